Context: an optimization exercise on an open-source flow, tuned for small area and a short achievable clock period. The choices shown serve that exercise and are no tape-out recipe. At most, simulation tests tie the RTL to the original design; equivalence was not proved. Runs are listed by start time; runs that overlapped did not see each other's results, and the first one shown may already differ from the original design. Some runs may be left out. An edit can pass the tests and still lose a function that they never use. Only the layout flow was run in runs 3 and 4; the RTL was not checked for function there. No activity file was given, so power comes from the tool's default toggle rates.

## flow/run.sh

```bash
#!/bin/bash
# synth_recipe.tcl (not shown) runs the flow's synth.tcl, then flattens the netlist and writes it again
# the make line also repeats each setting of config.mk as NAME=value (left out here)
make -C /OpenROAD-flow-scripts/flow DESIGN_CONFIG=/design/flow/config.mk WORK_HOME=/design/flow/orfs CLKGATE_MAP_FILE= SYNTH_SCRIPT=/design/flow/synth_recipe.tcl finish
```

## flow/config.mk

```make
export PLATFORM = sky130hd
export DESIGN_NAME = camCacheTop
export DESIGN_NICKNAME = camCacheTop
export VERILOG_FILES = /design/flow/design.v
export SDC_FILE = /design/flow/constraint.sdc
export NUM_CORES = 8
export LEC_CHECK = 0
export CAP_MARGIN = 20
export CORE_MARGIN = 2
export CORE_UTILIZATION = 25
export PLACE_DENSITY = 0.35
export SLEW_MARGIN = 20
export SYNTH_MEMORY_MAX_BITS = 16384
```

## flow/constraint.sdc

```tcl
create_clock -name core_clock -period 10.0 [get_ports {CLK}]
set_input_delay 2.0000 -clock core_clock [delete_from_list [all_inputs] [get_ports {CLK}]]
set_output_delay 2.0000 -clock core_clock [all_outputs]
set_load 0.01 [all_outputs]
```

## flow/design.v

```verilog
`default_nettype none
package cacheGeomPkg;
    localparam int numEntries = 64;
    localparam int tagWidth = 16;
    localparam int lineWidth = 128;
    localparam int indexWidth = $clog2(numEntries);
    typedef logic [tagWidth-1:0] tagT;
    typedef logic [indexWidth-1:0] indexT;
    typedef logic [lineWidth-1:0] lineT;
    typedef logic [numEntries-1:0] entryMaskT;
endpackage
`default_nettype wire
`default_nettype none
package cacheCmdPkg;
    typedef enum logic [0:0] {
        cmdWrite  = 1'b0,
        cmdLookup = 1'b1
    } cmdT;
endpackage
`default_nettype wire
`timescale 1ns/1ps
`default_nettype none
module tagCam (
    input  logic                    CLK,
    input  logic                    rst,
    input  logic                    enable,
    input  cacheCmdPkg::cmdT        cmd,
    input  cacheGeomPkg::indexT     writeIndex,
    input  cacheGeomPkg::tagT       tag,
    output cacheGeomPkg::entryMaskT matchVec
);
    cacheGeomPkg::entryMaskT validVec;
    cacheGeomPkg::entryMaskT writeSel;
    logic      writeEn;
    assign writeEn = enable && (cmd == cacheCmdPkg::cmdWrite);
    always_comb begin
        writeSel = '0;
        writeSel[writeIndex] = writeEn;
    end
    always_ff @(posedge CLK) begin
        if (rst) begin
            validVec <= '0;
        end else begin
            validVec <= validVec | writeSel;
        end
    end
    for (genvar i = 0; i < cacheGeomPkg::numEntries; i++) begin : gEntry
        cacheGeomPkg::tagT tagReg;
        always_ff @(posedge CLK) begin
            if (writeSel[i]) begin
                tagReg <= tag;
            end
        end
        assign matchVec[i] = validVec[i] && (tagReg == tag);
    end
endmodule
`default_nettype wire
`timescale 1ns/1ps
`default_nettype none
module matchEncoder (
    input  cacheGeomPkg::entryMaskT matchVec,
    output cacheGeomPkg::indexT     matchIndex,
    output logic                    matchAny
);
    always_comb begin
        matchIndex = '0;
        for (int i = cacheGeomPkg::numEntries - 1; i >= 0; i--) begin
            if (matchVec[i]) begin
                matchIndex = cacheGeomPkg::indexT'(i);
            end
        end
    end
    assign matchAny = |matchVec;
endmodule
`default_nettype wire
`timescale 1ns/1ps
`default_nettype none
module lineStore (
    input  logic                CLK,
    input  logic                rst,
    input  logic                enable,
    input  cacheCmdPkg::cmdT    cmd,
    input  cacheGeomPkg::indexT writeIndex,
    input  cacheGeomPkg::lineT  writeLine,
    input  cacheGeomPkg::indexT matchIndex,
    input  logic                matchAny,
    output logic                hit,
    output cacheGeomPkg::lineT  line
);
    cacheGeomPkg::lineT  memArray [cacheGeomPkg::numEntries];
    cacheGeomPkg::indexT memAddr;
    cacheGeomPkg::lineT  readLine;
    logic  writeEn;
    logic  lookupEn;
    assign writeEn  = enable && (cmd == cacheCmdPkg::cmdWrite);
    assign lookupEn = enable && (cmd == cacheCmdPkg::cmdLookup);
    assign memAddr = (cmd == cacheCmdPkg::cmdWrite) ? writeIndex : matchIndex;
    always_ff @(posedge CLK) begin
        if (writeEn) begin
            memArray[memAddr] <= writeLine;
        end
    end
    assign readLine = matchAny ? memArray[memAddr] : '0;
    always_ff @(posedge CLK) begin
        if (rst) begin
            hit  <= 1'b0;
            line <= '0;
        end else if (lookupEn) begin
            hit  <= matchAny;
            line <= readLine;
        end else if (writeEn) begin
            hit <= 1'b0;
        end
    end
endmodule
`default_nettype wire
`timescale 1ns/1ps
`default_nettype none
module camCacheTop (
    input  logic                CLK,
    input  logic                rst,
    input  logic                enable,
    input  cacheCmdPkg::cmdT    cmd,
    input  cacheGeomPkg::indexT writeIndex,
    input  cacheGeomPkg::tagT   tag,
    input  cacheGeomPkg::lineT  writeLine,
    output logic                hit,
    output cacheGeomPkg::lineT  line
);
    cacheGeomPkg::entryMaskT matchVec;
    cacheGeomPkg::indexT     matchIndex;
    logic      matchAny;
    tagCam tagCamInst (
        .CLK        (CLK),
        .rst        (rst),
        .enable     (enable),
        .cmd        (cmd),
        .writeIndex (writeIndex),
        .tag        (tag),
        .matchVec   (matchVec)
    );
    matchEncoder matchEncoderInst (
        .matchVec   (matchVec),
        .matchIndex (matchIndex),
        .matchAny   (matchAny)
    );
    lineStore lineStoreInst (
        .CLK        (CLK),
        .rst        (rst),
        .enable     (enable),
        .cmd        (cmd),
        .writeIndex (writeIndex),
        .writeLine  (writeLine),
        .matchIndex (matchIndex),
        .matchAny   (matchAny),
        .hit        (hit),
        .line       (line)
    );
endmodule
`default_nettype wire
```

==> results.txt, run 1 <==
post-DR wirelength/cell=around 38 µm; Worst-Margin Slew=between 1 and 1.5 ns; total gr overflow=0; crit path DAT=between 9 and 10 ns; I/O pin count=between 200 and 300; min Tclk post-route=~8 ns; Critical Path Max Stage Delay=between 0.8 and 0.9 ns; post-synthesis compound-gate area fraction=0.09262; CP max-delay cell=a211oi_1; Cells after DPL=43730; fmax=125.0 MHz; Fin Clk Skew=~0.15 ns; Die Area=1.484 mm²; vias per std cell=just over 5; Port Buffers=~280; Fin. Hold Viols=0; RSZ-0062 raised after global routing=false; drt total wl=between 1500 and 2000 mm; mux contribution to synthesized area=0.02537; EDFF count, synth=9216; Initial DRC Count=between 20000 and 30000; FF+latch count, synth=9409; Row Count=approximately 450; Initial Utilization=0.2503; H-tree depth=7; DRC Markers=0; non-filler instance count after layout=roughly 46000; Post-Syn Nets=about 24000; leakage=139.6 nW; placed inst area=0.4087 mm²; Synth Flop Type=edfxtp_1; Simple-Gate Fraction of Synth Area=0.07390; Yosys cell types=~110; largest family of logic cells by synthesized area=compound AO/OA/AOI/OAI gates; xor and xnor area share after synthesis=0.02446; Sequential cell area=between 0.2 and 0.3 mm²; final worst-path cycle share=0.8001; share of layout cells above drive strength 1=0.1490; synth top area cells=edfxtp_1 75%, nand2_1 3.1%, nand3_1 1.6%; initial antenna violation count=261; area grow syn2layout=20.76%; number of CTS-inserted buffers=1193; Slew Limit Headroom=0.1951; final hold slack=~0.46 ns; number of global-route vias before repair=between 200k and 250k; most frequent CP cell=buf_4; # fillers=about 150k; Clock Sinks=~9400; Fin Setup TNS=0 ns; Crit Path Max Fanout=56; Skew-Pair Late Insertion Delay=~1.4 ns; Adder-Cell Fraction of Synth Area=0.00003395; core area=roughly 1.5 mm²; Finished Core Util=0.3023; post-CTS setup buffers=0; status=timing/DRC/antenna clean; DIE HEIGHT=1.218 mm; via count=236400; total of max-cap violations=0; CP Class=input port to flip-flop; chip width=~1.2 mm; GRT Overall Usage=0.2265; ys async rst share=0; sequential-to-total area share from yosys stat=0.7615; PD cells=around 200 mW/mm²; RePlAce Congestion=just under 0.8; worst hold-check path type=flip-flop to flip-flop; setup violators final=0; Finished Cell Area=0.4450 mm²; cts repair resizes=0; clk slew on worst S/H paths=0.06 ns; root buffer cell=clkbuf_16; Max VDD drop=between 100 and 150 µV; CTS tree=built; Syn Std Cell Area=between 0.3 and 0.4 mm²; Mapped Avg Cell Area=around 15 µm²; drt first pass iters=5; Synth warnings=3; CP required=roughly 11 ns; critical-path cell list=clkbuf_8 -> xnor2_1 -> nor4b_1 -> nand4b_1 -> or4_1 -> and4_1 -> a211oi_1 -> o221a_2 -> o21bai_1 -> buf_4 -> nand2_4 -> buf_12 -> buf_12 -> buf_4 -> o221ai_1 -> a21oi_1 -> o32ai_1 -> buf_4 -> a211oi_1; startpoint types=input port; CTS Hold Bufs=0; CP endpoint kind=flip-flop; multi-input logic area=slightly above 0.08 mm²; Post-Synthesis Cells=between 20000 and 25000; Final Slew Violations=0; area leader, netlist=edfxtp_1; count of nets after finishing=25590; area share of the largest cell type after synthesis=0.7510; largest net degree at the start of global routing=99; Routed Antenna Nets=0; HPWL Detailed=around 1000 mm; first-pass GRT wire length=around 2300 mm; Max clock buf depth=6
placed cells by master (no fill, tap or decap), types with 85 or more instances in the layout:
cell,count
nand2_1,2995
nor2_1,602
o221ai_1,599
xnor2_1,623
nand3_1,1173
xor2_1,406
o21ai_0,867
inv_1,121
o22ai_1,732
clkinv_2,144
a2bb2oi_1,213
a21oi_1,455
a221oi_1,155
nand4_1,205
a211oi_1,187
o21ai_1,109
nor3_1,206
o31ai_1,101
mux2i_1,547
o211ai_1,318
buf_2,104
clkbuf_1,318
or4_1,95
mux2_2,331
edfxtp_1,9216
dfxtp_1,193
a211o_1,85
clkinv_1,212
clkbuf_16,1216
diode_2,149
buf_12,618
buf_4,1067
clkdlybuf4s50_1,135
nor4_1,187
a31oi_1,246
cells in the mapped netlist (all sizes together), types with 95 or more instances:
cell	number
o221ai	600
nand3	1178
o211ai	321
xnor2	623
mux2i	547
mux2	332
a21oi	462
nand4	205
o31ai	101
nand2	3010
inv	122
xor2	406
a2bb2oi	213
a221oi	155
dfxtp	193
or4	95
a211oi	189
nor2	689
o22ai	732
nor3	216
o21ai	982
buf	1031
clkbuf	535
a31oi	246
nor4	191
edfxtp	9216
layer usage:
layer / GRT usage / up-vias / wire length (µm)
met2: 0.3648 / 9378 / 805000
met4: 0.04669 / 40 / 37560
met1: 0.3226 / 127800 / 781800
met5: 0 / - / 287
met3: 0.03625 / 1815 / 115000
li1: - / 97390 / -
state kept, by name (all words and copies together) (netlist names):
register and count:
lineStoreInst.hit 1, lineStoreInst.line 128, lineStoreInst.memArray 8192, tagCamInst.gEntry.tagReg 1024, tagCamInst.validVec 64
kinds of logic after synthesis:
family / Yosys count
flip-flops: 9409
adder cells (fa/ha/maj): 1
AO/OA/AOI/OAI: 4859
multiplexers: 885
buffers and inverters: 1688
XOR/XNOR: 1029
AND/OR/NAND/NOR: 5993
worst max-delay path, delay by kind of cell:
family / cells / cell delay, ns
AOI/OAI and AO/OA: 7 / 2.83
buffers and inverters: 6 / 2.07
and+or+nand+nor: 5 / 1.73
xor gates and xnor gates: 1 / 0.22
where the power goes:
part / internal [W] / leakage (nW) / switching (W)
clock: 0.0238 / 17.5 / 0.0171
sequential: 0.0434 / 84.4 / 0.0000369
combinational: 0.00133 / 37.7 / 0.00382
total: 0.0686 / 140 / 0.0210
worst paths after layout:
kind	slack, ns	start	end	depth (start not counted)
setup / recovery	2.00	tag[10]	lineStoreInst.line[108]	19
hold / removal	0.46	lineStoreInst.line[125]	lineStoreInst.line[125]	2
setup reg to reg	2.86	tagCamInst.gEntry[57].tagReg[4]	lineStoreInst.line[16]	18
hold reg to reg	0.46	lineStoreInst.line[125]	lineStoreInst.line[125]	2
per-stage QoR:
| step | power, W | setup slack (ns) |
|---|---|---|
| after floorplan | 0.04651 | -1.546 |
| after global placement | 0.04945 | 0.3050 |
| after detailed placement | 0.04945 | 0.6451 |
| after CTS | 0.09037 | 2.028 |
| after global routing | 0.09203 | 1.816 |
| final | 0.08956 | 1.999 |
cell type report:
type                    instances  area share
inverters                     122    0.001029
clock buffers                1602     0.07317
well taps                   19490     0.05480
flip-flops and latches       9409      0.6306
diodes                        149   0.0008379
repair buffers               1943     0.05058
clock inverters               445    0.007339
multi-input cells           12770      0.1816
==> inputs of run 2 (changes only) <==
--- a/flow/design.v
+++ b/flow/design.v
@@ -29,2 +29,3 @@
     input  cacheGeomPkg::tagT       tag,
+    output cacheGeomPkg::entryMaskT writeSel,
     output cacheGeomPkg::entryMaskT matchVec
@@ -32,3 +33,2 @@
     cacheGeomPkg::entryMaskT validVec;
-    cacheGeomPkg::entryMaskT writeSel;
     logic      writeEn;
@@ -61,13 +61,13 @@
     input  cacheGeomPkg::entryMaskT matchVec,
-    output cacheGeomPkg::indexT     matchIndex,
+    output cacheGeomPkg::entryMaskT matchSel,
     output logic                    matchAny
 );
+    cacheGeomPkg::entryMaskT below;
     always_comb begin
-        matchIndex = '0;
-        for (int i = cacheGeomPkg::numEntries - 1; i >= 0; i--) begin
-            if (matchVec[i]) begin
-                matchIndex = cacheGeomPkg::indexT'(i);
-            end
+        below[0] = 1'b0;
+        for (int i = 1; i < cacheGeomPkg::numEntries; i++) begin
+            below[i] = below[i-1] | matchVec[i-1];
         end
     end
+    assign matchSel = matchVec & ~below;
     assign matchAny = |matchVec;
@@ -78,16 +78,14 @@
 module lineStore (
-    input  logic                CLK,
-    input  logic                rst,
-    input  logic                enable,
-    input  cacheCmdPkg::cmdT    cmd,
-    input  cacheGeomPkg::indexT writeIndex,
-    input  cacheGeomPkg::lineT  writeLine,
-    input  cacheGeomPkg::indexT matchIndex,
-    input  logic                matchAny,
-    output logic                hit,
-    output cacheGeomPkg::lineT  line
+    input  logic                    CLK,
+    input  logic                    rst,
+    input  logic                    enable,
+    input  cacheCmdPkg::cmdT        cmd,
+    input  cacheGeomPkg::entryMaskT writeSel,
+    input  cacheGeomPkg::lineT      writeLine,
+    input  cacheGeomPkg::entryMaskT matchSel,
+    input  logic                    matchAny,
+    output logic                    hit,
+    output cacheGeomPkg::lineT      line
 );
-    cacheGeomPkg::lineT  memArray [cacheGeomPkg::numEntries];
-    cacheGeomPkg::indexT memAddr;
-    cacheGeomPkg::lineT  readLine;
+    cacheGeomPkg::lineT readLine;
     logic  writeEn;
@@ -96,9 +94,16 @@
     assign lookupEn = enable && (cmd == cacheCmdPkg::cmdLookup);
-    assign memAddr = (cmd == cacheCmdPkg::cmdWrite) ? writeIndex : matchIndex;
-    always_ff @(posedge CLK) begin
-        if (writeEn) begin
-            memArray[memAddr] <= writeLine;
+    cacheGeomPkg::lineT memArray [cacheGeomPkg::numEntries];
+    for (genvar i = 0; i < cacheGeomPkg::numEntries; i++) begin : gLine
+        always_ff @(posedge CLK) begin
+            if (writeSel[i]) begin
+                memArray[i] <= writeLine;
+            end
         end
     end
-    assign readLine = matchAny ? memArray[memAddr] : '0;
+    always_comb begin
+        readLine = '0;
+        for (int i = 0; i < cacheGeomPkg::numEntries; i++) begin
+            readLine = readLine | (memArray[i] & {cacheGeomPkg::lineWidth{matchSel[i]}});
+        end
+    end
     always_ff @(posedge CLK) begin
@@ -129,4 +134,5 @@
 );
+    cacheGeomPkg::entryMaskT writeSel;
     cacheGeomPkg::entryMaskT matchVec;
-    cacheGeomPkg::indexT     matchIndex;
+    cacheGeomPkg::entryMaskT matchSel;
     logic      matchAny;
@@ -139,2 +145,3 @@
         .tag        (tag),
+        .writeSel   (writeSel),
         .matchVec   (matchVec)
@@ -143,3 +150,3 @@
         .matchVec   (matchVec),
-        .matchIndex (matchIndex),
+        .matchSel   (matchSel),
         .matchAny   (matchAny)
@@ -151,5 +158,5 @@
         .cmd        (cmd),
-        .writeIndex (writeIndex),
+        .writeSel   (writeSel),
         .writeLine  (writeLine),
-        .matchIndex (matchIndex),
+        .matchSel   (matchSel),
         .matchAny   (matchAny),
==> results.txt, run 2 <==
ys async rst share=0; Critical Path Max Stage Delay=roughly 0.96 ns; status=timing/DRC/antenna clean; Crit Path Max Fanout=56; critical-path cell list=clkbuf_8 -> buf_4 -> xor2_1 -> nor4_1 -> nand2_1 -> nor4_1 -> nor4_4 -> and2_1 -> and4_2 -> and4_2 -> and3_2 -> buf_4 -> a22oi_1 -> and3_1 -> a311oi_1; Max VDD drop=~120 µV; Sequential cell area=approximately 0.28 mm²; Post-Syn Nets=around 20000; most frequent cells in the layout=9216 x edfxtp_1, 1368 x a22oi_1, 1187 x nand2_1; CP endpoint kind=flip-flop; core area=approximately 1.4 mm²; Yosys cell types=92; non-filler instance count after layout=~41000; dpl ws=1.075 ns; multi-input logic area=approximately 0.066 mm²; Fin. Hold Viols=0; via count=212400; GRT Overall Usage=0.2246; Mapped Avg Cell Area=around 18 µm²; RePlAce Congestion=between 0.8 and 0.9; drt total wl=roughly 1600 mm; area share of the largest cell type after synthesis=0.7913; Cells after DPL=a little under 40000; count of nets after finishing=around 22000; H-tree depth=7; largest net degree at the start of global routing=85; first-pass GRT wire length=between 2000 and 2500 mm; startpoint types=input port; Initial DRC Count=around 32000; Reg2Reg Depth=16; CP Class=input port to flip-flop; critical path depth=15; post-CTS setup buffers=0; CTS tree=built; total gr overflow=0; CP bufs+invs=3; RSZ-0062 raised after global routing=false; I/O pin count=about 280; Die Area=roughly 1.4 mm²; min Tclk post-route=between 7 and 8 ns; CTS Hold Bufs=0; count leader, synth=edfxtp_1; number of global-route vias before repair=a little over 200k; vias per std cell=5.201; largest register by flop count=lineStoreInst.memArray; CP delay by family, top=simple AND/OR/NAND/NOR gates; final worst-path cycle share=0.7612; Worst-Margin Slew=~1.3 ns; post-DR wirelength/cell=between 40 and 50 µm; root buffer cell=clkbuf_16; clk slew on worst S/H paths=0.06 ns; fmax=approximately 130 MHz; Routed Antenna Nets=0; EDFF count, synth=slightly above 9000; initial antenna violation count=250; Final Slew Violations=0; Fin Setup TNS=0 ns; chip width=about 1.2 mm; Row Count=434; Synth top cells by count=9216 x edfxtp_1, 1369 x a22oi_1, 1190 x nand2_1; worst hold-check path type=flip-flop to flip-flop; Fin Clk Skew=between 0.1 and 0.15 ns; synth top area cells=edfxtp_1 79%, a22oi_1 2.9%, a222oi_1 1.4%; CP max-delay cell=and4_2; Synth warnings=4; PnR worst setup slack=2.388 ns; Synth Flop Type=edfxtp_1; CP required=roughly 11 ns; Top Registers=lineStoreInst.memArray (8192), tagCamInst.gEntry.tagReg (1024), lineStoreInst.line (128); sequential-to-total area share from yosys stat=0.8024; drt first pass iters=13; total of max-cap violations=0; Syn Std Cell Area=0.3497 mm²; Max clock buf depth=6; r2r setup slk=~3.4 ns; FF+latch count, synth=between 9000 and 10000; leakage=between 100 and 150 nW; Post-Synthesis Cells=roughly 20000; DIE HEIGHT=between 1 and 1.5 mm; most common cell after layout, fill and taps aside=edfxtp_1; Clock Sinks=9409; setup violators final=0; share of layout cells above drive strength 1=0.1462; crit path DAT=~8.8 ns; HPWL Detailed=around 1000 mm; max reg flops=8192; cts repair resizes=0; Port Buffers=282; PD cells=between 200 and 250 mW/mm²; # fillers=~140k; number of CTS-inserted buffers=1144; Slew Limit Headroom=0.1180; area leader, netlist=edfxtp_1; Skew-Pair Late Insertion Delay=roughly 1.3 ns; area grow syn2layout=19.61%; hold path cells=2; DRC Markers=0; Initial Utilization=0.2506
==> run 2: changes by cell type in the layout (fill, tap and decap cells not counted), sizes merged, moves of 363 or more <==
cell    delta
a221oi   +363
a222oi   +481
a22o     +436
a22oi   +1344
buf      -425
mux2i    -543
nand2   -1820
nand3    -604
o21ai    -696
o221ai   -584
o22ai    -661
==> run 2: tightest hold or removal path, stage by stage (launching register included) <==
cell,delay (ns)
dfxtp_1,0.32
nor2_1,0.05
nor2_1,0.07
==> run 2: layout make-up <==
type	count	area share
clock inverters	409	0.006748
flip-flops and latches	9409	0.6708
inverters	85	0.0007627
repair buffers	1527	0.03372
diodes	92	0.0005504
well taps	18530	0.05542
multi-input cells	9275	0.1576
clock buffers	1513	0.07439
==> run 2: kinds of logic after synthesis <==
family | after synthesis | synth area share
flip-flops | 9409 | 0.8024
AO/OA/AOI/OAI | 4553 | 0.1023
AND/OR/NAND/NOR | 3687 | 0.05297
buffers and inverters | 1261 | 0.01644
XOR/XNOR | 1030 | 0.02579
multiplexers | 4 | 0.0001145
adder cells (fa/ha/maj) | 1 | 0.00003577
==> run 2: layer usage <==
layer | up-vias | share of wire | wire [µm] | track usage
met1 | 115800 | 0.43 | 710900 | 0.3132
met3 | 1904 | 0.071 | 116400 | 0.03688
li1 | 85200 | - | - | -
met4 | 34 | 0.031 | 51060 | 0.06118
met5 | - | 0.00014 | 232 | 0
met2 | 9482 | 0.46 | 757000 | 0.3625
==> run 2: path summary, 6_finish.rpt <==
path	from	endpoint
setup / recovery	tag[6]	lineStoreInst.line[25]
hold / removal	tagCamInst.validVec[27]	tagCamInst.validVec[27]
setup reg to reg	tagCamInst.gEntry[0].tagReg[5]	lineStoreInst.line[25]
hold reg to reg	tagCamInst.validVec[27]	tagCamInst.validVec[27]
==> run 2: power by group <==
| group | internal (W) | switching (W) | total (W) |
|---|---|---|---|
| registers | 0.0435 | 0.000114 | 0.0436 |
| clock network | 0.0227 | 0.0166 | 0.0392 |
| logic | 0.000417 | 0.00161 | 0.00203 |
==> run 2: metrics by stage <==
stage	utilization	power [W]	hold WS, ns	area (µm²)
floorplan	-	0.04497	0.4317	349700
global placement	0.2749	0.04649	0.4470	383600
detailed placement	0.2752	0.04651	0.4575	384100
CTS	0.2995	0.08562	0.4709	418000
global route	0.2997	0.08705	0.4900	418200
finish	0.2997	0.08487	0.4668	418300
==> inputs of run 3 (changes only) <==
--- a/flow/design.v
+++ b/flow/design.v
@@ -6,2 +6,4 @@
     localparam int indexWidth = $clog2(numEntries);
+    localparam int groupSize = 8;
+    localparam int numGroups = numEntries / groupSize;
     typedef logic [tagWidth-1:0] tagT;
@@ -10,2 +12,3 @@
     typedef logic [numEntries-1:0] entryMaskT;
+    typedef logic [numGroups-1:0] groupMaskT;
 endpackage
@@ -61,14 +64,27 @@
     input  cacheGeomPkg::entryMaskT matchVec,
-    output cacheGeomPkg::entryMaskT matchSel,
+    output cacheGeomPkg::entryMaskT localSel,
+    output cacheGeomPkg::groupMaskT groupSel,
     output logic                    matchAny
 );
-    cacheGeomPkg::entryMaskT below;
+    cacheGeomPkg::groupMaskT groupAny;
     always_comb begin
-        below[0] = 1'b0;
-        for (int i = 1; i < cacheGeomPkg::numEntries; i++) begin
-            below[i] = below[i-1] | matchVec[i-1];
+        for (int g = 0; g < cacheGeomPkg::numGroups; g++) begin
+            logic below;
+            below = 1'b0;
+            for (int k = 0; k < cacheGeomPkg::groupSize; k++) begin
+                localSel[g*cacheGeomPkg::groupSize+k] = matchVec[g*cacheGeomPkg::groupSize+k] & ~below;
+                below = below | matchVec[g*cacheGeomPkg::groupSize+k];
+            end
+            groupAny[g] = below;
         end
     end
-    assign matchSel = matchVec & ~below;
-    assign matchAny = |matchVec;
+    always_comb begin
+        logic below;
+        below = 1'b0;
+        for (int g = 0; g < cacheGeomPkg::numGroups; g++) begin
+            groupSel[g] = groupAny[g] & ~below;
+            below = below | groupAny[g];
+        end
+    end
+    assign matchAny = |groupAny;
 endmodule
@@ -84,3 +100,4 @@
     input  cacheGeomPkg::lineT      writeLine,
-    input  cacheGeomPkg::entryMaskT matchSel,
+    input  cacheGeomPkg::entryMaskT localSel,
+    input  cacheGeomPkg::groupMaskT groupSel,
     input  logic                    matchAny,
@@ -102,6 +119,15 @@
     end
+    cacheGeomPkg::lineT groupLine [cacheGeomPkg::numGroups];
     always_comb begin
+        for (int g = 0; g < cacheGeomPkg::numGroups; g++) begin
+            groupLine[g] = '0;
+            for (int k = 0; k < cacheGeomPkg::groupSize; k++) begin
+                groupLine[g] = groupLine[g]
+                    | (memArray[g*cacheGeomPkg::groupSize+k]
+                       & {cacheGeomPkg::lineWidth{localSel[g*cacheGeomPkg::groupSize+k]}});
+            end
+        end
         readLine = '0;
-        for (int i = 0; i < cacheGeomPkg::numEntries; i++) begin
-            readLine = readLine | (memArray[i] & {cacheGeomPkg::lineWidth{matchSel[i]}});
+        for (int g = 0; g < cacheGeomPkg::numGroups; g++) begin
+            readLine = readLine | (groupLine[g] & {cacheGeomPkg::lineWidth{groupSel[g]}});
         end
@@ -136,3 +162,4 @@
     cacheGeomPkg::entryMaskT matchVec;
-    cacheGeomPkg::entryMaskT matchSel;
+    cacheGeomPkg::entryMaskT localSel;
+    cacheGeomPkg::groupMaskT groupSel;
     logic      matchAny;
@@ -150,3 +177,4 @@
         .matchVec   (matchVec),
-        .matchSel   (matchSel),
+        .localSel   (localSel),
+        .groupSel   (groupSel),
         .matchAny   (matchAny)
@@ -160,3 +188,4 @@
         .writeLine  (writeLine),
-        .matchSel   (matchSel),
+        .localSel   (localSel),
+        .groupSel   (groupSel),
         .matchAny   (matchAny),
--- a/flow/config.mk
+++ b/flow/config.mk
@@ -7,6 +7,7 @@
 export LEC_CHECK = 0
+export ABC_CLOCK_PERIOD_IN_PS = 2500
 export CAP_MARGIN = 20
 export CORE_MARGIN = 2
-export CORE_UTILIZATION = 25
-export PLACE_DENSITY = 0.35
+export CORE_UTILIZATION = 50
+export PLACE_DENSITY = 0.6
 export SLEW_MARGIN = 20
==> results.txt, run 3 <==
drt total wl=1296 mm; Fin Clk Skew=roughly 0.15 ns; clk slew on worst S/H paths=0.06 ns; CP required=11.08 ns; Worst-Margin Slew=around 1.3 ns; post-DR wirelength/cell=~38 µm; CP max-delay cell=a222oi_1; Top Registers=lineStoreInst.memArray (8192), tagCamInst.gEntry.tagReg (1024), lineStoreInst.line (128); worst hold-check path type=flip-flop to flip-flop; largest net degree at the start of global routing=approximately 110; number of CTS-inserted buffers=930; PD cells=slightly below 200 mW/mm²; CP Class=input port to flip-flop; count leader, synth=edfxtp_1; max reg flops=a little over 8000; total of max-cap violations=0; CTS tree=built; crit path DAT=8.19 ns; EDFF count, synth=~9200; Clock Sinks=between 9000 and 10000; synth top area cells=edfxtp_1 75%, a221oi_1 2.2%, clkbuf_1 1.5%; I/O pin count=between 200 and 300; total gr overflow=0; area leader, netlist=edfxtp_1; DIE HEIGHT=863.9 µm; leakage=128.2 nW; Final Slew Violations=0; most frequent CP cell=buf_4; most common cell after layout, fill and taps aside=edfxtp_1; Mapped Avg Cell Area=around 16 µm²; Pwr Total=around 0.08 W; Finished Core Util=0.5666; Adder-Cell Fraction of Synth Area=0.00003384; Post-Syn Nets=about 24000; chip width=roughly 860 µm; Port Buffers=282; most frequent cells in the layout=9216 x edfxtp_1, 1160 x nor2_1, 1046 x nand2_1; Initial Utilization=0.5022; RePlAce Congestion=0.9150; fmax=around 140 MHz; xor and xnor area share after synthesis=0.02421; number of global-route vias before repair=227100; area grow syn2layout=12.81%; Syn Std Cell Area=0.3697 mm²; post-CTS setup buffers=0; RSZ-0062 raised after global routing=false; Synth top cells by count=9216 x edfxtp_1, 1488 x clkbuf_1, 1252 x nor2_1; share of layout cells above drive strength 1=0.1126; final worst-path cycle share=0.7117; CTS Hold Bufs=0; Die Area=roughly 0.75 mm²; sequential-to-total area share from yosys stat=0.7589; Row Count=roughly 320; mux contribution to synthesized area=0.001306; status=timing/DRC/antenna clean; vias per std cell=6.973; DRC Markers=0; Fin Setup TNS=0 ns; HPWL Detailed=between 700 and 800 mm; Post-Synthesis Cells=~24000; CP endpoint kind=flip-flop; Skew-Pair Late Insertion Delay=around 1.3 ns; core area=roughly 0.74 mm²; CP bufs+invs=3; Slew Limit Headroom=0.1292; setup violators final=0; cts repair resizes=0; CP delay by family, top=simple AND/OR/NAND/NOR gates; H-tree depth=6; Max VDD drop=~190 µV; root buffer cell=clkbuf_16; FF+latch count, synth=9409; Simple-Gate Fraction of Synth Area=0.07527; Yosys cell types=97; Max clock buf depth=4; Synth Flop Type=edfxtp_1; Routed Antenna Nets=0; post-synthesis compound-gate area fraction=0.1172; critical-path cell list=buf_6 -> buf_4 -> nor2b_1 -> or4b_1 -> nor4b_4 -> nand3_4 -> and4b_4 -> and3_4 -> buf_4 -> nand2_1 -> o2111ai_1 -> a222oi_1 -> a31oi_1; GRT Overall Usage=0.3358; Initial DRC Count=around 38000; min Tclk post-route=roughly 7.1 ns; first-pass GRT wire length=1795 mm; Critical Path Max Stage Delay=between 1 and 1.5 ns; Synth warnings=5; ys async rst share=0; area share of the largest cell type after synthesis=0.7485; startpoint types=input port; Fin. Hold Viols=0; drt first pass iters=12; largest family of logic cells by synthesized area=compound AO/OA/AOI/OAI gates; count of nets after finishing=23940; via count=roughly 240k; # fillers=57340; initial antenna violation count=119; Crit Path Max Fanout=47; largest register by flop count=lineStoreInst.memArray
## run 3: path summary, 6_finish.rpt
path / cells after the start / start / slack, ns / to
worst max-delay path: 13 / tag[6] / 2.88 / lineStoreInst.line[82]
worst min-delay path: 2 / tagCamInst.validVec[28] / 0.47 / tagCamInst.validVec[28]
worst min register to register: 2 / tagCamInst.validVec[28] / 0.47 / tagCamInst.validVec[28]
worst max register to register: 12 / tagCamInst.gEntry[10].tagReg[6] / 3.88 / lineStoreInst.line[103]
## run 3: routing by layer
metal,share of wire,GRT usage,vias up
met3,0.12,0.08230,3000
met5,0.00028,0,-
met2,0.46,0.5228,16940
met1,0.37,0.4504,123300
met4,0.054,0.1532,56
li1,-,-,96960
## run 3: cell type report
type	instances	area [µm²]	share of cell area
antenna	55	137.6	0.0003300
clock buffer	1233	25090	0.06015
clock inverter	491	5032	0.01206
inverter	105	394.1	0.0009449
multi-input combinational	12160	82530	0.1979
sequential	9409	280600	0.6727
tap	9827	12300	0.02948
timing repair buffer	1182	11020	0.02643
## run 3: stage by stage
| stage | std cells | area [µm²] | hold slack, ns | worst slack [ns] |
|---|---|---|---|---|
| after floorplan | 23610 | 369700 | 0.4317 | 0.2359 |
| after global placement | 32660 | 386600 | 0.4467 | 1.511 |
| after detailed placement | 32670 | 386700 | 0.4588 | 1.837 |
| after CTS | 34400 | 416800 | 0.4726 | 3.151 |
| after global routing | 34430 | 417000 | 0.5092 | 2.667 |
| final | 34460 | 417100 | 0.4715 | 2.883 |
## run 3: cells by family (layout without fill, tap and decap cells)
logic type | count (synthesis) | after routing
adder cells (fa/ha/maj) | 1 | 1
XOR/XNOR | 1022 | 1022
buffers and inverters | 2045 | 3011
flip-flops | 9409 | 9409
multiplexers | 48 | 48
AND/OR/NAND/NOR | 5448 | 5448
other | 0 | 55
AO/OA/AOI/OAI | 5637 | 5637
## run 3: tightest hold or removal path, stage by stage (launching register included)
cell and delay [ns]:
dfxtp_1 0.32, nor2_1 0.05, nor2_1 0.07
## run 3: report_power, final
part / total, W / switching [W] / internal [W]
clock: 0.0347 / 0.0153 / 0.0194
sequential: 0.0436 / 0.000127 / 0.0435
combinational: 0.00190 / 0.00151 / 0.000395
total: 0.0803 / 0.0169 / 0.0633
==> inputs of run 4 (changes only) <==
--- a/flow/config.mk
+++ b/flow/config.mk
@@ -12,2 +12,3 @@
 export PLACE_DENSITY = 0.6
+export SETUP_SLACK_MARGIN = 4
 export SLEW_MARGIN = 20
==> results.txt, run 4 <==
I/O pin count=approximately 280; HPWL Detailed=roughly 740 mm; Mapped Avg Cell Area=about 16 µm²; H-tree depth=6; Worst Setup SP=tag[4]; mux contribution to synthesized area=0.001306; Synth Flop Type=edfxtp_1; ys async rst share=0; RePlAce Congestion=between 0.8 and 0.9; area leader, netlist=edfxtp_1; area share of the largest cell type after synthesis=0.7485; max reg flops=8192; EDFF count, synth=about 9000; Clock Sinks=about 9400; synth top area cells=edfxtp_1 75%, a221oi_1 2.2%, clkbuf_1 1.5%; Fin Setup TNS=0 ns; Cells after DPL=~33000; Fin. Hold Viols=0; core area=about 0.74 mm²; r2r setup slk=roughly 4.8 ns; number of CTS-inserted buffers=just over 900; Die Area=about 0.75 mm²; Reg2Reg Depth=10; GRT Overall Usage=0.3358; post-synthesis compound-gate area fraction=0.1172; dpl ws=between 1.5 and 2 ns; Routed Antenna Nets=0; number of global-route vias before repair=about 230k; Post-Synthesis Cells=roughly 24000; Top Registers=lineStoreInst.memArray (8192), tagCamInst.gEntry.tagReg (1024), lineStoreInst.line (128); Synth top cells by count=9216 x edfxtp_1, 1488 x clkbuf_1, 1252 x nor2_1; final worst-path cycle share=0.6289; count of nets after finishing=approximately 24000; largest net degree at the start of global routing=approximately 110; hold path cells=2; CP required=around 11 ns; via count=240200; PD cells=roughly 190 mW/mm²; area grow syn2layout=13.24%; initial antenna violation count=around 120; root buffer cell=clkbuf_16; Syn Std Cell Area=between 0.3 and 0.4 mm²; FF+latch count, synth=around 9400; post-DR wirelength/cell=37.83 µm; count leader, synth=edfxtp_1; Fin Clk Skew=0.1359 ns; Port Buffers=approximately 280; most common cell after layout, fill and taps aside=edfxtp_1; Finished Core Util=0.5687; chip width=around 860 µm; xor and xnor area share after synthesis=0.02421; CTS tree=built; largest family of logic cells by synthesized area=compound AO/OA/AOI/OAI gates; non-filler instance count after layout=about 35000; leakage=around 130 nW; first-pass GRT wire length=1798 mm; Final Slew Violations=0; Yosys cell types=97; Worst-Margin Slew=1.477 ns; crit path DAT=roughly 7.4 ns; total gr overflow=0; PnR worst setup slack=between 3 and 4 ns; DRC Markers=0; worst hold-check path type=flip-flop to flip-flop; RSZ-0062 raised after global routing=true; share of layout cells above drive strength 1=0.1185; status=timing/DRC/antenna clean; Synth warnings=5; CP endpoint kind=flip-flop; Max clock buf depth=4; CP endpoint=lineStoreInst.line[82]; Row Count=315; Max VDD drop=around 230 µV; Initial DRC Count=between 30000 and 40000; total of max-cap violations=0; Skew-Pair Late Insertion Delay=between 1 and 1.5 ns; DIE HEIGHT=about 860 µm; Crit Reg-Reg Startpoint=tagCamInst.gEntry[51].tagReg[4]; vias per std cell=6.939; drt total wl=1310 mm; Adder-Cell Fraction of Synth Area=0.00003384; most frequent cells in the layout=9216 x edfxtp_1, 1155 x nor2_1, 1043 x nand2_1; Initial Utilization=0.5022; setup violators final=0; Simple-Gate Fraction of Synth Area=0.07527; Crit Path Max Fanout=45; min Tclk post-route=6.289 ns; Pwr Total=about 0.080 W; fmax=approximately 160 MHz; drt first pass iters=13; sequential-to-total area share from yosys stat=0.7589; clk slew on worst S/H paths=~0.07 ns; Slew Limit Headroom=0.01519; startpoint types=input port; Post-Syn Nets=around 24000; CP Class=input port to flip-flop; reg2reg end=lineStoreInst.line[82]; largest register by flop count=lineStoreInst.memArray
==> run 4: worst min-delay path by stage <==
stage | from | end | slack (ns)
after detailed placement | tagCamInst.validVec[28] | tagCamInst.validVec[28] | 0.46
after CTS | tagCamInst.validVec[2] | tagCamInst.validVec[2] | 0.47
after global routing | tagCamInst.validVec[2] | tagCamInst.validVec[2] | 0.50
after global placement | tagCamInst.validVec[2] | tagCamInst.validVec[2] | 0.44
final | tagCamInst.validVec[2] | tagCamInst.validVec[2] | 0.47
after floorplan | tagCamInst.validVec[10] | tagCamInst.validVec[10] | 0.43
==> run 4: per-layer routing <==
layer	up-vias	track usage	wire, µm
met5	-	0.0001905	262
met4	44	0.1564	71910
met3	2988	0.08431	163200
met2	16470	0.5219	595700
met1	123400	0.4484	478600
li1	97290	-	-
==> run 4: worst max-delay path: stages <==
cell	delay, ns
buf_16	0.27
buf_16	0.26
xnor2_1	0.21
nand2_1	0.72
or4_4	0.91
and2_4	0.41
and3_4	0.38
buf_6	0.27
nand2_1	0.11
o2111ai_1	0.33
a222oi_1	1.08
a31oi_1	0.17
==> run 4: cell families (layout without fill, tap and decap cells) <==
kind of cell,Yosys count,after routing
other,0,119
buffers and inverters,2045,3085
muxes,48,48
adders and majority gates,1,1
and+or+nand+nor,5448,5471
DFF,9409,9409
AOI/OAI and AO/OA,5637,5638
xor gates and xnor gates,1022,1022
==> run 4: through the flow <==
| step | hold slack (ns) | area, µm² |
|---|---|---|
| 6_report | 0.4662 | 418700 |
| 5_1_grt | 0.5012 | 418600 |
| 4_1_cts | 0.4718 | 417300 |
| 3_5_place_dp | 0.4580 | 386600 |
| 3_3_place_gp | 0.4437 | 386400 |
| 2_1_floorplan | 0.4317 | 369900 |
==> run 4: layout make-up <==
type / count / area, µm²
multi-input combinational: 12180 / 83320
sequential: 9409 / 280600
inverter: 105 / 394.1
tap: 9827 / 12300
antenna: 119 / 297.8
timing repair buffer: 1246 / 12090
clock inverter: 487 / 4474
clock buffer: 1247 / 25230
fill: 57270 / 317500
==> run 4: where the power goes <==
group | switching (W) | internal, W | total [W]
sequential | 0.000121 | 0.0435 | 0.0436
clock | 0.0152 | 0.0192 | 0.0345
combinational | 0.00155 | 0.000423 | 0.00197
total | 0.0169 | 0.0631 | 0.0800
==> run 4: timing repair <==
action / 4_1_cts / 5_1_grt
pin swaps: 35 / 37
endpoints found under the hold margin: 0 / 0
endpoints found under the setup margin: 128 / 109
resized for setup: 110 / 74
hold buffers: 0 / 0
gates cloned: 15 / 17
setup buffers: 26 / 32
==> inputs of run 5 (changes only) <==
--- a/flow/design.v
+++ b/flow/design.v
@@ -6,3 +6,3 @@
     localparam int indexWidth = $clog2(numEntries);
-    localparam int groupSize = 8;
+    localparam int groupSize = 4;
     localparam int numGroups = numEntries / groupSize;
==> flow/flow/run.sh (new file) <==
#!/bin/bash
# Layout flow: the standard ORFS flow with tuned repair settings (see args.sh).
set -o pipefail
source flow/args.sh
bash standard.sh "${ARGS[@]}" finish > standard.log 2>&1
==> flow/flow/args.sh (new file) <==
ARGS=(MATCH_CELL_FOOTPRINT=0 "BUFFER_PORTS_ARGS=-buffer_cell sky130_fd_sc_hd__buf_4")
==> flow/standard.sh (new file) <==
#!/bin/bash
# synth_recipe.tcl (not shown) runs the flow's synth.tcl, then flattens the netlist and writes it again
# the make line also repeats each setting of config.mk as NAME=value (left out here)
make -C /OpenROAD-flow-scripts/flow DESIGN_CONFIG=/design/flow/config.mk WORK_HOME=/design/flow/orfs CLKGATE_MAP_FILE= SYNTH_SCRIPT=/design/flow/synth_recipe.tcl "${@:-finish}"
--- a/flow/config.mk
+++ b/flow/config.mk
@@ -7,9 +7,12 @@
 export LEC_CHECK = 0
-export ABC_CLOCK_PERIOD_IN_PS = 2500
-export CAP_MARGIN = 20
+export CAP_MARGIN = 30
 export CORE_MARGIN = 2
 export CORE_UTILIZATION = 50
+export CTS_BUF_LIST = sky130_fd_sc_hd__clkbuf_16
+export CTS_CLUSTER_DIAMETER = 60
+export CTS_CLUSTER_SIZE = 24
 export PLACE_DENSITY = 0.6
-export SETUP_SLACK_MARGIN = 4
-export SLEW_MARGIN = 20
+export SETUP_SLACK_MARGIN = 5
+export SLEW_MARGIN = 30
 export SYNTH_MEMORY_MAX_BITS = 16384
+export TNS_END_PERCENT = 5
removed: flow/run.sh
==> results.txt, run 5 <==
status=timing/DRC/antenna clean; Crit Path Max Fanout=between 40 and 50; Row Count=about 310; FF+latch count, synth=about 9400; Port Buffers=about 280; DRC Markers=0; min Tclk post-route=between 5 and 6 ns; max reg flops=8192; crit path DAT=6.57 ns; Skew-Pair Late Insertion Delay=roughly 1.2 ns; largest register by flop count=lineStoreInst.memArray; startpoint types=input port; setup violators final=0; Post-Syn Nets=between 20000 and 25000; CP endpoint kind=flip-flop; number of CTS-inserted buffers=603; total gr overflow=0; Initial Utilization=0.5018; CP Class=input port to flip-flop; most common cell after layout, fill and taps aside=edfxtp_1; Mapped Avg Cell Area=between 15 and 20 µm²; drt total wl=1451 mm; sequential-to-total area share from yosys stat=0.7748; Fin. Hold Viols=0; CTS Hold Bufs=0; leakage=between 100 and 150 nW; GRT Overall Usage=0.3821; RSZ-0062 raised after global routing=true; Syn Std Cell Area=0.3622 mm²; EDFF count, synth=9216; Fin Setup TNS=0 ns; Final Slew Violations=0; initial antenna violation count=170; Synth top cells by count=9216 x edfxtp_1, 1676 x nor2_1, 1553 x nand2_1; Pwr Total=around 0.074 W; number of global-route vias before repair=roughly 220k; Max VDD drop=197.5 µV; H-tree depth=6; dpl ws=between 1.5 and 2 ns; CTS tree=built; ys async rst share=0; post-DR wirelength/cell=43.15 µm; share of layout cells above drive strength 1=0.1339; Synth warnings=5; most frequent cells in the layout=9216 x edfxtp_1, 1562 x nor2_1, 1521 x nand2_1; core area=around 0.72 mm²; root buffer cell=clkbuf_16; via count=between 200k and 250k; Worst-Margin Slew=around 1.2 ns; Die Area=between 0.7 and 0.8 mm²; DIE HEIGHT=about 860 µm; Finished Core Util=0.5667; final worst-path cycle share=0.5499; count of nets after finishing=roughly 24000; Yosys cell types=101; area leader, netlist=edfxtp_1; synth top area cells=edfxtp_1 76%, a221oi_1 2.8%, nor2_1 1.7%; I/O pin count=roughly 280; RePlAce Congestion=~0.94; Synth Flop Type=edfxtp_1; largest net degree at the start of global routing=between 100 and 150; chip width=around 860 µm; Top Registers=lineStoreInst.memArray (8192), tagCamInst.gEntry.tagReg (1024), lineStoreInst.line (128); fmax=~180 MHz; first-pass GRT wire length=roughly 1900 mm; Routed Antenna Nets=0; Slew Limit Headroom=0.2016; drt first pass iters=10; Fin Clk Skew=~0.13 ns; Clock Sinks=about 9400; HPWL Detailed=~800 mm; total of max-cap violations=0; Initial DRC Count=49050; PnR worst setup slack=between 4 and 5 ns; Post-Synthesis Cells=around 23000; worst hold-check path type=flip-flop to flip-flop; area grow syn2layout=12.94%; PD cells=179.8 mW/mm²; area share of the largest cell type after synthesis=0.7641; clk slew on worst S/H paths=about 0.09 ns; CP required=11.07 ns; vias per std cell=7.191; count leader, synth=edfxtp_1; Max clock buf depth=4
## run 5: what timing repair did
action,CTS,global route
pin swaps,87,68
gates resized for setup,583,282
setup buffers,133,104
endpoints found under the setup margin,129,160
cloned,63,29
## run 5: layout make-up
| cell class | instances | area [µm²] |
|---|---|---|
| Tap cell | 9577 | 11980 |
| Clock buffer | 620 | 15510 |
| Sequential cell | 9409 | 280600 |
| Fill cell | 55590 | 312800 |
| Antenna cell | 158 | 395.4 |
| Multi-Input combinational cell | 11960 | 79080 |
| Timing Repair Buffer | 1400 | 15660 |
| Inverter | 19 | 82.58 |
| Clock inverter | 479 | 5697 |
## run 5: kinds of logic after synthesis
| kind of cell | after synthesis | synth area share |
|---|---|---|
| multiplexers | 60 | 0.001748 |
| buffers and inverters | 1625 | 0.01952 |
| AND/OR/NAND/NOR | 4899 | 0.06091 |
| XOR/XNOR | 1021 | 0.02471 |
| AO/OA/AOI/OAI | 5952 | 0.1183 |
| flip-flops | 9409 | 0.7748 |
| adder cells (fa/ha/maj) | 1 | 0.00003454 |
## run 5: per-layer routing
metal,up-vias,track usage,part of all wire,routed length [µm]
li1,92690,-,-,-
met1,123300,0.5093,0.35,505700
met2,21500,0.5411,0.42,606500
met3,4161,0.1282,0.15,221300
met4,74,0.2393,0.080,115600
met5,-,0.003475,0.0012,1706
## run 5: through the flow
step	hold slack, ns	instances	instance area (µm²)
2_1_floorplan	0.4318	22970	362800
3_3_place_gp	0.4380	32000	378600
3_5_place_dp	0.4448	32020	379100
4_1_cts	0.4653	33320	405400
5_1_grt	0.4897	33490	408700
6_report	0.4640	33620	409000
## run 5: final timing paths
| kind | slack, ns | depth (start not counted) | from | endpoint |
|---|---|---|---|---|
| setup / recovery | 4.50 | 15 | tag[2] | lineStoreInst.line[10] |
| hold reg to reg | 0.46 | 1 | tagCamInst.validVec[14] | tagCamInst.validVec[14] |
| setup reg to reg | 5.42 | 13 | tagCamInst.gEntry[41].tagReg[13] | lineStoreInst.line[63] |
| hold / removal | 0.46 | 1 | tagCamInst.validVec[14] | tagCamInst.validVec[14] |
## run 5: where the power goes
group / leakage, nW / switching (W) / internal (W) / total [W]
clock network: 10.4 / 0.0148 / 0.0133 / 0.0281
logic: 30.2 / 0.00147 / 0.000413 / 0.00189
registers: 84.4 / 0.000135 / 0.0434 / 0.0436
## run 5: critical path, cell delays in order
cell       delay (ns)
buf_16           0.20
buf_12           0.22
buf_4            0.25
xnor2_1          0.20
nand4_1          0.24
nor4_2           0.26
bufbuf_16        0.45
nand2_8          0.10
buf_12           0.20
nor4bb_4         0.20
clkbuf_16        0.24
a21oi_1          0.38
a21oi_1          0.10
a222oi_1         0.78
a31oi_1          0.16
==> inputs of run 6 (changes only) <==
--- a/flow/config.mk
+++ b/flow/config.mk
@@ -16,2 +16,3 @@
 export SLEW_MARGIN = 30
+export SYNTH_HIERARCHICAL = 1
 export SYNTH_MEMORY_MAX_BITS = 16384
==> results.txt, run 6 <==
most frequent cells in the layout=9216 x edfxtp_1, 4032 x a22o_1, 1674 x o21ai_0; Final Slew Violations=0; RSZ-0062 raised after global routing=true; largest net degree at the start of global routing=between 80 and 90; clk slew on worst S/H paths=about 0.090 ns; drt total wl=around 1500 mm; EDFF count, synth=slightly above 9000; CP Class=input port to flip-flop; fmax=between 150 and 200 MHz; Finished Core Util=0.5684; CP endpoint kind=flip-flop; status=timing/DRC/antenna clean; CP bufs+invs=5; Fin Setup TNS=0 ns; CP max-delay cell=nand4_1; Sequential cell area=around 0.28 mm²; Post-Synthesis Cells=just under 20000; DIE HEIGHT=about 840 µm; Fin. Hold Viols=0; FF+latch count, synth=~9400; post-DR wirelength/cell=~48 µm; total gr overflow=0; Yosys cell types=53; Max VDD drop=about 220 µV; Sw Ratio=0.2190; Cells after DPL=~29000; I/O pin count=around 280; Synth top cells by count=9216 x edfxtp_1, 4032 x a22o_1, 1738 x o21ai_0; # fillers=around 53000; crit path DAT=6.37 ns; Routed Antenna Nets=0; chip width=842.8 µm; area leader, netlist=edfxtp_1; Comb pwr share=0.021; number of CTS-inserted buffers=595; number of global-route vias before repair=200000; count of nets after finishing=between 20000 and 25000; Fin Clk Skew=just under 0.09 ns; clock share of power=0.377; sequential power share=0.602; Top Registers=lineStoreInst.memArray (8192), tagCamInst.gEntry.tagReg (1024), lineStoreInst.line (128); Crit Path Max Fanout=between 50 and 60; Critical Path Max Stage Delay=about 0.46 ns; startpoint types=input port; RePlAce Congestion=0.8450; critical-path cell list=buf_16 -> buf_8 -> xor2_2 -> nor4_2 -> nand4_1 -> nor3_4 -> buf_4 -> clkbuf_16 -> nor3b_4 -> buf_12 -> a22o_1 -> o21ai_0 -> nand4_1 -> nor4_2 -> a211oi_1; final worst-path cycle share=0.5316; max reg flops=between 8000 and 9000; Initial DRC Count=around 50000; Synth warnings=11; internal power=between 0.05 and 0.06 W; DRC Markers=0; root buffer cell=clkbuf_16; Net Sw Power=about 0.016 W; min Tclk post-route=between 5 and 6 ns; synth top area cells=edfxtp_1 79%, a22o_1 10%, xor2_1 2.5%; Pwr Total=between 0.07 and 0.08 W; area grow syn2layout=13.46%; first-pass GRT wire length=roughly 1900 mm; vias per std cell=about 7.5; drt first pass iters=9; share of layout cells above drive strength 1=0.1334; GRT Overall Usage=0.3881; CTS Hold Bufs=0; Mapped Avg Cell Area=roughly 18 µm²; total of max-cap violations=0; core area=~0.7 mm²; initial antenna violation count=between 150 and 200; Post-Syn Nets=19700; CTS tree=built; Slew Limit Headroom=0.1214; Clock Sinks=~9400; CP required=~11 ns; Port Buffers=about 280; setup violators final=0; CP delay by family, top=simple AND/OR/NAND/NOR gates; Die Area=a little over 0.7 mm²; HPWL Detailed=~700 mm; largest register by flop count=lineStoreInst.memArray; H-tree depth=6; area share of the largest cell type after synthesis=0.7867; Worst-Margin Slew=1.318 ns; via count=approximately 230k; most common cell after layout, fill and taps aside=edfxtp_1; sequential-to-total area share from yosys stat=0.7977; Initial Utilization=0.5010; Row Count=308; Max clock buf depth=4; Syn Std Cell Area=about 0.35 mm²; worst hold-check path type=flip-flop to flip-flop; Skew-Pair Late Insertion Delay=approximately 1.2 ns; count leader, synth=edfxtp_1; leakage=between 100 and 150 nW; ys async rst share=0; multi-input logic area=~0.067 mm²; non-filler instance count after layout=around 30000; PD cells=roughly 180 mW/mm²; Synth Flop Type=edfxtp_1
-- run 6: routing by layer --
metal,up-vias,share of wire,global-route usage
li1,82050,-,-
met1,116000,0.34,0.5152
met2,23210,0.43,0.5646
met3,5057,0.17,0.1273
met4,84,0.073,0.2235
met5,-,0.00045,0.001999
-- run 6: tightest hold or removal path, cell delays in order, from the launching register on --
cell	delay, ns
dfxtp_1	0.31
inv_1	0.06
o22ai_1	0.08
-- run 6: cell type report --
cell class              instances  area share
flip-flops and latches       9409      0.7031
multi-input cells            8745      0.1677
repair buffers               1448     0.04706
clock buffers                 617     0.03869
well taps                    9300     0.02916
clock inverters               463     0.01209
diodes                        207    0.001298
inverters                      80   0.0008997
repair inverters                1  0.00001254
-- run 6: kinds of logic (layout without fill, tap and decap cells) --
family,after synthesis,after routing,share of synthesized area
DFF,9409,9409,0.7977
AOI/OAI and AO/OA,6336,6336,0.1354
buffers and inverters,1393,2609,0.01856
and+or+nand+nor,1382,1382,0.02274
xor gates and xnor gates,1025,1025,0.02552
adders and majority gates,1,1,0.00003556
muxes,1,1,0.00003201
other,0,207,0
-- run 6: path summary, 6_finish.rpt --
check	start	end	slack, ns	cells after the start
setup / recovery	tag[12]	lineStoreInst.line[94]	4.68	15
hold / removal	tagCamInst.validVec[39]	tagCamInst.validVec[39]	0.50	2
setup reg to reg	tagCamInst.gEntry[0].tagReg[14]	lineStoreInst.line[10]	5.43	14
hold reg to reg	tagCamInst.validVec[39]	tagCamInst.validVec[39]	0.50	2
-- run 6: timing repair --
action                                  CTS  global route
gates resized for setup                 577           274
gates cloned                             72            66
setup buffers                           114           203
pin swaps                                73            70
endpoints found under the setup margin  268           267
-- run 6: through the flow --
stage / instance area [µm²] / hold slack, ns / setup slack (ns)
2_1_floorplan: 352500 / 0.4328 / 4.064
3_3_place_gp: 368100 / 0.4660 / 1.841
3_5_place_dp: 368800 / 0.4720 / 1.860
4_1_cts: 394000 / 0.4939 / 4.906
5_1_grt: 398700 / 0.5166 / 4.789
6_report: 399100 / 0.4960 / 4.684
-- run 6: per-module statistics from Yosys (local to each module, per instance), excerpt --
module	flops+latches	cell area, µm²
lineStore	8321	305600
tagCam	1088	45360
matchEncoder	0	807.0
-- run 6: power by group through the flow --
stage	Combinational (W)	Sequential, W	Clock, W
2_1_floorplan	0.000392	0.0444	0
3_3_place_gp	0.00128	0.0444	0
3_5_place_dp	0.00131	0.0444	0
4_1_cts	0.00141	0.0435	0.0271
5_1_grt	0.00159	0.0435	0.0284
6_report	0.00154	0.0435	0.0272
==> inputs of run 7 (changes only) <==
--- a/flow/design.v
+++ b/flow/design.v
@@ -65,6 +65,5 @@
     output cacheGeomPkg::entryMaskT localSel,
-    output cacheGeomPkg::groupMaskT groupSel,
+    output cacheGeomPkg::groupMaskT groupAny,
     output logic                    matchAny
 );
-    cacheGeomPkg::groupMaskT groupAny;
     always_comb begin
@@ -78,10 +77,2 @@
             groupAny[g] = below;
-        end
-    end
-    always_comb begin
-        logic below;
-        below = 1'b0;
-        for (int g = 0; g < cacheGeomPkg::numGroups; g++) begin
-            groupSel[g] = groupAny[g] & ~below;
-            below = below | groupAny[g];
         end
@@ -101,3 +92,3 @@
     input  cacheGeomPkg::entryMaskT localSel,
-    input  cacheGeomPkg::groupMaskT groupSel,
+    input  cacheGeomPkg::groupMaskT groupAny,
     input  logic                    matchAny,
@@ -119,3 +110,6 @@
     end
+    localparam int levels = $clog2(cacheGeomPkg::numGroups);
     cacheGeomPkg::lineT groupLine [cacheGeomPkg::numGroups];
+    cacheGeomPkg::lineT nodeLine  [levels+1][cacheGeomPkg::numGroups];
+    logic               nodeAny   [levels+1][cacheGeomPkg::numGroups];
     always_comb begin
@@ -129,6 +123,20 @@
         end
-        readLine = '0;
-        for (int g = 0; g < cacheGeomPkg::numGroups; g++) begin
-            readLine = readLine | (groupLine[g] & {cacheGeomPkg::lineWidth{groupSel[g]}});
-        end
+        for (int l = 0; l <= levels; l++) begin
+            for (int n = 0; n < cacheGeomPkg::numGroups; n++) begin
+                nodeLine[l][n] = '0;
+                nodeAny[l][n]  = 1'b0;
+            end
+        end
+        for (int n = 0; n < cacheGeomPkg::numGroups; n++) begin
+            nodeLine[0][n] = groupLine[n];
+            nodeAny[0][n]  = groupAny[n];
+        end
+        for (int l = 1; l <= levels; l++) begin
+            for (int n = 0; n < (cacheGeomPkg::numGroups >> l); n++) begin
+                nodeLine[l][n] = nodeLine[l-1][2*n]
+                    | (nodeLine[l-1][2*n+1] & {cacheGeomPkg::lineWidth{~nodeAny[l-1][2*n]}});
+                nodeAny[l][n]  = nodeAny[l-1][2*n] | nodeAny[l-1][2*n+1];
+            end
+        end
+        readLine = nodeLine[levels][0];
     end
@@ -163,3 +171,3 @@
     cacheGeomPkg::entryMaskT localSel;
-    cacheGeomPkg::groupMaskT groupSel;
+    cacheGeomPkg::groupMaskT groupAny;
     logic      matchAny;
@@ -178,3 +186,3 @@
         .localSel   (localSel),
-        .groupSel   (groupSel),
+        .groupAny   (groupAny),
         .matchAny   (matchAny)
@@ -189,3 +197,3 @@
         .localSel   (localSel),
-        .groupSel   (groupSel),
+        .groupAny   (groupAny),
         .matchAny   (matchAny),
==> flow/flow/args.sh (replaced) <==
ARGS=(MATCH_CELL_FOOTPRINT=0 "BUFFER_PORTS_ARGS=-buffer_cell sky130_fd_sc_hd__buf_4" SETUP_SLACK_MARGIN=7 TNS_END_PERCENT=0)
--- a/flow/config.mk
+++ b/flow/config.mk
@@ -7,2 +7,3 @@
 export LEC_CHECK = 0
+export ABC_AREA = 1
 export CAP_MARGIN = 30
==> results.txt, run 7 <==
Initial DRC Count=55200; Reg2Reg Depth=15; worst hold-check path type=flip-flop to flip-flop; ys async rst share=0; max reg flops=approximately 8200; internal power=around 0.057 W; Fin. Hold Viols=0; H-tree depth=6; Clock Sinks=about 9400; number of CTS-inserted buffers=603; chip width=between 800 and 900 µm; Crit Path Max Fanout=63; Max VDD drop=201.7 µV; largest register by flop count=lineStoreInst.memArray; CP required=~11 ns; setup violators final=0; DIE HEIGHT=between 800 and 900 µm; Synth top cells by count=12000 x nand2_1, 9216 x edfxtp_1, 1193 x a21oi_1; Initial Utilization=0.5016; sequential power share=0.595; hold path cells=2; Synth warnings=13; CTS Hold Bufs=0; r2r setup slk=6.29 ns; GRT Overall Usage=0.4268; RePlAce Congestion=~0.85; core area=between 0.7 and 0.8 mm²; HPWL Detailed=680.0 mm; Fin Setup TNS=0 ns; Post-Syn Nets=roughly 28000; Hold Path Origin=tagCamInst.validVec[10]; Sequential cell area=0.2807 mm²; FF+latch count, synth=roughly 9400; area leader, netlist=edfxtp_1; CTS tree=built; drt first pass iters=17; drt total wl=around 1600 mm; first-pass GRT wire length=2080 mm; CP Class=input port to flip-flop; most frequent cells in the layout=11940 x nand2_1, 9216 x edfxtp_1, 1105 x a21oi_1; Top Registers=lineStoreInst.memArray (8192), tagCamInst.gEntry.tagReg (1024), lineStoreInst.line (128); Net Sw Power=between 0.015 and 0.02 W; I/O pin count=283; share of layout cells above drive strength 1=0.1146; Fin Clk Skew=a little over 0.07 ns; vias per std cell=roughly 6.6; DRC Markers=0; largest net degree at the start of global routing=slightly above 90; Die Area=between 0.7 and 0.8 mm²; final hold slack=0.4574 ns; crit path DAT=approximately 5.6 ns; initial antenna violation count=between 200 and 300; Comb pwr share=0.026; via count=about 260k; Skew-Pair Late Insertion Delay=1.23 ns; min Tclk post-route=approximately 4.8 ns; root buffer cell=clkbuf_16; count leader, synth=nand2_1; most common cell after layout, fill and taps aside=nand2_1; Sw Ratio=0.2269; number of global-route vias before repair=roughly 230k; Mapped Avg Cell Area=between 10 and 15 µm²; layout check faults=antenna violations; Max clock buf depth=4; total of max-cap violations=0; status=failed layout checks; clk slew on worst S/H paths=0.08 ns; synth top area cells=edfxtp_1 76%, nand2_1 12%, nand4_1 1.7%; count of nets after finishing=approximately 29000; leakage=147.4 nW; Syn Std Cell Area=~0.36 mm²; reg2reg end=lineStoreInst.line[9]; Yosys cell types=46; area share of the largest cell type after synthesis=0.7644; hold endpoint=tagCamInst.validVec[10]; startpoint types=input port; Port Buffers=around 280; Crit Reg-Reg Startpoint=tagCamInst.gEntry[0].tagReg[15]; post-DR wirelength/cell=40.23 µm; clock share of power=0.378; Routed Antenna Nets=2; EDFF count, synth=just over 9000; Post-Synthesis Cells=approximately 28000; area grow syn2layout=16.14%; final worst-path cycle share=0.4787; RSZ-0062 raised after global routing=true; PD cells=about 170 mW/mm²; Slew Limit Headroom=0.09907; CP endpoint kind=flip-flop; Row Count=between 300 and 400; Final Slew Violations=0; # fillers=roughly 56000; total gr overflow=0; Worst-Margin Slew=about 1.4 ns; fmax=between 200 and 250 MHz; sequential-to-total area share from yosys stat=0.7751; Synth Flop Type=edfxtp_1; multi-input logic area=between 0.07 and 0.08 mm²
==> run 7: changes by cell type after synthesis, moves of 137 or more <==
cell and change:
a21oi_1 +1184, a22o_1 -3968, inv_1 +205, nand2_1 +11950, nand3_1 +428, nand4_1 +437, nor2_1 +804, nor4_1 -289
o21ai_0 -1309, o22ai_1 +137, xor2_1 -836
==> run 7: metrics by stage <==
stage          area, µm²  power, W    util  std cells  setup WS, ns
6_report          420500   0.07320  0.5825      39800         5.213
5_1_grt           419800   0.07435  0.5816      39550         5.576
4_1_cts           418000   0.07285  0.5792      39330         5.958
3_5_place_dp      376500   0.04593  0.5216      37330         2.319
3_3_place_gp      376200   0.04590  0.5212      37320         2.294
2_1_floorplan     362100   0.04484       -      28330         3.159
==> run 7: metal layers <==
| layer | global-route usage | vias up | routed length [µm] |
|---|---|---|---|
| met4 | 0.3418 | 132 | 163100 |
| met1 | 0.5151 | 128100 | 505700 |
| met3 | 0.1956 | 6673 | 282100 |
| li1 | - | 101900 | - |
| met2 | 0.5887 | 25950 | 648300 |
| met5 | 0.005705 | - | 2178 |
==> run 7: how the worst max path moves through the flow <==
| stage | startpoint | end | slack (ns) | cells after the start |
|---|---|---|---|---|
| 2_1_floorplan | writeIndex[0] | lineStoreInst.memArray[20][0] | 3.16 | 7 |
| 3_3_place_gp | tag[5] | lineStoreInst.line[12] | 2.29 | 21 |
| 3_5_place_dp | tag[10] | lineStoreInst.line[52] | 2.32 | 21 |
| 4_1_cts | tag[1] | lineStoreInst.line[77] | 5.96 | 22 |
| 5_1_grt | enable | lineStoreInst.memArray[36][118] | 5.58 | 9 |
| 6_report | enable | lineStoreInst.memArray[36][118] | 5.21 | 9 |
==> run 7: cells by family after synthesis <==
kind of cell             Yosys count  synth area share
flip-flops                      9409            0.7751
buffers and inverters           1682           0.02111
AND/OR/NAND/NOR                14710            0.1629
XOR/XNOR                         261          0.006335
AO/OA/AOI/OAI                   2265           0.03447
adder cells (fa/ha/maj)            1        0.00003456
==> run 7: timing repair <==
action	CTS	global route
endpoints found under the setup margin	9521	9516
gates cloned	384	22
setup buffers	509	59
pin swaps	157	39
gates resized for setup	1847	93
hold endpoints to repair	0	0
==> run 7: layout make-up <==
cell class / instances / area share
well taps: 9577 / 0.02850
clock inverters: 487 / 0.01262
diodes: 390 / 0.002321
repair inverters: 35 / 0.0009225
inverters: 314 / 0.006434
flip-flops and latches: 9409 / 0.6676
repair buffers: 1732 / 0.06376
clock buffers: 619 / 0.03684
multi-input cells: 17240 / 0.1810
==> run 7: worst max-delay path, stage by stage <==
cell       delay (ns)
buf_4            0.39
inv_1            0.14
nor2_4           0.15
buf_12           0.24
nand3_2          0.17
nor3_4           0.46
nand3_1          0.45
clkinv_8         0.40
clkbuf_16        0.63
==> run 7: power groups by stage <==
stage / Combinational [W] / Sequential [W] / Clock (W)
2_1_floorplan: 0.000421 / 0.0444 / 0
6_report: 0.00191 / 0.0436 / 0.0277
3_3_place_gp: 0.00142 / 0.0445 / 0
3_5_place_dp: 0.00145 / 0.0445 / 0
5_1_grt: 0.00192 / 0.0436 / 0.0288
4_1_cts: 0.00178 / 0.0436 / 0.0275
==> run 7: modules after synthesis (local to each module, per instance), a selection <==
module	copies in the design	flops+latches	cells
lineStore	1	8321	24450
tagCam	1	1088	3728
matchEncoder	1	0	159
==> inputs of run 8 (changes only) <==
--- a/flow/design.v
+++ b/flow/design.v
@@ -6,3 +6,3 @@
     localparam int indexWidth = $clog2(numEntries);
-    localparam int groupSize = 4;
+    localparam int groupSize = 8;
     localparam int numGroups = numEntries / groupSize;
==> results.txt, run 8 <==
root buffer cell=clkbuf_16; total of max-cap violations=0; CP max-delay cell=nor2_2; Worst Setup SP=writeIndex[0]; min Tclk post-route=around 4.4 ns; H-tree depth=6; Initial DRC Count=~48000; Fin. Hold Viols=0; Crit Reg-Reg Startpoint=tagCamInst.gEntry[32].tagReg[7]; number of global-route vias before repair=between 200k and 250k; hold path cells=2; Port Buffers=around 280; critical-path cell list=buf_4 -> clkinvlp_4 -> ha_4 -> xnor2_4 -> inv_4 -> nand4_2 -> nor2_2 -> nand2_1 -> inv_8 -> buf_16; Initial Utilization=0.5018; first-pass GRT wire length=between 1500 and 2000 mm; Reg2Reg Depth=18; RSZ-0062 raised after global routing=true; Cells after DPL=38810; count of nets after finishing=between 30000 and 40000; post-DR wirelength/cell=between 30 and 40 µm; Post-Syn Nets=roughly 30000; Top Registers=lineStoreInst.memArray (8192), tagCamInst.gEntry.tagReg (1024), lineStoreInst.line (128); CTS Hold Bufs=0; critical path depth=10; worst hold-check path type=flip-flop to flip-flop; drt first pass iters=8; chip width=between 800 and 900 µm; largest net degree at the start of global routing=82; vias per std cell=around 6.2; largest register by flop count=lineStoreInst.memArray; PD cells=approximately 180 mW/mm²; Fin Setup TNS=0 ns; CP endpoint=lineStoreInst.memArray[55][77]; area grow syn2layout=14.15%; most frequent cells in the layout=13520 x nand2_1, 9216 x edfxtp_1, 1921 x nor2_1; status=timing/DRC/antenna clean; Mapped Avg Cell Area=approximately 12 µm²; Routed Antenna Nets=0; CP delay by family, top=buffers and inverters; Clock Sinks=between 9000 and 10000; Worst-Margin Slew=1.197 ns; Fin Clk Skew=between 0.07 and 0.08 ns; Final Slew Violations=0; Pwr Total=0.07348 W; Skew-Pair Late Insertion Delay=between 1 and 1.5 ns; crit path DAT=approximately 5.3 ns; Critical Path Max Stage Delay=around 0.57 ns; max reg flops=roughly 8000; drt total wl=~1500 mm; CP bufs+invs=5; clk slew on worst S/H paths=around 0.090 ns; DRC Markers=0; most common cell after layout, fill and taps aside=nand2_1; Die Area=roughly 0.74 mm²; Crit Path Max Fanout=between 60 and 70; CP required=about 11 ns; initial antenna violation count=182; Row Count=313; number of CTS-inserted buffers=605; CP endpoint kind=flip-flop; RePlAce Congestion=approximately 0.9; Post-Synthesis Cells=a little under 30000; core area=0.7269 mm²; Synth warnings=13; leakage=around 150 nW; fmax=between 200 and 250 MHz; HPWL Detailed=732.6 mm; final worst-path cycle share=0.4433; Max clock buf depth=4; GRT Overall Usage=0.3950; Syn Std Cell Area=between 0.3 and 0.4 mm²; Max VDD drop=239.8 µV; Slew Limit Headroom=0.2019; I/O pin count=roughly 280; r2r setup slk=just over 6 ns; share of layout cells above drive strength 1=0.1023; total gr overflow=0; setup violators final=0; startpoint types=input port; final hold slack=between 0.4 and 0.5 ns; non-filler instance count after layout=40730; DIE HEIGHT=858.1 µm; via count=roughly 250k; reg2reg end=lineStoreInst.line[86]; CTS tree=built; CP Class=input port to flip-flop
-- run 8: cell count changes in the layout (fill, tap and decap cells not counted), sizes merged, moves of 82 or more --
cell | previous run | this run
diode | 390 | 210
nand2 | 12007 | 13638
o21ai | 631 | 323
nand3 | 447 | 345
a21oi | 1193 | 642
nand4 | 1014 | 426
nor2 | 1027 | 2071
buf | 1465 | 1192
inv | 521 | 830
clkbuf | 886 | 804
-- run 8: worst min-delay path by stage --
stage | startpoint | end | slack, ns
2_1_floorplan | tagCamInst.validVec[10] | tagCamInst.validVec[10] | 0.43
3_3_place_gp | tagCamInst.validVec[19] | tagCamInst.validVec[19] | 0.43
3_5_place_dp | tagCamInst.validVec[6] | tagCamInst.validVec[6] | 0.44
4_1_cts | tagCamInst.validVec[6] | tagCamInst.validVec[6] | 0.46
5_1_grt | tagCamInst.validVec[15] | tagCamInst.validVec[15] | 0.48
6_report | tagCamInst.validVec[57] | tagCamInst.validVec[57] | 0.46
-- run 8: cell type report --
| class | count | area [µm²] |
|---|---|---|
| fillers | 58060 | 310500 |
| inverters | 621 | 3652 |
| repair inverters | 27 | 312.8 |
| repair buffers | 1378 | 20390 |
| clock buffers | 619 | 15490 |
| multi-input cells | 18360 | 77610 |
| well taps | 9607 | 12020 |
| diodes | 210 | 525.5 |
| clock inverters | 498 | 5585 |
| flip-flops and latches | 9409 | 280700 |
-- run 8: stage by stage --
step,setup WS [ns],util,cell area (µm²)
floorplan,3.159,-,364800
global placement,2.260,0.5218,379300
detailed placement,2.398,0.5222,379500
CTS,5.855,0.5696,414000
global route,5.683,0.5723,416000
finish,5.567,0.5728,416300
-- run 8: timing repair --
item,4_1_cts,5_1_grt
pin swaps,113,56
cloned,206,33
setup endpoints to repair,9456,9457
resized for setup,1480,168
setup buffers,305,45
endpoints found under the hold margin,0,0
-- run 8: routing by layer --
metal  share of wire  GRT usage
met5         0.00033          0
met4           0.082     0.2508
met3            0.16     0.1287
met2            0.42     0.5741
met1            0.34     0.5149
-- run 8: power by group --
group / switching [W] / internal, W / total (W)
combinational: 0.00149 / 0.000408 / 0.00190
sequential: 0.000176 / 0.0434 / 0.0436
clock: 0.0149 / 0.0130 / 0.0280
-- run 8: worst reg2reg max path, cell delays in order, from the launching register on --
cell      delay (ns)
edfxtp_1        0.46
a21oi_1         0.41
nand2_1         0.10
nor3_1          0.26
nand3_2         0.14
nor2_4          0.25
buf_12          0.16
buf_16          0.23
nor3_2          0.12
buf_6           0.22
buf_12          0.35
nand2_1         0.35
nand2_1         0.08
nor2_1          0.10
nand2_1         0.06
a21oi_1         0.13
nand2_1         0.09
nand2_1         0.14
a21oi_1         0.09
==> inputs of run 9 (changes only) <==
--- a/flow/design.v
+++ b/flow/design.v
@@ -6,3 +6,3 @@
     localparam int indexWidth = $clog2(numEntries);
-    localparam int groupSize = 8;
+    localparam int groupSize = 4;
     localparam int numGroups = numEntries / groupSize;
@@ -70,9 +70,11 @@
         for (int g = 0; g < cacheGeomPkg::numGroups; g++) begin
-            logic below;
-            below = 1'b0;
-            for (int k = 0; k < cacheGeomPkg::groupSize; k++) begin
-                localSel[g*cacheGeomPkg::groupSize+k] = matchVec[g*cacheGeomPkg::groupSize+k] & ~below;
-                below = below | matchVec[g*cacheGeomPkg::groupSize+k];
-            end
-            groupAny[g] = below;
+            logic [cacheGeomPkg::groupSize-1:0] m;
+            logic [cacheGeomPkg::groupSize-1:0] p;
+            m = matchVec[g*cacheGeomPkg::groupSize +: cacheGeomPkg::groupSize];
+            p = m;
+            for (int s = 1; s < cacheGeomPkg::groupSize; s = s * 2) begin
+                p = p | (p << s);
+            end
+            localSel[g*cacheGeomPkg::groupSize +: cacheGeomPkg::groupSize] = m & ~(p << 1);
+            groupAny[g] = |m;
         end
@@ -112,2 +114,3 @@
     cacheGeomPkg::lineT groupLine [cacheGeomPkg::numGroups];
+    cacheGeomPkg::lineT termLine  [cacheGeomPkg::groupSize];
     cacheGeomPkg::lineT nodeLine  [levels+1][cacheGeomPkg::numGroups];
@@ -116,8 +119,12 @@
         for (int g = 0; g < cacheGeomPkg::numGroups; g++) begin
-            groupLine[g] = '0;
             for (int k = 0; k < cacheGeomPkg::groupSize; k++) begin
-                groupLine[g] = groupLine[g]
-                    | (memArray[g*cacheGeomPkg::groupSize+k]
-                       & {cacheGeomPkg::lineWidth{localSel[g*cacheGeomPkg::groupSize+k]}});
-            end
+                termLine[k] = memArray[g*cacheGeomPkg::groupSize+k]
+                    & {cacheGeomPkg::lineWidth{localSel[g*cacheGeomPkg::groupSize+k]}};
+            end
+            for (int w = cacheGeomPkg::groupSize / 2; w >= 1; w = w / 2) begin
+                for (int k = 0; k < w; k++) begin
+                    termLine[k] = termLine[2*k] | termLine[2*k+1];
+                end
+            end
+            groupLine[g] = termLine[0];
         end
==> results.txt, run 9 <==
PD cells=around 170 mW/mm²; critical-path cell list=buf_16 -> buf_16 -> or2_2 -> a221oi_4 -> nand3_2 -> nor2_4 -> nor2_2 -> nand2_1 -> nor2_4 -> buf_16 -> a21oi_2 -> nand2_1 -> nand2_1 -> a21oi_1; status=timing/DRC/antenna clean; min Tclk post-route=4.405 ns; vias per std cell=between 6 and 7; Routed Antenna Nets=0; total of max-cap violations=0; FF+latch count, synth=between 9000 and 10000; clk slew on worst S/H paths=~0.09 ns; Max clock buf depth=4; largest net degree at the start of global routing=between 90 and 100; H-tree depth=6; Fin Setup TNS=0 ns; CP max-delay cell=a221oi_4; Fin. Hold Viols=0; CP Class=input port to flip-flop; HPWL Detailed=679.9 mm; Finished Cell Area=about 0.42 mm²; Slew Limit Headroom=0.09243; Max VDD drop=~190 µV; max reg flops=between 8000 and 9000; synth top area cells=edfxtp_1 76%, nand2_1 13%, nand4_1 2.1%; GRT Overall Usage=0.3737; Yosys cell types=49; fmax=around 230 MHz; final worst-path cycle share=0.4405; leakage=approximately 150 nW; ys async rst share=0; most frequent cells in the layout=12170 x nand2_1, 9216 x edfxtp_1, 1192 x nand4_1; area grow syn2layout=16.14%; RePlAce Congestion=just under 0.9; CP required=11.08 ns; Initial Utilization=0.5022; worst hold-check path type=flip-flop to flip-flop; share of layout cells above drive strength 1=0.1229; number of CTS-inserted buffers=approximately 600; core area=0.7222 mm²; RSZ-0062 raised after global routing=true; total gr overflow=0; area leader, netlist=edfxtp_1; Synth top cells by count=12420 x nand2_1, 9216 x edfxtp_1, 1233 x nor2_1; CP endpoint kind=flip-flop; count of nets after finishing=between 20000 and 30000; Row Count=about 310; drt total wl=about 1500 mm; Critical Path Max Stage Delay=0.49 ns; Clock Sinks=~9400; drt first pass iters=13; via count=approximately 250k; CTS tree=built; Fin Clk Skew=~0.062 ns; post-DR wirelength/cell=between 30 and 40 µm; initial antenna violation count=roughly 180; setup violators final=0; Skew-Pair Late Insertion Delay=approximately 1.2 ns; number of global-route vias before repair=between 200k and 250k; Syn Std Cell Area=about 0.36 mm²; most common cell after layout, fill and taps aside=nand2_1; area share of the largest cell type after synthesis=0.7631; largest register by flop count=lineStoreInst.memArray; Crit Path Max Fanout=90; I/O pin count=between 200 and 300; Die Area=roughly 0.73 mm²; EDFF count, synth=~9000; Worst-Margin Slew=1.361 ns; DIE HEIGHT=~860 µm; Finished Core Util=0.5832; Initial DRC Count=between 40000 and 50000; Post-Syn Nets=28710; sequential-to-total area share from yosys stat=0.7738; Port Buffers=between 200 and 300; Synth warnings=14; Top Registers=lineStoreInst.memArray (8192), tagCamInst.gEntry.tagReg (1024), lineStoreInst.line (128); placed inst area=approximately 0.38 mm²; crit path DAT=roughly 5.5 ns; root buffer cell=clkbuf_16; chip width=855.7 µm; startpoint types=input port; first-pass GRT wire length=1886 mm; DRC Markers=0; count leader, synth=nand2_1; Synth Flop Type=edfxtp_1; Post-Synthesis Cells=around 29000; Mapped Avg Cell Area=12.70 µm²; final hold slack=about 0.46 ns; Final Slew Violations=0
==> run 9: routing by layer <==
metal / global-route usage / share of wire / vias up
met5: 0 / 0.00056 / -
met4: 0.2469 / 0.095 / 60
met3: 0.1092 / 0.16 / 5127
met2: 0.5585 / 0.42 / 21710
met1: 0.4779 / 0.33 / 125100
li1: - / - / 101900
==> run 9: area by class of cell <==
class | count | area [µm²]
Fill cell | 56510 | 301000
Clock inverter | 501 | 6026
Sequential cell | 9409 | 280600
Timing Repair inverter | 27 | 266.5
Tap cell | 9577 | 11980
Multi-Input combinational cell | 17470 | 77740
Antenna cell | 153 | 382.9
Inverter | 315 | 2634
Timing Repair Buffer | 1675 | 26330
Clock buffer | 607 | 15190
==> run 9: stage by stage <==
stage,std cells,setup WS [ns],total power [W]
floorplan,28560,3.159,0.04484
global placement,37550,2.227,0.04588
detailed placement,37560,2.153,0.04591
CTS,39180,5.909,0.07316
global route,39620,5.738,0.07477
finish,39730,5.595,0.07347
==> run 9: repair_timing <==
item                        CTS  global route
cloned                      224           174
pin swaps                   122           227
setup buffers               288           217
resized for setup          1421           754
setup endpoints to repair  9482          9454
hold buffers                  0             0
==> run 9: worst max-delay path: cells and delay by family <==
family	cells	cell delay, ns
AND/OR/NAND/NOR	8	1.36
buffers and inverters	3	0.54
AO/OA/AOI/OAI	3	1.02
==> run 9: per-module statistics from Yosys, one instance, submodules excluded, a selection <==
module,flops+latches,copies in the design,cells inside
lineStore,8321,1,24640
tagCam,1088,1,3728
matchEncoder,0,1,190
==> run 9: cell families (layout without fill, tap and decap cells) <==
family / Yosys count / in the layout / synth area share
XOR/XNOR: 261 / 261 / 0.006324
adder cells (fa/ha/maj): 1 / 1 / 0.00003450
buffers and inverters: 1683 / 3125 / 0.02137
flip-flops: 9409 / 9409 / 0.7738
other: 0 / 153 / 0
AO/OA/AOI/OAI: 1898 / 1898 / 0.02945
AND/OR/NAND/NOR: 15310 / 15310 / 0.1691
==> run 9: worst paths after layout <==
kind | cells after the start | endpoint | slack [ns] | from
max | 14 | lineStoreInst.line[49] | 5.59 | tag[14]
min | 2 | tagCamInst.validVec[59] | 0.46 | tagCamInst.validVec[59]
max reg2reg | 12 | lineStoreInst.line[49] | 6.35 | tagCamInst.gEntry[37].tagReg[14]
min reg2reg | 2 | tagCamInst.validVec[59] | 0.46 | tagCamInst.validVec[59]
==> run 9: power breakdown <==
part	leakage, nW	internal, W	switching (W)
Clock	10.3	0.0132	0.0149
Sequential	84.4	0.0434	0.000117
Combinational	52.8	0.000440	0.00145
==> inputs of run 10 (changes only) <==
--- a/flow/design.v
+++ b/flow/design.v
@@ -56,4 +56,17 @@
         end
-        assign matchVec[i] = validVec[i] && (tagReg == tag);
-    end
+        tagCompare tagCompareInst (
+            .valid  (validVec[i]),
+            .stored (tagReg),
+            .tag    (tag),
+            .match  (matchVec[i])
+        );
+    end
+endmodule
+module tagCompare (
+    input  logic              valid,
+    input  cacheGeomPkg::tagT stored,
+    input  cacheGeomPkg::tagT tag,
+    output logic              match
+);
+    assign match = valid && (stored == tag);
 endmodule
==> results.txt, run 10 <==
status=timing/DRC/antenna clean; Clock Sinks=~9400; Fin. Hold Viols=0; count leader, synth=nand2_1; post-DR wirelength/cell=38.44 µm; r2r setup slk=6.64 ns; CP endpoint kind=flip-flop; Max clock buf depth=4; Reg2Reg Depth=14; DIE HEIGHT=roughly 860 µm; placed inst area=between 0.3 and 0.4 mm²; Mapped Avg Cell Area=about 12 µm²; Row Count=314; Synth Flop Type=edfxtp_1; Worst-Margin Slew=~1.2 ns; root buffer cell=clkbuf_16; HPWL Detailed=~700 mm; DRC Markers=0; drt first pass iters=9; Finished Cell Area=between 0.4 and 0.5 mm²; RePlAce Congestion=about 0.87; area grow syn2layout=15.56%; largest register by flop count=lineStoreInst.memArray; Post-Syn Nets=roughly 30000; Port Buffers=about 280; reg2reg end=lineStoreInst.line[34]; synth top area cells=edfxtp_1 75%, nand2_1 14%, nand4_1 2.0%; chip width=approximately 860 µm; count of nets after finishing=31460; Syn Std Cell Area=around 0.37 mm²; Max VDD drop=about 240 µV; Crit Path Max Fanout=61; area leader, netlist=edfxtp_1; Initial Utilization=0.5023; Yosys cell types=38; most common cell after layout, fill and taps aside=nand2_1; Post-Synthesis Cells=30280; CP bufs+invs=6; CP delay by family, top=buffers and inverters; total gr overflow=0; setup violators final=0; max reg flops=between 8000 and 9000; critical path depth=12; dpl ws=about 2.6 ns; Critical Path Max Stage Delay=around 0.40 ns; share of layout cells above drive strength 1=0.1118; CP max-delay cell=buf_12; first-pass GRT wire length=2021 mm; Hold Path Origin=tagCamInst.validVec[5]; final worst-path cycle share=0.4281; number of CTS-inserted buffers=606; ys async rst share=0; initial antenna violation count=~240; CTS Hold Bufs=0; Die Area=0.7422 mm²; Routed Antenna Nets=0; startpoint types=input port; hold endpoint=tagCamInst.validVec[5]; Finished Core Util=0.5805; sequential-to-total area share from yosys stat=0.7632; drt total wl=1608 mm; GRT Overall Usage=0.4041; FF+latch count, synth=approximately 9400; Initial DRC Count=~54000; crit path DAT=5.00 ns; area share of the largest cell type after synthesis=0.7527; total of max-cap violations=0; Fin Setup TNS=0 ns; fmax=~230 MHz; Crit Reg-Reg Startpoint=tagCamInst.gEntry[0].tagReg[14]; largest net degree at the start of global routing=76; CTS tree=built; PnR worst setup slack=~5.7 ns; I/O pin count=between 200 and 300; Skew-Pair Late Insertion Delay=around 1.3 ns; clk slew on worst S/H paths=~0.08 ns; critical-path cell list=buf_4 -> clkinvlp_4 -> ha_4 -> nand2_1 -> or2_1 -> nand2_4 -> inv_6 -> nor2_8 -> buf_12 -> nand2_1 -> clkinv_8 -> buf_12; CP required=10.72 ns; vias per std cell=around 6.3; CP Class=input port to flip-flop; H-tree depth=6; hold path cells=2; Worst Setup SP=writeIndex[0]; core area=roughly 0.73 mm²; worst hold-check path type=flip-flop to flip-flop; EDFF count, synth=9216; Synth warnings=14; via count=around 260k; Synth top cells by count=13630 x nand2_1, 9216 x edfxtp_1, 1696 x nor2_1; leakage=between 150 and 200 nW; most frequent cells in the layout=13520 x nand2_1, 9216 x edfxtp_1, 1536 x nor2_1; Fin Clk Skew=approximately 0.094 ns; Final Slew Violations=0; Top Registers=lineStoreInst.memArray (8192), tagCamInst.gEntry.tagReg (1024), lineStoreInst.line (128); min Tclk post-route=roughly 4.3 ns; number of global-route vias before repair=230100; Slew Limit Headroom=0.1865; PD cells=approximately 170 mW/mm²; RSZ-0062 raised after global routing=true
run 10: modules after synthesis (local to each module, per instance), a selection:
module | cells inside | copies in the design
matchEncoder | 190 | 1
tagCompare | 63 | 64
lineStore | 24640 | 1
tagCam | 1422 | 1
run 10: layout make-up:
type                       count  area, µm²
fill                       57880     307100
sequential                  9409     280800
multi-input combinational  18500      79010
timing repair buffer        1565      25090
clock buffer                 631      15790
tap                         9796      12260
inverter                    1197       5808
clock inverter               483       5226
antenna                      225      563.0
timing repair inverter        32      290.3
run 10: per-layer routing:
metal / track usage / vias up / routed length (µm)
li1: - / 105400 / -
met4: 0.2649 / 127 / 142300
met2: 0.5750 / 24520 / 655100
met5: 0.006594 / - / 2819
met3: 0.1505 / 5640 / 283400
met1: 0.5207 / 128900 / 524600
run 10: how the worst max path moves through the flow:
stage | end | slack, ns
2_1_floorplan | lineStoreInst.memArray[20][0] | 3.18
3_3_place_gp | lineStoreInst.line[33] | 2.61
3_5_place_dp | lineStoreInst.line[33] | 2.63
4_1_cts | line[8] | 6.02
5_1_grt | lineStoreInst.line[114] | 5.85
6_report | lineStoreInst.memArray[28][48] | 5.72
run 10: worst register-to-register path, cell delays in order, from the launching register on:
cell      delay, ns
edfxtp_1       0.38
xor2_1         0.18
nor3_2         0.37
nand2_1        0.16
nor2_4         0.15
buf_12         0.16
buf_12         0.19
buf_16         0.38
buf_16         0.49
nand2_1        0.26
nand4_1        0.20
nor2_2         0.08
nand2_1        0.13
a21oi_1        0.06
a21oi_1        0.15
run 10: what timing repair did:
| action | 4_1_cts | 5_1_grt |
|---|---|---|
| pin swaps | 108 | 87 |
| gates resized for setup | 1535 | 443 |
| setup endpoints to repair | 9464 | 9471 |
| setup buffers | 322 | 119 |
| cloned | 273 | 112 |
run 10: cells by family (layout without fill, tap and decap cells):
family / count (synthesis) / after routing / synth area share
AND/OR/NAND/NOR: 16810 / 16810 / 0.1821
flip-flops: 9409 / 9409 / 0.7632
buffers and inverters: 2378 / 3908 / 0.02787
AO/OA/AOI/OAI: 1362 / 1362 / 0.01908
XOR/XNOR: 321 / 321 / 0.007667
adder cells (fa/ha/maj): 1 / 1 / 0.00003403
other: 0 / 225 / 0
run 10: metrics by stage:
step	std cells	hold WS (ns)	total power, W
global route	41650	0.4804	0.07469
global placement	39650	0.4395	0.04601
finish	41840	0.4563	0.07345
CTS	41380	0.4543	0.07315
floorplan	30280	0.4301	0.04484
detailed placement	39670	0.4435	0.04605
run 10: report_power, final:
group	switching, W	total [W]	leakage, nW	internal [W]
Combinational	0.00148	0.00193	59.9	0.000456
Clock	0.0149	0.0279	10.3	0.0130
Sequential	0.000195	0.0436	84.5	0.0434
Total	0.0165	0.0734	155	0.0569
==> inputs of run 11 (changes only) <==
--- a/flow/design.v
+++ b/flow/design.v
@@ -8,2 +8,3 @@
     localparam int numGroups = numEntries / groupSize;
+    localparam int numSlices = 4;
     typedef logic [tagWidth-1:0] tagT;
@@ -106,4 +107,4 @@
     input  cacheGeomPkg::lineT      writeLine,
-    input  cacheGeomPkg::entryMaskT localSel,
-    input  cacheGeomPkg::groupMaskT groupAny,
+    input  cacheGeomPkg::entryMaskT [cacheGeomPkg::numSlices-1:0] localSel,
+    input  cacheGeomPkg::groupMaskT [cacheGeomPkg::numSlices-1:0] groupAny,
     input  logic                    matchAny,
@@ -125,38 +126,38 @@
     end
-    localparam int levels = $clog2(cacheGeomPkg::numGroups);
-    cacheGeomPkg::lineT groupLine [cacheGeomPkg::numGroups];
-    cacheGeomPkg::lineT termLine  [cacheGeomPkg::groupSize];
-    cacheGeomPkg::lineT nodeLine  [levels+1][cacheGeomPkg::numGroups];
-    logic               nodeAny   [levels+1][cacheGeomPkg::numGroups];
+    localparam int levels     = $clog2(cacheGeomPkg::numGroups);
+    localparam int sliceWidth = cacheGeomPkg::lineWidth / cacheGeomPkg::numSlices;
+    typedef logic [sliceWidth-1:0] sliceT;
+    sliceT termLine  [cacheGeomPkg::groupSize];
+    sliceT nodeLine  [levels+1][cacheGeomPkg::numGroups];
+    logic  nodeAny   [levels+1][cacheGeomPkg::numGroups];
     always_comb begin
-        for (int g = 0; g < cacheGeomPkg::numGroups; g++) begin
-            for (int k = 0; k < cacheGeomPkg::groupSize; k++) begin
-                termLine[k] = memArray[g*cacheGeomPkg::groupSize+k]
-                    & {cacheGeomPkg::lineWidth{localSel[g*cacheGeomPkg::groupSize+k]}};
-            end
-            for (int w = cacheGeomPkg::groupSize / 2; w >= 1; w = w / 2) begin
-                for (int k = 0; k < w; k++) begin
-                    termLine[k] = termLine[2*k] | termLine[2*k+1];
-                end
-            end
-            groupLine[g] = termLine[0];
-        end
-        for (int l = 0; l <= levels; l++) begin
-            for (int n = 0; n < cacheGeomPkg::numGroups; n++) begin
-                nodeLine[l][n] = '0;
-                nodeAny[l][n]  = 1'b0;
-            end
-        end
-        for (int n = 0; n < cacheGeomPkg::numGroups; n++) begin
-            nodeLine[0][n] = groupLine[n];
-            nodeAny[0][n]  = groupAny[n];
-        end
-        for (int l = 1; l <= levels; l++) begin
-            for (int n = 0; n < (cacheGeomPkg::numGroups >> l); n++) begin
-                nodeLine[l][n] = nodeLine[l-1][2*n]
-                    | (nodeLine[l-1][2*n+1] & {cacheGeomPkg::lineWidth{~nodeAny[l-1][2*n]}});
-                nodeAny[l][n]  = nodeAny[l-1][2*n] | nodeAny[l-1][2*n+1];
-            end
-        end
-        readLine = nodeLine[levels][0];
+        for (int h = 0; h < cacheGeomPkg::numSlices; h++) begin
+            for (int l = 0; l <= levels; l++) begin
+                for (int n = 0; n < cacheGeomPkg::numGroups; n++) begin
+                    nodeLine[l][n] = '0;
+                    nodeAny[l][n]  = 1'b0;
+                end
+            end
+            for (int g = 0; g < cacheGeomPkg::numGroups; g++) begin
+                for (int k = 0; k < cacheGeomPkg::groupSize; k++) begin
+                    termLine[k] = memArray[g*cacheGeomPkg::groupSize+k][h*sliceWidth +: sliceWidth]
+                        & {sliceWidth{localSel[h][g*cacheGeomPkg::groupSize+k]}};
+                end
+                for (int w = cacheGeomPkg::groupSize / 2; w >= 1; w = w / 2) begin
+                    for (int k = 0; k < w; k++) begin
+                        termLine[k] = termLine[2*k] | termLine[2*k+1];
+                    end
+                end
+                nodeLine[0][g] = termLine[0];
+                nodeAny[0][g]  = groupAny[h][g];
+            end
+            for (int l = 1; l <= levels; l++) begin
+                for (int n = 0; n < (cacheGeomPkg::numGroups >> l); n++) begin
+                    nodeLine[l][n] = nodeLine[l-1][2*n]
+                        | (nodeLine[l-1][2*n+1] & {sliceWidth{~nodeAny[l-1][2*n]}});
+                    nodeAny[l][n]  = nodeAny[l-1][2*n] | nodeAny[l-1][2*n+1];
+                end
+            end
+            readLine[h*sliceWidth +: sliceWidth] = nodeLine[levels][0];
+        end
     end
@@ -190,5 +191,5 @@
     cacheGeomPkg::entryMaskT matchVec;
-    cacheGeomPkg::entryMaskT localSel;
-    cacheGeomPkg::groupMaskT groupAny;
-    logic      matchAny;
+    cacheGeomPkg::entryMaskT [cacheGeomPkg::numSlices-1:0] localSel;
+    cacheGeomPkg::groupMaskT [cacheGeomPkg::numSlices-1:0] groupAny;
+    logic [cacheGeomPkg::numSlices-1:0] matchAny;
     tagCam tagCamInst (
@@ -203,8 +204,10 @@
     );
-    matchEncoder matchEncoderInst (
-        .matchVec   (matchVec),
-        .localSel   (localSel),
-        .groupAny   (groupAny),
-        .matchAny   (matchAny)
-    );
+    for (genvar h = 0; h < cacheGeomPkg::numSlices; h++) begin : gSlice
+        matchEncoder matchEncoderInst (
+            .matchVec   (matchVec),
+            .localSel   (localSel[h]),
+            .groupAny   (groupAny[h]),
+            .matchAny   (matchAny[h])
+        );
+    end
     lineStore lineStoreInst (
@@ -218,3 +221,3 @@
         .groupAny   (groupAny),
-        .matchAny   (matchAny),
+        .matchAny   (matchAny[0]),
         .hit        (hit),
==> results.txt, run 11 <==
status=timing/DRC/antenna clean; via count=roughly 250k; Finished Cell Area=~0.42 mm²; most frequent cells in the layout=12960 x nand2_1, 9216 x edfxtp_1, 1371 x nor2_1; I/O pin count=roughly 280; CP bufs+invs=5; Finished Core Util=0.5751; CP max-delay cell=clkinv_8; Mapped Avg Cell Area=12.20 µm²; Syn Std Cell Area=approximately 0.37 mm²; Critical Path Max Stage Delay=approximately 0.40 ns; CP required=around 11 ns; CTS Hold Bufs=0; Initial Utilization=0.5013; Max VDD drop=192.6 µV; Max clock buf depth=4; non-filler instance count after layout=around 42000; post-DR wirelength/cell=~31 µm; share of layout cells above drive strength 1=0.1171; CP endpoint kind=flip-flop; fmax=about 230 MHz; met1 wire length=a little under 500 mm; Pwr Total=about 0.073 W; total gr overflow=0; CP delay by family, top=buffers and inverters; first-pass GRT wire length=around 1800 mm; met2 wire len=between 500 and 600 mm; PD cells=about 170 mW/mm²; Crit Path Max Fanout=just over 80; startpoint types=input port; count of nets after finishing=~31000; RePlAce Congestion=approximately 0.87; Hold Path Origin=tagCamInst.validVec[11]; Die Area=0.7442 mm²; Synth warnings=13; drt total wl=1305 mm; Initial DRC Count=38850; largest net degree at the start of global routing=100; setup violators final=0; final worst-path cycle share=0.4258; met3 routed WL=roughly 170 mm; Worst-Margin Slew=between 1 and 1.5 ns; max reg flops=~8000; DRC Markers=0; DR top layer=met5; Port Buffers=approximately 280; worst hold-check path type=flip-flop to flip-flop; most common cell after layout, fill and taps aside=nand2_1; Crit Reg-Reg Startpoint=tagCamInst.gEntry[37].tagReg[14]; total of max-cap violations=0; Final Slew Violations=0; Fin Clk Skew=0.06223 ns; Row Count=~320; root buffer cell=clkbuf_16; initial antenna violation count=roughly 120; H-tree depth=6; DIE HEIGHT=between 800 and 900 µm; critical-path cell list=buf_4 -> clkinvlp_4 -> ha_4 -> xnor2_4 -> inv_4 -> nor2_1 -> nand2_1 -> nor2_1 -> nand2_1 -> clkinv_8 -> buf_16; Fin. Hold Viols=0; clk slew on worst S/H paths=0.08 ns; vias per std cell=between 5 and 6; number of CTS-inserted buffers=600; min Tclk post-route=4.258 ns; Cells after DPL=roughly 40000; number of global-route vias before repair=about 220k; largest register by flop count=lineStoreInst.memArray; Top Registers=lineStoreInst.memArray (8192), tagCamInst.gEntry.tagReg (1024), lineStoreInst.line (128); placed inst area=0.3869 mm²; Post-Synthesis Cells=between 30000 and 40000; chip width=roughly 860 µm; CP Class=input port to flip-flop; Fin Setup TNS=0 ns; Clock Sinks=between 9000 and 10000; HPWL Detailed=approximately 680 mm; Routed Antenna Nets=0; CTS tree=built; GRT Overall Usage=0.3404; drt first pass iters=9; area grow syn2layout=14.71%; leakage=approximately 150 nW; Slew Limit Headroom=0.2226; RSZ-0062 raised after global routing=true; Worst Setup SP=writeIndex[0]; Skew-Pair Late Insertion Delay=1.26 ns; crit path DAT=5.10 ns; Post-Syn Nets=slightly above 30000; core area=0.7354 mm²
-- run 11: cell count changes in the layout (fill, tap and decap cells not counted), moves of 124 or more --
cell / before / now
nor2_1: 1536 / 1371
o21ai_0: 200 / 409
a22o_1: 0 / 194
buf_4: 559 / 719
clkbuf_16: 905 / 781
inv_1: 949 / 1113
diode_2: 225 / 50
nand2_1: 13519 / 12963
nor2_4: 119 / 277
nand4_1: 1167 / 1025
-- run 11: worst reg2reg max path, cell delays in order (launching register included) --
cell	delay (ns)
edfxtp_1	0.43
xor2_2	0.21
nor3_4	0.34
nand2_2	0.12
nor2_4	0.23
buf_4	0.20
buf_6	0.19
nor2_4	0.14
inv_1	0.19
nor2_4	0.04
buf_6	0.21
nand2_1	0.15
nand4_1	0.11
a21o_1	0.19
a21oi_4	0.25
nand2_1	0.14
nand2_2	0.13
a21oi_1	0.07
-- run 11: final cells by class --
cell class | instances | area, µm²
diodes | 50 | 125.1
clock buffers | 621 | 15540
clock inverters | 471 | 5039
fillers | 58280 | 312500
inverters | 1379 | 6022
multi-input cells | 18370 | 81950
flip-flops and latches | 9409 | 280700
well taps | 9827 | 12300
repair buffers | 1499 | 21220
repair inverters | 10 | 85.08
-- run 11: metal layers --
layer / vias up / track usage
met5: - / 0.003712
met4: 72 / 0.1539
met3: 2531 / 0.08646
met2: 15360 / 0.5095
met1: 121600 / 0.4734
li1: 105500 / -
-- run 11: final timing paths --
path	to	slack, ns	depth (start not counted)
max	lineStoreInst.memArray[12][81]	5.74	11
min	tagCamInst.validVec[11]	0.45	2
max reg2reg	lineStoreInst.line[107]	6.53	17
min reg2reg	tagCamInst.validVec[11]	0.45	2
-- run 11: power breakdown --
group	total, W	internal (W)	switching (W)	leakage, nW
Clock	0.0273	0.0128	0.0145	10.2
Combinational	0.00212	0.000442	0.00168	59.1
Sequential	0.0436	0.0434	0.000108	84.4
Total	0.0730	0.0567	0.0163	154
-- run 11: metrics by stage --
step           hold slack [ns]  setup slack (ns)
6_report                0.4545             5.742
5_1_grt                 0.4769             5.779
4_1_cts                 0.4531             5.972
3_5_place_dp            0.4407             2.389
3_3_place_gp            0.4380             1.635
2_1_floorplan           0.4301             3.175
-- run 11: timing repair --
item / CTS / global route
gates cloned: 191 / 12
gates resized for setup: 1348 / 151
endpoints found under the setup margin: 9537 / 9475
setup buffers: 421 / 71
pin swaps: 185 / 41
==> inputs of run 12 (changes only) <==
--- a/flow/design.v
+++ b/flow/design.v
@@ -6,3 +6,3 @@
     localparam int indexWidth = $clog2(numEntries);
-    localparam int groupSize = 4;
+    localparam int groupSize = 8;
     localparam int numGroups = numEntries / groupSize;
==> results.txt, run 12 <==
status=timing/DRC/antenna clean; setup violators final=0; drt first pass iters=9; DRC Markers=0; Fin Setup TNS=0 ns; via count=~240k; number of CTS-inserted buffers=around 620; Skew-Pair Late Insertion Delay=1.21 ns; most frequent cells in the layout=14820 x nand2_1, 9216 x edfxtp_1, 2373 x nor2_1; initial antenna violation count=between 80 and 90; Max VDD drop=approximately 220 µV; Clock Sinks=between 9000 and 10000; final worst-path cycle share=0.4219; leakage=~160 nW; root buffer cell=clkbuf_16; DIE HEIGHT=~870 µm; PnR worst setup slack=5.781 ns; count of nets after finishing=32920; Synth warnings=13; reg2reg end=lineStoreInst.line[51]; # fillers=about 60000; dpl ws=approximately 2.5 ns; worst hold-check path type=flip-flop to flip-flop; CTS tree=built; Syn Std Cell Area=around 0.37 mm²; core area=approximately 0.74 mm²; Worst-Margin Slew=between 1 and 1.5 ns; vias per std cell=roughly 5.6; PD cells=approximately 170 mW/mm²; r2r setup slk=about 6.5 ns; non-filler instance count after layout=between 40000 and 50000; Fin Clk Skew=between 0.05 and 0.06 ns; chip width=between 800 and 900 µm; Post-Synthesis Cells=roughly 32000; I/O pin count=283; H-tree depth=6; largest register by flop count=lineStoreInst.memArray; crit path DAT=between 5 and 6 ns; Routed Antenna Nets=0; Max clock buf depth=4; largest net degree at the start of global routing=between 90 and 100; startpoint types=input port; final hold slack=between 0.4 and 0.5 ns; Initial Utilization=0.5016; number of global-route vias before repair=~220k; Crit Reg-Reg Startpoint=tagCamInst.gEntry[0].tagReg[4]; RePlAce Congestion=around 0.87; area grow syn2layout=13.83%; min Tclk post-route=between 4 and 5 ns; most common cell after layout, fill and taps aside=nand2_1; Slew Limit Headroom=0.2164; first-pass GRT wire length=approximately 1700 mm; CTS Hold Bufs=0; Post-Syn Nets=between 30000 and 40000; Final Slew Violations=0; Port Buffers=approximately 280; fmax=~240 MHz; max reg flops=around 8200; Die Area=between 0.7 and 0.8 mm²; clk slew on worst S/H paths=approximately 0.080 ns; share of layout cells above drive strength 1=0.1068; Pwr Total=approximately 0.074 W; Cells after DPL=41550; Row Count=316; Crit Path Max Fanout=70; Reg2Reg Depth=21; CP endpoint kind=flip-flop; CP Class=input port to flip-flop; drt total wl=1261 mm; Initial DRC Count=~36000; Top Registers=lineStoreInst.memArray (8192), tagCamInst.gEntry.tagReg (1024), lineStoreInst.line (128); total gr overflow=0; total of max-cap violations=0; CP required=between 10 and 15 ns; RSZ-0062 raised after global routing=true; CP endpoint=lineStoreInst.memArray[19][51]; Fin. Hold Viols=0; post-DR wirelength/cell=29.19 µm; HPWL Detailed=673.0 mm; Mapped Avg Cell Area=~12 µm²; GRT Overall Usage=0.3249; Worst Setup SP=writeIndex[0]
run 12: worst max-delay path, cell delays in order:
cell and delay [ns]:
buf_4 0.14, clkinvlp_4 0.19, ha_4 0.23, xnor2_4 0.27, inv_4 0.11, nor2_2 0.36
inv_1 0.10, nor2_1 0.15, nand2_1 0.18, inv_8 0.42, buf_12 0.31
run 12: what timing repair did:
| item | CTS | global route |
|---|---|---|
| resized for setup | 1283 | 272 |
| setup endpoints to repair | 9510 | 9427 |
| cloned | 114 | 36 |
| endpoints found under the hold margin | 0 | 0 |
| setup buffers | 236 | 57 |
| pin swaps | 110 | 45 |
run 12: through the flow:
stage | util | area, µm²
floorplan | - | 371300
global route | 0.5708 | 422500
detailed placement | 0.5248 | 388400
finish | 0.5710 | 422600
global placement | 0.5234 | 387400
CTS | 0.5677 | 420200
run 12: how the worst min path moves through the flow:
stage	start	endpoint	cells past startpoint
4_1_cts	tagCamInst.validVec[51]	tagCamInst.validVec[51]	2
5_1_grt	tagCamInst.validVec[36]	tagCamInst.validVec[36]	2
2_1_floorplan	tagCamInst.validVec[10]	tagCamInst.validVec[10]	2
3_3_place_gp	tagCamInst.validVec[35]	tagCamInst.validVec[35]	2
3_5_place_dp	tagCamInst.validVec[51]	tagCamInst.validVec[51]	2
6_report	tagCamInst.validVec[51]	tagCamInst.validVec[51]	2
run 12: routing by layer:
| metal | vias up | wire length [µm] | track usage |
|---|---|---|---|
| met3 | 2369 | 137400 | 0.05765 |
| met4 | 36 | 71040 | 0.1497 |
| met2 | 13790 | 570100 | 0.5096 |
| met1 | 120200 | 482200 | 0.4469 |
| met5 | - | 239 | 0 |
| li1 | 107600 | - | - |
run 12: report_power, final:
| part | switching (W) | internal (W) |
|---|---|---|
| Sequential | 0.000116 | 0.0434 |
| Clock | 0.0148 | 0.0135 |
| Combinational | 0.00157 | 0.000427 |
| Total | 0.0165 | 0.0573 |
run 12: cell type report:
type	instances	area (µm²)	area share
sequential	9409	280700	0.6641
tap	9858	12330	0.02919
clock buffer	647	16190	0.03831
inverter	1607	6983	0.01652
multi-input combinational	19870	83390	0.1973
antenna	52	130.1	0.0003079
timing repair inverter	16	140.1	0.0003316
timing repair buffer	1241	17170	0.04064
clock inverter	503	5595	0.01324
==> inputs of run 13 (changes only) <==
--- a/flow/design.v
+++ b/flow/design.v
@@ -33,3 +33,2 @@
     input  cacheGeomPkg::tagT       tag,
-    output cacheGeomPkg::entryMaskT writeSel,
     output cacheGeomPkg::entryMaskT matchVec
@@ -37,8 +36,10 @@
     cacheGeomPkg::entryMaskT validVec;
+    cacheGeomPkg::entryMaskT writeSel;
     logic      writeEn;
     assign writeEn = enable && (cmd == cacheCmdPkg::cmdWrite);
-    always_comb begin
-        writeSel = '0;
-        writeSel[writeIndex] = writeEn;
-    end
+    writeDecode writeDecodeInst (
+        .writeEn    (writeEn),
+        .writeIndex (writeIndex),
+        .writeSel   (writeSel)
+    );
     always_ff @(posedge CLK) begin
@@ -63,2 +64,19 @@
         );
+    end
+endmodule
+module writeDecode (
+    input  logic                    writeEn,
+    input  cacheGeomPkg::indexT     writeIndex,
+    output cacheGeomPkg::entryMaskT writeSel
+);
+    logic [7:0] lowSel;
+    logic [7:0] highSel;
+    always_comb begin
+        lowSel  = '0;
+        highSel = '0;
+        lowSel[writeIndex[2:0]]  = 1'b1;
+        highSel[writeIndex[5:3]] = writeEn;
+        for (int i = 0; i < cacheGeomPkg::numEntries; i++) begin
+            writeSel[i] = highSel[i / 8] & lowSel[i % 8];
+        end
     end
@@ -105,3 +123,3 @@
     input  cacheCmdPkg::cmdT        cmd,
-    input  cacheGeomPkg::entryMaskT writeSel,
+    input  cacheGeomPkg::indexT     writeIndex,
     input  cacheGeomPkg::lineT      writeLine,
@@ -118,13 +136,21 @@
     assign lookupEn = enable && (cmd == cacheCmdPkg::cmdLookup);
-    cacheGeomPkg::lineT memArray [cacheGeomPkg::numEntries];
-    for (genvar i = 0; i < cacheGeomPkg::numEntries; i++) begin : gLine
-        always_ff @(posedge CLK) begin
-            if (writeSel[i]) begin
-                memArray[i] <= writeLine;
-            end
-        end
-    end
-    localparam int levels     = $clog2(cacheGeomPkg::numGroups);
     localparam int sliceWidth = cacheGeomPkg::lineWidth / cacheGeomPkg::numSlices;
     typedef logic [sliceWidth-1:0] sliceT;
+    sliceT memArray [cacheGeomPkg::numSlices][cacheGeomPkg::numEntries];
+    for (genvar h = 0; h < cacheGeomPkg::numSlices; h++) begin : gSlice
+        cacheGeomPkg::entryMaskT sliceSel;
+        writeDecode writeDecodeInst (
+            .writeEn    (writeEn),
+            .writeIndex (writeIndex),
+            .writeSel   (sliceSel)
+        );
+        for (genvar i = 0; i < cacheGeomPkg::numEntries; i++) begin : gLine
+            always_ff @(posedge CLK) begin
+                if (sliceSel[i]) begin
+                    memArray[h][i] <= writeLine[h*sliceWidth +: sliceWidth];
+                end
+            end
+        end
+    end
+    localparam int levels     = $clog2(cacheGeomPkg::numGroups);
     sliceT termLine  [cacheGeomPkg::groupSize];
@@ -142,3 +168,3 @@
                 for (int k = 0; k < cacheGeomPkg::groupSize; k++) begin
-                    termLine[k] = memArray[g*cacheGeomPkg::groupSize+k][h*sliceWidth +: sliceWidth]
+                    termLine[k] = memArray[h][g*cacheGeomPkg::groupSize+k]
                         & {sliceWidth{localSel[h][g*cacheGeomPkg::groupSize+k]}};
@@ -189,3 +215,2 @@
 );
-    cacheGeomPkg::entryMaskT writeSel;
     cacheGeomPkg::entryMaskT matchVec;
@@ -201,3 +226,2 @@
         .tag        (tag),
-        .writeSel   (writeSel),
         .matchVec   (matchVec)
@@ -217,3 +241,3 @@
         .cmd        (cmd),
-        .writeSel   (writeSel),
+        .writeIndex (writeIndex),
         .writeLine  (writeLine),
==> results.txt, run 13 <==
vias per std cell=5.549; H-tree depth=6; startpoint types=input port; sequential power share=0.589; Sw Ratio=0.2240; largest net degree at the start of global routing=67; I/O pin count=283; critical-path cell list=buf_16 -> clkbuf_16 -> xor2_1 -> nor3_2 -> nand2_1 -> nor2_4 -> buf_12 -> buf_4 -> nor2_1 -> nand2_4 -> nor2_4 -> clkinvlp_4 -> nor4_4 -> buf_4 -> buf_12 -> nand2_2 -> a21oi_1; CTS Hold Bufs=0; worst hold-check path type=flip-flop to flip-flop; setup violators final=0; share of layout cells above drive strength 1=0.1361; Crit Reg-Reg Startpoint=tagCamInst.gEntry[48].tagReg[10]; drt first pass iters=9; RSZ-0062 raised after global routing=true; Finished Cell Area=around 0.43 mm²; initial antenna violation count=between 80 and 90; Fin Clk Skew=roughly 0.054 ns; Clock Sinks=approximately 9400; Crit Path Max Fanout=16; internal power=between 0.05 and 0.06 W; # fillers=59300; Sequential cell area=between 0.2 and 0.3 mm²; chip width=a little under 900 µm; total of max-cap violations=0; Initial Utilization=0.5010; DRC Markers=0; first-pass GRT wire length=~1700 mm; drt total wl=around 1200 mm; Net Sw Power=between 0.015 and 0.02 W; CP required=~11 ns; number of global-route vias before repair=roughly 220k; Skew-Pair Late Insertion Delay=1.20 ns; Hold Path Origin=tagCamInst.validVec[59]; Die Area=approximately 0.75 mm²; Port Buffers=about 280; CP max-delay cell=clkinvlp_4; CTS tree=built; GRT Overall Usage=0.3089; CP Class=input port to flip-flop; Worst Setup SP=tag[13]; most common cell after layout, fill and taps aside=nand2_1; Mapped Avg Cell Area=between 10 and 15 µm²; DIE HEIGHT=approximately 870 µm; leakage=roughly 170 nW; Fin. Hold Viols=0; Row Count=about 320; Synth warnings=14; count of nets after finishing=33890; number of CTS-inserted buffers=621; Top Registers=lineStoreInst.memArray (8192), tagCamInst.gEntry.tagReg (1024), lineStoreInst.line (128); Max VDD drop=around 240 µV; clock share of power=0.381; CP endpoint kind=flip-flop; largest register by flop count=lineStoreInst.memArray; post-DR wirelength/cell=27.69 µm; Initial DRC Count=about 34000; multi-input logic area=approximately 0.09 mm²; Syn Std Cell Area=0.3728 mm²; CP delay by family, top=buffers and inverters; most frequent cells in the layout=14670 x nand2_1, 9216 x edfxtp_1, 2438 x nor2_1; Post-Syn Nets=between 30000 and 40000; final worst-path cycle share=0.4061; Worst-Margin Slew=between 1 and 1.5 ns; CP bufs+invs=7; Max clock buf depth=4; Comb pwr share=0.030; Slew Limit Headroom=0.2808; Routed Antenna Nets=0; core area=around 0.74 mm²; min Tclk post-route=around 4.1 ns; placed inst area=between 0.3 and 0.4 mm²; fmax=~250 MHz; Fin Setup TNS=0 ns; area grow syn2layout=16.41%; via count=roughly 250k; root buffer cell=clkbuf_16; Critical Path Max Stage Delay=approximately 0.34 ns; RePlAce Congestion=approximately 0.86; HPWL Detailed=660.5 mm; Final Slew Violations=0; total gr overflow=0; Pwr Total=roughly 0.074 W; crit path DAT=slightly above 5 ns; clk slew on worst S/H paths=roughly 0.08 ns; max reg flops=~8200; Post-Synthesis Cells=32190; PD cells=~170 mW/mm²; status=timing/DRC/antenna clean
run 13: layout make-up:
type                            instances  area share
Inverter                             1560     0.01363
Tap cell                             9889     0.02851
Clock buffer                          645     0.03719
Multi-Input combinational cell      20310      0.2040
Antenna cell                           43   0.0002480
Clock inverter                        502     0.01284
Sequential cell                      9409      0.6468
Timing Repair Buffer                 1808     0.05678
run 13: power by group through the flow:
| stage | Sequential, W | Combinational, W | Clock, W |
|---|---|---|---|
| 4_1_cts | 0.0435 | 0.00202 | 0.0284 |
| 3_5_place_dp | 0.0444 | 0.00180 | 0 |
| 5_1_grt | 0.0435 | 0.00229 | 0.0297 |
| 6_report | 0.0435 | 0.00222 | 0.0282 |
| 2_1_floorplan | 0.0443 | 0.000433 | 0 |
| 3_3_place_gp | 0.0444 | 0.00176 | 0 |
run 13: timing repair:
item / 4_1_cts / 5_1_grt
gates cloned: 99 / 93
endpoints found under the setup margin: 9538 / 9537
setup buffers: 319 / 289
pin swaps: 142 / 205
resized for setup: 913 / 983
run 13: metrics by stage:
step / hold WS [ns] / setup slack [ns] / util / cells
2_1_floorplan: 0.4347 / 5.337 / - / 32190
3_3_place_gp: 0.4434 / 2.485 / 0.5249 / 42020
3_5_place_dp: 0.4543 / 2.561 / 0.5301 / 42170
4_1_cts: 0.4728 / 5.963 / 0.5714 / 43730
5_1_grt: 0.4839 / 5.955 / 0.5831 / 44130
6_report: 0.4724 / 5.940 / 0.5832 / 44170
run 13: tightest hold or removal path, stage by stage (launching register included):
cell     delay [ns]
dfxtp_1        0.33
nor2_1         0.04
nor2_1         0.07
run 13: path summary, 6_finish.rpt:
check,end,slack [ns],cells past startpoint
worst min-delay path,tagCamInst.validVec[59],0.47,2
worst max register to register,lineStoreInst.hit,6.70,19
worst max-delay path,lineStoreInst.line[99],5.94,17
worst min register to register,tagCamInst.validVec[59],0.47,2
run 13: metal layers:
metal	track usage	part of all wire	routed length [µm]
met5	0.003239	0.00045	554
met4	0.1380	0.054	65990
met3	0.05325	0.10	127800
met2	0.4805	0.45	553900
met1	0.4307	0.39	474700
==> inputs of run 14 (changes only) <==
--- a/flow/design.v
+++ b/flow/design.v
@@ -191,7 +191,5 @@
         if (rst) begin
-            hit  <= 1'b0;
-            line <= '0;
+            hit <= 1'b0;
         end else if (lookupEn) begin
-            hit  <= matchAny;
-            line <= readLine;
+            hit <= matchAny;
         end else if (writeEn) begin
@@ -200,2 +198,24 @@
     end
+    for (genvar h = 0; h < cacheGeomPkg::numSlices; h++) begin : gResult
+        logic sliceLookupEn;
+        lookupDecode lookupDecodeInst (
+            .enable   (enable),
+            .cmd      (cmd),
+            .lookupEn (sliceLookupEn)
+        );
+        always_ff @(posedge CLK) begin
+            if (rst) begin
+                line[h*sliceWidth +: sliceWidth] <= '0;
+            end else if (sliceLookupEn) begin
+                line[h*sliceWidth +: sliceWidth] <= readLine[h*sliceWidth +: sliceWidth];
+            end
+        end
+    end
+endmodule
+module lookupDecode (
+    input  logic             enable,
+    input  cacheCmdPkg::cmdT cmd,
+    output logic             lookupEn
+);
+    assign lookupEn = enable && (cmd == cacheCmdPkg::cmdLookup);
 endmodule
==> results.txt, run 14 <==
Mapped Avg Cell Area=roughly 12 µm²; I/O pin count=roughly 280; number of global-route vias before repair=approximately 220k; Crit Path Max Fanout=32; crit path DAT=a little under 5 ns; largest register by flop count=lineStoreInst.memArray; DIE HEIGHT=roughly 870 µm; via count=243600; Synth warnings=14; area grow syn2layout=15.03%; setup violators final=0; Top Registers=lineStoreInst.memArray (8192), tagCamInst.gEntry.tagReg (1024), lineStoreInst.line (128); core area=between 0.7 and 0.8 mm²; DRC Markers=0; Post-Syn Nets=32370; chip width=slightly below 900 µm; Finished Core Util=0.5772; H-tree depth=6; most frequent cells in the layout=14790 x nand2_1, 9216 x edfxtp_1, 2521 x nor2_1; Initial DRC Count=about 33000; Worst-Margin Slew=~1.1 ns; drt first pass iters=6; root buffer cell=clkbuf_16; Port Buffers=~280; initial antenna violation count=between 70 and 80; leakage=about 160 nW; number of CTS-inserted buffers=between 600 and 700; Max clock buf depth=4; Skew-Pair Late Insertion Delay=about 1.3 ns; Clock Sinks=between 9000 and 10000; share of layout cells above drive strength 1=0.1275; first-pass GRT wire length=roughly 1700 mm; Final Slew Violations=0; # fillers=about 60000; PnR worst setup slack=between 5 and 6 ns; worst hold-check path type=flip-flop to flip-flop; Fin. Hold Viols=0; drt total wl=around 1200 mm; largest net degree at the start of global routing=between 60 and 70; Slew Limit Headroom=0.2767; final worst-path cycle share=0.4068; post-DR wirelength/cell=about 27 µm; Die Area=about 0.75 mm²; max reg flops=~8200; total gr overflow=0; status=timing/DRC/antenna clean; CP endpoint kind=flip-flop; Syn Std Cell Area=between 0.3 and 0.4 mm²; startpoint types=input port; min Tclk post-route=4.068 ns; CTS tree=built; Max VDD drop=slightly below 200 µV; Post-Synthesis Cells=about 32000; Row Count=317; total of max-cap violations=0; RSZ-0062 raised after global routing=true; fmax=between 200 and 250 MHz; RePlAce Congestion=approximately 0.87; Routed Antenna Nets=0; Initial Utilization=0.5018; count of nets after finishing=33670; vias per std cell=5.544; most common cell after layout, fill and taps aside=nand2_1; HPWL Detailed=about 650 mm; dpl ws=~2.6 ns; CP required=10.81 ns; GRT Overall Usage=0.3091; Fin Setup TNS=0 ns; clk slew on worst S/H paths=roughly 0.090 ns; CP Class=input port to flip-flop; Fin Clk Skew=0.05862 ns; PD cells=approximately 170 mW/mm²
run 14: layout make-up:
class | count | area [µm²] | area share
antenna | 44 | 110.1 | 0.0002561
clock buffer | 630 | 15770 | 0.03667
clock inverter | 488 | 5150 | 0.01198
inverter | 1568 | 5928 | 0.01379
multi-input combinational | 20290 | 88210 | 0.2052
sequential | 9409 | 280700 | 0.6529
tap | 9889 | 12370 | 0.02878
timing repair buffer | 1615 | 21690 | 0.05044
timing repair inverter | 1 | 7.507 | 0.00001746
run 14: metal layers:
metal | vias up | global-route usage | wire (µm)
met5 | - | 0 | 145
met4 | 22 | 0.1490 | 70700
met3 | 2201 | 0.05034 | 120000
met2 | 12630 | 0.4873 | 550800
met1 | 119300 | 0.4231 | 464900
li1 | 109400 | - | -
run 14: worst paths after layout:
| kind | slack (ns) | startpoint | endpoint | cells after the start |
|---|---|---|---|---|
| min reg2reg | 0.47 | tagCamInst.validVec[12] | tagCamInst.validVec[12] | 2 |
| max reg2reg | 6.73 | tagCamInst.gEntry[0].tagReg[0] | lineStoreInst.line[29] | 21 |
| min | 0.47 | tagCamInst.validVec[12] | tagCamInst.validVec[12] | 2 |
| max | 5.93 | enable | lineStoreInst.memArray[169][21] | 9 |
run 14: timing repair:
item                        CTS  global route
setup endpoints to repair  9538          9538
pin swaps                   166           104
setup buffers               325           128
hold buffers                  0             0
gates cloned                102            41
resized for setup          1259           482
run 14: power breakdown:
part	switching [W]	total [W]	internal (W)
Sequential	0.000110	0.0435	0.0434
Combinational	0.00170	0.00218	0.000473
Clock	0.0145	0.0274	0.0130
Total	0.0163	0.0731	0.0568
run 14: critical path, cell delays in order:
cell and delay [ns]:
buf_4 0.43, inv_1 0.18, nor2_4 0.20, buf_4 0.39, nand2_1 0.14, nor2_1 0.16
nand2_1 0.43, nor2_4 0.19, buf_4 0.64
run 14: stage by stage:
stage / total power [W] / area, µm² / instances / hold slack [ns]
detailed placement: 0.04617 / 394400 / 42180 / 0.4540
CTS: 0.07323 / 425900 / 43720 / 0.4732
floorplan: 0.04478 / 373800 / 32200 / 0.4347
finish: 0.07311 / 429900 / 43940 / 0.4743
global route: 0.07473 / 429900 / 43910 / 0.4870
global placement: 0.04612 / 391500 / 42070 / 0.4449

==> afterwards: timing with drivers on the ports <==
In the flow no input, the clock included, has a driving cell. The finished layouts below were timed again as built, in two steps.
Step 1 sets driving cells, clkbuf_16 on the clock port and buf_2 on the other inputs (assumed; they add their load-dependent delay and slew).
Step 2, shift: input delay + t, output delay - t, t = (earliest + latest rising clock arrival at the registers) / 2. This alone moves slack from input paths to output paths.
a / b / c = no drivers / after step 1 / after step 2; a / b = the first two.
| run | shift t [ns] | setup WS [ns] | worst setup path after step 2 | latest minus earliest clock arrival (ns) | pins driven straight from the clock port |
|---|---|---|---|---|---|
| run 1 | 1.458 | 1.999 / 2.098 / 0.640 | input to register | 0.151 / 0.151 | 1 |
| run 2 | 1.417 | 2.388 / 2.462 / 1.044 | input to register | 0.124 / 0.125 | 1 |
| run 3 | 1.380 | 2.883 / 2.997 / 1.617 | input to register | 0.152 / 0.152 | 1 |
| run 4 | 1.381 | 3.711 / 3.780 / 2.399 | input to register | 0.152 / 0.151 | 1 |
| run 5 | 1.325 | 4.501 / 4.417 / 3.092 | input to register | 0.134 / 0.134 | 1 |
| run 6 | 1.302 | 4.684 / 4.567 / 3.265 | input to register | 0.089 / 0.088 | 1 |
| run 7 | 1.349 | 5.213 / 5.345 / 3.996 | input to register | 0.076 / 0.075 | 1 |
| run 8 | 1.413 | 5.567 / 5.432 / 4.019 | input to register | 0.087 / 0.087 | 1 |
| run 9 | 1.360 | 5.595 / 5.424 / 4.064 | input to register | 0.082 / 0.082 | 1 |
| run 10 | 1.353 | 5.719 / 5.567 / 4.213 | input to register | 0.099 / 0.099 | 1 |
| run 11 | 1.338 | 5.742 / 5.351 / 4.013 | input to register | 0.078 / 0.078 | 1 |
| run 12 | 1.324 | 5.781 / 5.608 / 4.284 | input to register | 0.074 / 0.074 | 1 |
| run 13 | 1.312 | 5.939 / 5.653 / 4.341 | input to register | 0.065 / 0.065 | 1 |
| run 14 | 1.318 | 5.932 / 5.641 / 4.323 | input to register | 0.090 / 0.090 | 1 |
The setup slack of run 11, which loses most, moves by -0.391 ns with the drivers and by -1.729 ns with both steps.
